Source: an optimization exercise on an open RTL-to-GDS flow (aim: small area and a short achievable clock period). Production flows keep margins and buffers that such runs may drop.
At most, simulation tests tie the RTL to the original design; equivalence was not proved.
The runs stand in the order in which they began. Some may have run side by side, so a run need not build on the results above it, and the first need not be the original design.
Not every run is shown, and edits may drop behaviour that the tests do not exercise.
For runs 2 to 4, only the layout was checked, not whether the RTL still works.

File: run.sh
#!/bin/bash
# synth_recipe.tcl (not shown) runs the flow's synth.tcl, then flattens the netlist and writes it again
# the make line also repeats each setting of config.mk as NAME=value (left out here)
make -C /OpenROAD-flow-scripts/flow DESIGN_CONFIG=/design/flow/config.mk WORK_HOME=/design/flow/orfs CLKGATE_MAP_FILE= SYNTH_SCRIPT=/design/flow/synth_recipe.tcl finish
File: config.mk
export PLATFORM = sky130hd
export DESIGN_NAME = mem_responder
export DESIGN_NICKNAME = mem_responder
export VERILOG_FILES = /design/flow/design.v
export SDC_FILE = /design/flow/constraint.sdc
export NUM_CORES = 4
export LEC_CHECK = 0
export CAP_MARGIN = 20
export CORE_MARGIN = 2
export CORE_UTILIZATION = 40
export SLEW_MARGIN = 20
File: constraint.sdc
create_clock -name core_clock -period 5.0 [get_ports {clk}]
set_input_delay 1.0000 -clock core_clock [delete_from_list [all_inputs] [get_ports {clk}]]
set_output_delay 1.0000 -clock core_clock [all_outputs]
set_load 0.01 [all_outputs]
File: design.v
package mem_pkg;
    localparam int WORD_W = 32;
    localparam int BE_W   = 4;
    localparam int MAX_AW = 64;
    function automatic logic addr_ok(
        input logic [MAX_AW-1:0] addr,
        input int unsigned       depth
    );
        logic [MAX_AW-1:0] idx;
        idx = addr >> 2;
        addr_ok = (addr[1:0] == 2'b00) && (idx < MAX_AW'(depth));
    endfunction
endpackage
module mem_array #(
    parameter int DEPTH = 64,
    parameter int IW    = 6
) (
    input  logic                       clk_i,
    input  logic [IW-1:0]              addr_i,
    input  logic                       we_i,
    input  logic [mem_pkg::BE_W-1:0]   be_i,
    input  logic [mem_pkg::WORD_W-1:0] wdata_i,
    output logic [mem_pkg::WORD_W-1:0] rdata_o
);
    logic [DEPTH-1:0][mem_pkg::WORD_W-1:0] mem;
    for (genvar w = 0; w < DEPTH; w++) begin : g_word
        for (genvar b = 0; b < mem_pkg::BE_W; b++) begin : g_byte
            always_ff @(posedge clk_i) begin
                if (we_i && be_i[b] && (addr_i == IW'(w))) begin
                    mem[w][8*b +: 8] <= wdata_i[8*b +: 8];
                end
            end
        end
    end
    assign rdata_o = mem[addr_i];
endmodule
module mem_responder #(
    parameter int DEPTH_WORDS = 64,
    parameter int WAIT_STATES = 2,
    parameter int ADDR_W      = 32
) (
    input  logic              clk,
    input  logic              reset,
    input  logic              req,
    input  logic              we,
    input  logic [ADDR_W-1:0] addr,
    input  logic [mem_pkg::WORD_W-1:0] wdata,
    input  logic [mem_pkg::BE_W-1:0]   be,
    output logic [mem_pkg::WORD_W-1:0] rdata,
    output logic              ready,
    output logic              err,
    output logic              busy
);
    localparam int IW = $clog2(DEPTH_WORDS);
    logic [mem_pkg::BE_W-1:0] be_w;
    assign be_w = be;
    logic                       busy_q, ready_q, err_q;
    logic [WAIT_STATES:1]       stage_q;     
    logic                       bad_q;       
    logic [mem_pkg::WORD_W-1:0] rdata_q;
    logic [mem_pkg::WORD_W-1:0] ram_rdata;
    logic                       acc, ok;
    assign acc = req && !busy_q;
    assign ok  = mem_pkg::addr_ok(mem_pkg::MAX_AW'(addr), DEPTH_WORDS);
    always_ff @(posedge clk or negedge reset) begin
        if (!reset) begin
            busy_q  <= 1'b0;
            stage_q <= '0;
            ready_q <= 1'b0;
            err_q   <= 1'b0;
        end else begin
            busy_q  <= acc || (|stage_q);
            stage_q <= {stage_q[WAIT_STATES-1:1], acc};
            ready_q <= stage_q[WAIT_STATES];
            err_q   <= stage_q[WAIT_STATES] && bad_q;
        end
    end
    always_ff @(posedge clk) begin
        if (!busy_q) begin
            bad_q   <= !ok;
            rdata_q <= ok ? ram_rdata : '0;
        end
    end
    mem_array #(
        .DEPTH (DEPTH_WORDS),
        .IW    (IW)
    ) u_array (
        .clk_i   (clk),
        .addr_i  (addr[IW+1:2]),
        .we_i    (reset && acc && we && ok),
        .be_i    (be_w),
        .wdata_i (wdata),
        .rdata_o (ram_rdata)
    );
    assign rdata = rdata_q;
    assign ready = ready_q;
    assign err   = err_q;
    assign busy  = busy_q;
endmodule
==> run summary, run 1 <==
antenna violations before repair 14; TritonCTS Buffers 204; crit path max fanout 36; CP max stage delay 650 ps; RSZ-0062 raised after global routing no; Unique masters post-synth 27; MaxCap Viol Count 0; P&R area growth vs syn 15.01%; post-synth top area share 0.7796; height of the die 451.7 µm; share of cells above drive strength 1 0.2273; routed len/inst 29.51 µm; Initial DRT Pass Iterations 6; clk slew on worst S/H paths 60 ps; GR Overflow Total 0; DRT antenna net count 0; cell mode on critical path buf_4; # hold bufs at CTS 0; Post-Syn Area per Cell 20.60 µm²; CP Launch Type primary input; post-cts resize count 0; Post-Route WL 209000 µm; clk sink count between 2000 and 2500; Starting DRT DRC Count about 5100; NumNets Final 4324; commonest non-fill, non-tap cell in the layout edfxtp_1; htree depth 4; largest net degree at the start of global routing 138; CP max-delay cell clkdlybuf4s50_1; Placer Congestion approximately 0.85; relative slew slack 0.2299; root cell of the clock tree clkbuf_16; Post-synth EDFFs 2081; Vias/cell 5.660; Top Ports 107; CP Data Arrival Time 4080 ps; post-CTS setup buffer count 0; Clock Skews 28.86 ps; DR vias 40100; maximum clock rate 281.5 MHz; setup violators final 0; status timing/DRC/antenna clean; crit path cell chain clkdlybuf4s50_1, buf_4, and2_4, buf_4, nand3_1, buf_4, nor2_1, buf_4; CTS tree done; register area share after synthesis 0.7811; total negative slack 0 ps; top cells by area, synth edfxtp_1, mux4_2, mux2i_1, a22oi_1, nor2_1; vias in the first global route around 40000; Slew @ Worst Pin 1155 ps; initial core utilization 0.4019; core region area 199500 µm²; Cells after Synth 3892; Syn Nets 3964; Yosys reg bits 2086; synth warn 2; Synth async-reset ratio 0.002397; CTS Buffer Depth 3; Hold WC Path Type flop to flop; main flop type after synthesis edfxtp_1; Min Clock Period, post-route 3552 ps; Setup crit end kind flop; area leader, netlist edfxtp_1; most frequent cells in the layout edfxtp_1, mux4_2, a22oi_1, buf_4, nor2_1; period utilization 0.7105; drt drc 0; Max Slew Vio Count 0; HPWL Detailed 129100 µm; gr usage total 0.2032; first-pass GRT wire length 297900 µm; PortBufs 106; clock latency on the worst-skew pair 850 ps; Critical Path RT 5530 ps; CP Class primary input to flop; Rows 164; mapped cell area 80160 µm²; Die W 451.7 µm; Final Hold Fails 0; Die Area ~200000 µm²
-- per-stage QoR --
| step | std cells | area (µm²) | hold WS (ps) | util | worst slack [ps] |
|---|---|---|---|---|---|
| after global routing | 7073 | 92160 | 380.5 | 0.4621 | 1434 |
| after CTS | 7073 | 92150 | 329.0 | 0.4620 | 1587 |
| after detailed placement | 6702 | 85690 | 358.6 | 0.4296 | 699.0 |
| after floorplan | 3892 | 80160 | 348.0 | - | 2017 |
| after global placement | 6701 | 85670 | 356.5 | 0.4295 | 705.9 |
| final | 7084 | 92190 | 365.7 | 0.4622 | 1448 |
-- cells by family after synthesis --
logic type / count (synthesis) / synth area share
AOI/OAI and AO/OA: 384 / 0.03646
buffers and inverters: 240 / 0.01494
and+or+nand+nor: 542 / 0.02760
DFF: 2086 / 0.7811
muxes: 640 / 0.1399
-- layout make-up --
class	instances	area, µm²
Fill cell	16640	107300
Sequential cell	2086	62620
Multi-Input combinational cell	1566	16440
Clock buffer	260	5358
Tap cell	2656	3323
Timing Repair Buffer	393	3318
Clock inverter	111	1104
Antenna cell	11	27.53
Inverter	1	3.754
-- worst max-delay path, delay by kind of cell --
kind                   cells  cell delay (ps)
buffers and inverters      5             1950
AND/OR/NAND/NOR            3             1110
-- final timing paths --
check / from / endpoint / slack, ps / cells after the start
max in group asynchronous: reset / stage_q[1]$_DFF_PN0_ / 4390 / 1
worst min register to register: stage_q[1]$_DFF_PN0_ / stage_q[2]$_DFF_PN0_ / 370 / 0
worst max-delay path: addr[4] / u_array.mem[927]$_DFFE_PP_ / 1450 / 8
worst max register to register: busy_q$_DFF_PN0_ / u_array.mem[1537]$_DFFE_PP_ / 2160 / 7
min in group asynchronous: reset / err_q$_DFF_PN0_ / 400 / 1
worst min-delay path: stage_q[1]$_DFF_PN0_ / stage_q[2]$_DFF_PN0_ / 370 / 0
-- flip-flops by register name, indices dropped and copies added, names as in the netlist --
register,count
u_array.mem,2048
rdata_q,32
stage_q,2
bad_q,1
busy_q,1
err_q,1
ready_q,1
-- layer usage --
| layer | global-route usage | vias up | share of wire |
|---|---|---|---|
| met3 | 0.03519 | 323 | 0.072 |
| met5 | 0 | - | 0.00022 |
| met2 | 0.3214 | 1655 | 0.48 |
| li1 | - | 16860 | - |
| met1 | 0.2882 | 21260 | 0.42 |
| met4 | 0.06428 | 8 | 0.030 |
-- synthesized netlist by cell type, drive strengths merged (2+ instances only) --
cell    instances
edfxtp       2081
mux4          384
a22oi         288
nor2          272
mux2i         256
nand2         162
clkbuf        150
buf            89
nand3          70
a21oi          32
a221o          32
a41oi          32
nor2b          10
nor4            7
nor3            6
and2            5
dfrtp           5
nand2b          4
or2             2
or3             2
Power of run 1 is not shown: the default activity estimate is doubtful for this run.
==> run 2: changes to the inputs <==
--- a/design.v
+++ b/design.v
@@ -17,6 +17,7 @@
 ) (
     input  logic                       clk_i,
     input  logic [IW-1:0]              addr_i,
+    input  logic                       re_i,
     input  logic                       we_i,
     input  logic [mem_pkg::BE_W-1:0]   be_i,
     input  logic [mem_pkg::WORD_W-1:0] wdata_i,
@@ -32,7 +33,12 @@
             end
         end
     end
-    assign rdata_o = mem[addr_i];
+    logic [DEPTH-1:0] sel;
+    always_comb begin
+        for (int w = 0; w < DEPTH; w++) sel[w] = re_i && (addr_i == IW'(w));
+        rdata_o = '0;
+        for (int w = 0; w < DEPTH; w++) rdata_o |= mem[w] & {mem_pkg::WORD_W{sel[w]}};
+    end
 endmodule
 module mem_responder #(
     parameter int DEPTH_WORDS = 64,
@@ -78,7 +84,7 @@
     always_ff @(posedge clk) begin
         if (!busy_q) begin
             bad_q   <= !ok;
-            rdata_q <= ok ? ram_rdata : '0;
+            rdata_q <= ram_rdata;
         end
     end
     mem_array #(
@@ -87,6 +93,7 @@
     ) u_array (
         .clk_i   (clk),
         .addr_i  (addr[IW+1:2]),
+        .re_i    (ok),
         .we_i    (reset && acc && we && ok),
         .be_i    (be_w),
         .wdata_i (wdata),
--- a/config.mk
+++ b/config.mk
@@ -7,5 +7,6 @@
 export LEC_CHECK = 0
 export CAP_MARGIN = 20
 export CORE_MARGIN = 2
-export CORE_UTILIZATION = 40
+export CORE_UTILIZATION = 55
+export SETUP_SLACK_MARGIN = 2.5
 export SLEW_MARGIN = 20
==> run 2 against run 1 <==
Largest cell class unchanged; clock-buffer cell count shrank 1; register-to-register slack improved by 350 ps; highest routed layer unchanged; wire length grew 26%; core utilization up 24 points; sequential cell count unchanged; critical path type unchanged; cell count decreased by 1.5%; non-clock buffer count rose by 330; sequential share of layout area down 3.6 points.
==> run summary, run 2 <==
Post-Route WL about 260000 µm; most frequent cells in the layout edfxtp_1, a22oi_1, nor2_4, buf_4, clkbuf_16; core region area ~140000 µm²; antenna violations before repair 7; setup violators final 0; Syn Nets between 4000 and 5000; Vias/cell 6.858; # hold bufs at CTS 0; CTS tree done; relative slew slack 0.2802; CP Data Arrival Time 3290 ps; crit path max fanout 8; WL met2 117200 µm; Die Area 142900 µm²; total negative slack 0 ps; Slew @ Worst Pin between 1000 and 1500 ps; Crit path depth 10; Starting DRT DRC Count 7621; highest routed layer met5; most flop-heavy register u_array.mem; mapped cell area 76960 µm²; Worst path top cell family by delay simple AND/OR/NAND/NOR gates; root cell of the clock tree clkbuf_16; Metal-1 WL 97270 µm; CP max-delay cell nor4_4; most common cell in the netlist edfxtp_1; WHS Path Cells 1; Critical Path RT between 5000 and 6000 ps; htree depth 4; DP Cell Count between 6000 and 7000; post-placement cell area between 80000 and 90000 µm²; Max Slew Vio Count 0; area of the multi-input gates approximately 17000 µm²; largest net degree at the start of global routing between 60 and 70; post-layout util 0.6995; Unique masters post-synth 44; Rows 137; Reg area 62620 µm²; Largest regs u_array.mem: 2048 flops, rdata_q: 32 flops, stage_q: 2 flops; top post-synthesis cells by count edfxtp_1, a22oi_1, nor2_1; cell mode on critical path buf_12; commonest non-fill, non-tap cell in the layout edfxtp_1; maximum clock rate roughly 370 MHz; main flop type after synthesis edfxtp_1; height of the die approximately 380 µm; CP Launch Type primary input; Post-synth EDFFs 2081; CP Class primary input to flop; P&R area growth vs syn 26.51%; Placer Congestion 0.9013; status timing/DRC/antenna clean; R2R setup slack 2510 ps; TritonCTS Buffers ~200; filler cell count between 8000 and 9000; Synth async-reset ratio 0.002397; routed len/inst 37.85 µm; DRT antenna net count 0; FF-to-FF path depth 11; period utilization 0.5457; first-pass GRT wire length approximately 350000 µm; CTS Buffer Depth 3; gr usage total 0.3620; HPWL Detailed 153000 µm; Post-Syn Area per Cell 17.78 µm²; Yosys reg bits 2086; RSZ-0062 raised after global routing yes; share of cells above drive strength 1 0.3174; Largest register FFs 2048; met3 wire length 34080 µm; top cells by area, synth edfxtp_1, a22oi_1, nand4_1, nor2_1, a32oi_1; Setup crit end kind flop; Top Ports 107; NumNets Final roughly 5000; area leader, netlist edfxtp_1; synth warn 2; clk sink count between 2000 and 2500; initial core utilization 0.5529; clock latency on the worst-skew pair about 840 ps; clk slew on worst S/H paths 60 ps; CP max stage delay 570 ps; drt drc 0; Final Hold Fails 0; Hold WC Path Type primary input to flop; Cells after Synth approximately 4300; Min Clock Period, post-route roughly 2700 ps; DR vias 47860; Worst Path Buf+Inv 4; Die W 378.1 µm; fin cells 6979; MaxCap Viol Count 0; register area share after synthesis 0.8136; GR Overflow Total 0; PortBufs 106; post-synth top area share 0.8120; Design Area, Final 97370 µm²; Initial DRT Pass Iterations 8; Clock Skews 32.27 ps; vias in the first global route 44860; crit path cell chain buf_12, buf_12, and4bb_1, buf_6, and2_4, buf_12, a22oi_2, nand4_1, nor4_4, a31oi_1
==> run 2: cell type report <==
cell class / count / area share
clock buffers: 259 / 0.05521
repair buffers: 723 / 0.09667
inverters: 1 / 0.00003855
multi-input cells: 1933 / 0.1728
well taps: 1876 / 0.02411
flip-flops and latches: 2086 / 0.6431
clock inverters: 99 / 0.008070
diodes: 2 / 0.00005140
==> run 2: path summary, 6_finish.rpt <==
kind	startpoint	endpoint
worst max-delay path	addr[5]	rdata_q[7]$_DFFE_PN_
max in group asynchronous	reset	ready_q$_DFF_PN0_
worst max register to register	busy_q$_DFF_PN0_	u_array.mem[1937]$_DFFE_PP_
worst min register to register	stage_q[1]$_DFF_PN0_	stage_q[2]$_DFF_PN0_
worst min-delay path	wdata[7]	u_array.mem[647]$_DFFE_PP_
min in group asynchronous	reset	stage_q[2]$_DFF_PN0_
==> run 2: routing by layer <==
layer / up-vias / global-route usage
met5: - / 0.009605
met4: 4 / 0.1815
met3: 757 / 0.09356
met2: 3640 / 0.5325
met1: 24340 / 0.5042
li1: 19120 / -
==> run 2: per-stage QoR <==
| step | setup slack [ps] | hold slack (ps) |
|---|---|---|
| global placement | -86.18 | 356.0 |
| global route | 2244 | 364.8 |
| CTS | 2338 | 337.9 |
| floorplan | 1787 | 348.0 |
| finish | 2271 | 383.6 |
| detailed placement | 77.70 | 363.6 |
==> run 2: worst reg2reg max path, cell delays in order, from the launching register on <==
cell and delay, ps:
dfrtp_1 390, buf_4 150, nor2b_1 180, nand3_1 170, nor2_4 140, buf_12 160
buf_6 110, buf_12 100, nand2_8 90, buf_12 180, buf_16 190, nor2_4 300
==> run 2: what timing repair did <==
action	CTS	global route
gates resized for setup	992	301
gates cloned	56	12
pin swaps	221	214
setup buffers	190	64
setup endpoints to repair	2115	2086
==> run 2: kinds of logic (layout without fill, tap and decap cells) <==
kind of cell    Yosys count  count (layout)  synth area share
compound gates         1021            1021            0.1025
simple gates            840             848           0.05435
other cells               0               2                 0
flops                  2086            2086            0.8136
buf+inv                 317            1082           0.02073
mux                      64              64          0.008844
Power of run 2 is not shown: the default activity estimate is doubtful for this run.
==> run 3: changes to the inputs <==
--- a/design.v
+++ b/design.v
@@ -16,7 +16,9 @@
     parameter int IW    = 6
 ) (
     input  logic                       clk_i,
-    input  logic [IW-1:0]              addr_i,
+    input  logic [IW-1:0]              waddr_i,
+    input  logic [7:0]                 rhi_i,
+    input  logic [7:0]                 rlo_i,
     input  logic                       re_i,
     input  logic                       we_i,
     input  logic [mem_pkg::BE_W-1:0]   be_i,
@@ -27,7 +29,7 @@
     for (genvar w = 0; w < DEPTH; w++) begin : g_word
         for (genvar b = 0; b < mem_pkg::BE_W; b++) begin : g_byte
             always_ff @(posedge clk_i) begin
-                if (we_i && be_i[b] && (addr_i == IW'(w))) begin
+                if (we_i && be_i[b] && (waddr_i == IW'(w))) begin
                     mem[w][8*b +: 8] <= wdata_i[8*b +: 8];
                 end
             end
@@ -35,7 +37,7 @@
     end
     logic [DEPTH-1:0] sel;
     always_comb begin
-        for (int w = 0; w < DEPTH; w++) sel[w] = re_i && (addr_i == IW'(w));
+        for (int w = 0; w < DEPTH; w++) sel[w] = re_i && rhi_i[w/8] && rlo_i[w%8];
         rdata_o = '0;
         for (int w = 0; w < DEPTH; w++) rdata_o |= mem[w] & {mem_pkg::WORD_W{sel[w]}};
     end
@@ -62,7 +64,8 @@
     assign be_w = be;
     logic                       busy_q, ready_q, err_q;
     logic [WAIT_STATES:1]       stage_q;     
-    logic                       bad_q;       
+    logic [7:0]                 hi_q, lo_q;  
+    logic                       ok_q;
     logic [mem_pkg::WORD_W-1:0] rdata_q;
     logic [mem_pkg::WORD_W-1:0] ram_rdata;
     logic                       acc, ok;
@@ -78,22 +81,28 @@
             busy_q  <= acc || (|stage_q);
             stage_q <= {stage_q[WAIT_STATES-1:1], acc};
             ready_q <= stage_q[WAIT_STATES];
-            err_q   <= stage_q[WAIT_STATES] && bad_q;
+            err_q   <= stage_q[WAIT_STATES] && !ok_q;
         end
     end
     always_ff @(posedge clk) begin
         if (!busy_q) begin
-            bad_q   <= !ok;
-            rdata_q <= ram_rdata;
+            hi_q  <= 8'(1) << addr[7:5];
+            lo_q  <= 8'(1) << addr[4:2];
+            ok_q  <= ok;
         end
+    end
+    always_ff @(posedge clk) begin
+        rdata_q <= ram_rdata;
     end
     mem_array #(
         .DEPTH (DEPTH_WORDS),
         .IW    (IW)
     ) u_array (
         .clk_i   (clk),
-        .addr_i  (addr[IW+1:2]),
-        .re_i    (ok),
+        .waddr_i (addr[IW+1:2]),
+        .rhi_i   (hi_q),
+        .rlo_i   (lo_q),
+        .re_i    (ok_q),
         .we_i    (reset && acc && we && ok),
         .be_i    (be_w),
         .wdata_i (wdata),
--- a/config.mk
+++ b/config.mk
@@ -8,5 +8,8 @@
 export CAP_MARGIN = 20
 export CORE_MARGIN = 2
 export CORE_UTILIZATION = 55
-export SETUP_SLACK_MARGIN = 2.5
+export CTS_BUF_LIST = sky130_fd_sc_hd__clkbuf_16
+export CTS_CLUSTER_DIAMETER = 100
+export CTS_CLUSTER_SIZE = 25
+export SETUP_SLACK_MARGIN = 2.6
 export SLEW_MARGIN = 20
==> run 3 against run 2 <==
Via count fell by 1.7%; synthesized area barely moved; design area fell by 5.2%; clock skew fell by 1.9 ps; synthesized cell count fell by 0.51%; non-clock buffer count fell by 135; global-route usage fell by 0.39 points.
==> run summary, run 3 <==
Adder-Cell Fraction of Synth Area 0; most frequent cells in the layout edfxtp_1, a22oi_1, nor2_4, buf_4, buf_12; Crit Reg-Reg Startpoint ok_q$_DFFE_PN_; commonest non-fill, non-tap cell in the layout edfxtp_1; filler cell count 9327; NumNets Final 4758; Clock Skews ~30 ps; share of cells above drive strength 1 0.2636; CP Class flop to flop; mapped cell area approximately 77000 µm²; Reg area ~63000 µm²; Max Slew Vio Count 0; Compound-Gate Fraction of Synth Area 0.1266; DRT antenna net count 0; CTS tree done; Cells after Synth between 4000 and 5000; Die Area approximately 140000 µm²; routed len/inst 39.49 µm; drt drc 0; simple-gate portion of the synthesized area 0.03931; clock latency on the worst-skew pair 770 ps; Largest register FFs 2048; Final Hold Fails 0; Rows between 100 and 150; Unique masters post-synth 45; area of the multi-input gates about 17000 µm²; largest family of logic cells by synthesized area compound AO/OA/AOI/OAI gates; vias in the first global route 43990; period utilization 0.5716; post-synth top area share 0.8056; top cells by area, synth edfxtp_1, a22oi_1, a221oi_1, a22o_1, a222oi_1; htree depth 3; CTS Buffer Depth 3; largest net degree at the start of global routing roughly 80; post-synthesis xor/xnor area fraction 0; initial core utilization 0.5530; Initial DRT Pass Iterations 12; Syn Nets 4378; Post-Route WL 261400 µm; setup violators final 0; Starting DRT DRC Count 8189; Post-Syn Area per Cell 17.88 µm²; maximum clock rate between 300 and 400 MHz; Setup crit end kind flop; most flop-heavy register u_array.mem; GR Overflow Total 0; r2r endpoint rdata_q[3]$_DFF_P_; clk sink count around 2100; Synth async-reset ratio 0.002379; Hold WC Path Type primary input to asynchronous set/reset pin; PortBufs 106; status timing/DRC/antenna clean; height of the die 378.1 µm; mux contribution to synthesized area 0; crit path max fanout 40; RSZ-0062 raised after global routing yes; Placer Congestion 0.9448; first-pass GRT wire length 351400 µm; total negative slack 0 ps; register area share after synthesis 0.8156; top post-synthesis cells by count edfxtp_1, a22oi_1, nor2_1; Critical Path RT ~5600 ps; CP Launch Type flop; CP Data Arrival Time 3470 ps; gr usage total 0.3581; P&R area growth vs syn 19.91%; core region area approximately 140000 µm²; root cell of the clock tree clkbuf_16; clk slew on worst S/H paths roughly 100 ps; # hold bufs at CTS 0; Largest regs u_array.mem: 2048 flops, rdata_q: 32 flops; Die W 378.1 µm; R2R setup slack 2140 ps; Yosys reg bits 2102; FF-to-FF path depth 7; Post-synth EDFFs 2065; MaxCap Viol Count 0; main flop type after synthesis edfxtp_1; Critical Path Sink rdata_q[3]$_DFF_P_; TritonCTS Buffers 94; antenna violations before repair 16; Slew @ Worst Pin roughly 1200 ps; Top Ports 107; relative slew slack 0.2069; Min Clock Period, post-route 2858 ps; area leader, netlist edfxtp_1; HPWL Detailed ~160000 µm; most common cell in the netlist edfxtp_1; DR vias roughly 47000; Critical Path Source ok_q$_DFFE_PN_; Vias/cell 7.105; synth warn 2
run 3: cell count changes after synthesis, moves of 34 or more:
cell       previous run  this run
a32oi_1              96         3
o2bb2ai_1             0        34
buf_2               134        88
a221oi_1              3       157
nand2_1             192       147
a21oi_1               0        61
and2_1               46         3
a22o_1                3       128
clkbuf_1            125       188
o22ai_1               0       131
a222oi_1              0       100
nand4_1             156        63
a22oi_1             842       567
run 3: worst max-delay path, stage by stage (launching register included):
cell      delay (ps)
edfxtp_1         440
buf_4            190
buf_12           180
and3_4           280
buf_6            210
a221oi_4         390
nand4_1          270
or4_4            630
run 3: cell families (layout without fill, tap and decap cells):
group,after synthesis,in the layout
compound gates,1224,1224
simple gates,658,675
buf+inv,322,737
flops,2102,2102
other cells,0,4
run 3: metal layers:
layer	GRT usage	share of wire	routed length, µm
met5	0.005489	0.00099	259
met4	0.1694	0.056	14580
met3	0.1009	0.13	33950
met2	0.5313	0.45	117200
met1	0.4934	0.37	95420
run 3: final cells by class:
class	instances	share of cell area
Multi-Input combinational cell	1899	0.1844
Clock buffer	95	0.02576
Timing Repair Buffer	588	0.08140
Antenna cell	4	0.0001084
Inverter	1	0.00004067
Tap cell	1876	0.02543
Sequential cell	2102	0.6802
Clock inverter	53	0.002711
run 3: timing repair:
action | in CTS | in global routing
resized for setup | 970 | 203
gates cloned | 36 | 10
setup endpoints to repair | 2115 | 2013
pin swaps | 235 | 202
setup buffers | 195 | 59
run 3: stage by stage:
stage	std cells	area [µm²]	hold WS (ps)	util	setup WS, ps
after CTS	6545	90440	182.8	0.6498	2212
final	6618	92300	199.0	0.6631	2142
after global placement	6164	81110	373.0	0.5827	720.0
after detailed placement	6166	81150	367.4	0.5830	769.7
after global routing	6615	92290	199.7	0.6631	2176
after floorplan	4306	77710	348.0	-	2156
run 3: worst min-delay path by stage:
stage	from	end	cells after the start
after floorplan	stage_q[1]$_DFF_PN0_	stage_q[2]$_DFF_PN0_	0
final	reset	stage_q[1]$_DFF_PN0_	1
after CTS	reset	stage_q[1]$_DFF_PN0_	1
after global placement	stage_q[1]$_DFF_PN0_	stage_q[2]$_DFF_PN0_	0
after global routing	reset	stage_q[1]$_DFF_PN0_	1
after detailed placement	stage_q[1]$_DFF_PN0_	stage_q[2]$_DFF_PN0_	0
Power of run 3 is not shown: the default activity estimate is doubtful for this run.
==> run 4: changes to the inputs <==
--- a/design.v
+++ b/design.v
@@ -38,9 +38,67 @@
     logic [DEPTH-1:0] sel;
     always_comb begin
         for (int w = 0; w < DEPTH; w++) sel[w] = re_i && rhi_i[w/8] && rlo_i[w%8];
-        rdata_o = '0;
-        for (int w = 0; w < DEPTH; w++) rdata_o |= mem[w] & {mem_pkg::WORD_W{sel[w]}};
     end
+    for (genvar i = 0; i < mem_pkg::WORD_W; i++) begin : g_col
+        logic [DEPTH-1:0] col;
+        for (genvar w = 0; w < DEPTH; w++) begin : g_bit
+            assign col[w] = mem[w][i];
+        end
+        mem_rd_col u_col (
+            .sel_i (sel),
+            .d_i   (col),
+            .q_o   (rdata_o[i])
+        );
+    end
+endmodule
+module mem_rd_col (
+    input  logic [63:0] sel_i,
+    input  logic [63:0] d_i,
+    output logic        q_o
+);
+    logic [21:0] t_n;    
+    logic [5:0]  g;      
+    logic [1:0]  h_n;
+    for (genvar k = 0; k < 21; k++) begin : g_aoi
+        mem_aoi222 u_aoi (
+            .a0 (sel_i[3*k]),   .b0 (d_i[3*k]),
+            .a1 (sel_i[3*k+1]), .b1 (d_i[3*k+1]),
+            .a2 (sel_i[3*k+2]), .b2 (d_i[3*k+2]),
+            .y  (t_n[k])
+        );
+    end
+    mem_nand2 u_last (.a(sel_i[63]), .b(d_i[63]), .y(t_n[21]));
+    for (genvar k = 0; k < 5; k++) begin : g_nd
+        mem_nand4 u_nd (.a(t_n[4*k]), .b(t_n[4*k+1]), .c(t_n[4*k+2]), .d(t_n[4*k+3]), .y(g[k]));
+    end
+    mem_nand2 u_nd5 (.a(t_n[20]), .b(t_n[21]), .y(g[5]));
+    mem_nor3 u_nr0 (.a(g[0]), .b(g[1]), .c(g[2]), .y(h_n[0]));
+    mem_nor3 u_nr1 (.a(g[3]), .b(g[4]), .c(g[5]), .y(h_n[1]));
+    mem_nand2 u_out (.a(h_n[0]), .b(h_n[1]), .y(q_o));
+endmodule
+module mem_aoi222 (
+    input  logic a0, b0, a1, b1, a2, b2,
+    output logic y
+);
+    assign y = !((a0 && b0) || (a1 && b1) || (a2 && b2));
+endmodule
+module mem_nand4 (
+    input  logic a, b, c, d,
+    output logic y
+);
+    assign y = !(a && b && c && d);
+endmodule
+module mem_nand2 (
+    input  logic a, b,
+    output logic y
+);
+    assign y = !(a && b);
+endmodule
+module mem_nor3 (
+    input  logic a, b, c,
+    output logic y
+);
+    assign y = !(a || b || c);
 endmodule
 module mem_responder #(
     parameter int DEPTH_WORDS = 64,
--- a/config.mk
+++ b/config.mk
@@ -13,3 +13,5 @@
 export CTS_CLUSTER_SIZE = 25
 export SETUP_SLACK_MARGIN = 2.6
 export SLEW_MARGIN = 20
+export SYNTH_HIERARCHICAL = 1
+export SYNTH_MINIMUM_KEEP_SIZE = 0
==> run 4 against run 3 <==
Still clean; critical path depth up 2; die area is 4.2% lower; sequential share of layout area rose by 6.0 points; hold slack better by 24 ps; first-iteration DRC count up 26%; register-to-register slack improved by 20 ps; via count down 10%; fmax increased by 0.84%; synthesized cell count shrank 18%; critical endpoint is now rdata_q[6]$_DFF_P_; highest routed layer unchanged.
==> run summary, run 4 <==
Top Ports around 110; CP max-delay cell a222oi_1; WL met2 103700 µm; Cells after Synth 3542; routed len/inst ~39 µm; HPWL Detailed about 130000 µm; Slew @ Worst Pin 1108 ps; Starting DRT DRC Count between 10000 and 15000; most frequent cells in the layout edfxtp_1, a222oi_1, nor2_4, nand4_1, clkbuf_16; Metal-1 WL 82670 µm; area leader, netlist edfxtp_1; Yosys reg bits 2102; post-synth top area share 0.8409; initial core utilization 0.5532; Placer Congestion between 0.9 and 1; met3 wire length 25580 µm; core region area around 130000 µm²; Post-synth EDFFs 2065; clk slew on worst S/H paths 90 ps; crit path cell chain buf_8, buf_12, clkbuf_16, and3_4, buf_12, a222oi_1, nand4_1, nor3_4, nand2_1; Syn Nets 3614; Initial DRT Pass Iterations 12; Post-Syn Area per Cell 20.82 µm²; top post-synthesis cells by count edfxtp_1, a222oi_1, nor2_1; P&R area growth vs syn 14.99%; Min Clock Period, post-route roughly 2800 ps; commonest non-fill, non-tap cell in the layout edfxtp_1; crit path max fanout 16; MaxCap Viol Count 0; Largest register FFs 2048; Synth async-reset ratio 0.002379; relative slew slack 0.2616; maximum clock rate 352.9 MHz; CP Class flop to flop; setup violators final 0; DRT antenna net count 0; CTS tree done; CP Data Arrival Time 3440 ps; CTS Buffer Depth 3; Critical Path RT approximately 5600 ps; DR vias about 42000; main flop type after synthesis edfxtp_1; top cells by area, synth edfxtp_1, a222oi_1, nand4_1, nor2_1, dfxtp_1; synth warn 8; register area share after synthesis 0.8513; Clock Skews 30.31 ps; height of the die between 300 and 400 µm; first-pass GRT wire length approximately 300000 µm; largest net degree at the start of global routing between 60 and 70; most flop-heavy register u_array.mem; CP max stage delay 650 ps; highest routed layer met5; htree depth 3; most common cell in the netlist edfxtp_1; Final Hold Fails 0; vias in the first global route ~40000; Worst Path Buf+Inv 4; clock latency on the worst-skew pair 740 ps; drt drc 0; period utilization 0.5668; Die Area 137000 µm²; cell mode on critical path buf_12; clk sink count 2102; mapped cell area around 74000 µm²; RSZ-0062 raised after global routing yes; Setup crit end kind flop; Hold WC Path Type primary input to asynchronous set/reset pin; TritonCTS Buffers between 90 and 100; CP Launch Type flop; total negative slack 0 ps; Vias/cell about 7.4; Die W approximately 370 µm; Max Slew Vio Count 0; NumNets Final 3977; gr usage total 0.3165; Rows 134; Worst path top cell family by delay simple AND/OR/NAND/NOR gates; status timing/DRC/antenna clean; root cell of the clock tree clkbuf_16; GR Overflow Total 0; Post-Route WL 221000 µm; Largest regs u_array.mem: 2048 flops, rdata_q: 32 flops; Unique masters post-synth 28; PortBufs ~110; antenna violations before repair 4; share of cells above drive strength 1 0.1995
[run 4: changes by cell type in the layout (fill, tap and decap cells not counted), moves of 34 or more]
cell	before	now
a222oi_1	100	672
buf_12	130	54
a221oi_1	55	0
a221oi_2	101	0
o2bb2ai_1	34	0
nand4_1	63	166
buf_4	175	102
buf_6	120	67
a22oi_1	556	0
nand2_2	52	14
a22o_1	124	0
nand3_1	60	0
a21oi_1	61	0
o22ai_1	120	0
[run 4: layer usage]
layer / vias to the layer above / global-route usage
met5: - / 0
met4: 2 / 0.1112
met3: 436 / 0.06053
met2: 3386 / 0.4963
met1: 21560 / 0.4498
li1: 16810 / -
[run 4: cells by family (layout without fill, tap and decap cells)]
family | count (synthesis) | in the layout | share of synthesized area
compound gates | 672 | 672 | 0.09122
other cells | 0 | 3 | 0
simple gates | 705 | 705 | 0.05333
flops | 2102 | 2102 | 0.8513
buf+inv | 63 | 480 | 0.004157
[run 4: metrics by stage]
stage | setup WS (ps) | util | instances | area (µm²) | hold slack [ps]
floorplan | 1892 | - | 3542 | 75420 | 348.0
global placement | 787.8 | 0.5939 | 5484 | 79160 | 358.2
detailed placement | 745.0 | 0.5939 | 5484 | 79160 | 360.3
CTS | 2275 | 0.6319 | 5701 | 84230 | 186.6
global route | 2170 | 0.6361 | 5730 | 84790 | 219.5
finish | 2166 | 0.6361 | 5730 | 84790 | 222.9
[run 4: worst paths after layout]
| kind | slack [ps] | to | from | depth (start not counted) |
|---|---|---|---|---|
| worst max-delay path | 2170 | rdata_q[6]$_DFF_P_ | ok_q$_DFFE_PN_ | 9 |
| worst min-delay path | 220 | busy_q$_DFF_PN0_ | reset | 1 |
| worst max register to register | 2170 | rdata_q[6]$_DFF_P_ | ok_q$_DFFE_PN_ | 9 |
| worst min register to register | 390 | stage_q[2]$_DFF_PN0_ | stage_q[1]$_DFF_PN0_ | 0 |
| max in group asynchronous | 4570 | err_q$_DFF_PN0_ | reset | 1 |
| min in group core_clock | 390 | stage_q[2]$_DFF_PN0_ | stage_q[1]$_DFF_PN0_ | 0 |
[run 4: cell type report]
class | instances | area [µm²]
Sequential cell | 2102 | 62790
Clock buffer | 97 | 2427
Fill cell | 8927 | 48500
Timing Repair Buffer | 329 | 3960
Inverter | 1 | 3.754
Tap cell | 1768 | 2212
Multi-Input combinational cell | 1377 | 13150
Antenna cell | 3 | 7.507
Clock inverter | 53 | 245.2
[run 4: modules after synthesis, one instance, submodules excluded, a selection]
module | flops+latches | cell area (µm²) | cells | times used
mem_responder | 54 | 1495 | 88 | 1
mem_nand2 | 0 | 3.754 | 1 | 96
mem_aoi222 | 0 | 10.01 | 1 | 672
mem_nor3 | 0 | 10.01 | 1 | 64
mem_nand4 | 0 | 6.256 | 1 | 160
[run 4: repair_timing]
action                                   CTS  global route
setup buffers                             54            18
hold buffers                               0             0
resized for setup                        498            93
pin swaps                                260           135
endpoints found under the setup margin  2115          2091
gates cloned                              13             8
Power of run 4 is not shown: the default activity estimate is doubtful for this run.
==> run 5: changes to the inputs <==
--- a/design.v
+++ b/design.v
@@ -16,12 +16,9 @@
     parameter int IW    = 6
 ) (
     input  logic                       clk_i,
-    input  logic [IW-1:0]              waddr_i,
-    input  logic [7:0]                 rhi_i,
-    input  logic [7:0]                 rlo_i,
-    input  logic                       re_i,
-    input  logic                       we_i,
-    input  logic [mem_pkg::BE_W-1:0]   be_i,
+    input  logic [DEPTH-1:0]           wsel_i,
+    input  logic [mem_pkg::BE_W-1:0]   wbe_i,
+    input  logic [DEPTH-1:0]           rsel_i,
     input  logic [mem_pkg::WORD_W-1:0] wdata_i,
     output logic [mem_pkg::WORD_W-1:0] rdata_o
 );
@@ -29,15 +26,11 @@
     for (genvar w = 0; w < DEPTH; w++) begin : g_word
         for (genvar b = 0; b < mem_pkg::BE_W; b++) begin : g_byte
             always_ff @(posedge clk_i) begin
-                if (we_i && be_i[b] && (waddr_i == IW'(w))) begin
+                if (wbe_i[b] && wsel_i[w]) begin
                     mem[w][8*b +: 8] <= wdata_i[8*b +: 8];
                 end
             end
         end
-    end
-    logic [DEPTH-1:0] sel;
-    always_comb begin
-        for (int w = 0; w < DEPTH; w++) sel[w] = re_i && rhi_i[w/8] && rlo_i[w%8];
     end
     for (genvar i = 0; i < mem_pkg::WORD_W; i++) begin : g_col
         logic [DEPTH-1:0] col;
@@ -45,7 +38,7 @@
             assign col[w] = mem[w][i];
         end
         mem_rd_col u_col (
-            .sel_i (sel),
+            .sel_i (rsel_i),
             .d_i   (col),
             .q_o   (rdata_o[i])
         );
@@ -124,6 +117,10 @@
     logic [WAIT_STATES:1]       stage_q;     
     logic [7:0]                 hi_q, lo_q;  
     logic                       ok_q;
+    logic [DEPTH_WORDS-1:0]     row;         
+    logic [DEPTH_WORDS-1:0]     rsel_q;      
+    logic [mem_pkg::BE_W-1:0]   wbe_q;       
+    logic [mem_pkg::WORD_W-1:0] wdata_q;
     logic [mem_pkg::WORD_W-1:0] rdata_q;
     logic [mem_pkg::WORD_W-1:0] ram_rdata;
     logic                       acc, ok;
@@ -149,7 +146,21 @@
             ok_q  <= ok;
         end
     end
+    always_comb begin
+        for (int w = 0; w < DEPTH_WORDS; w++) row[w] = hi_q[w/8] && lo_q[w%8];
+    end
+    always_ff @(posedge clk or negedge reset) begin
+        if (!reset) begin
+            wbe_q <= '0;
+        end else begin
+            wbe_q <= (acc && we && ok) ? be_w : '0;
+        end
+    end
     always_ff @(posedge clk) begin
+        wdata_q <= wdata;
+    end
+    always_ff @(posedge clk) begin
+        rsel_q  <= ok_q ? row : '0;
         rdata_q <= ram_rdata;
     end
     mem_array #(
@@ -157,13 +168,10 @@
         .IW    (IW)
     ) u_array (
         .clk_i   (clk),
-        .waddr_i (addr[IW+1:2]),
-        .rhi_i   (hi_q),
-        .rlo_i   (lo_q),
-        .re_i    (ok_q),
-        .we_i    (reset && acc && we && ok),
-        .be_i    (be_w),
-        .wdata_i (wdata),
+        .wsel_i  (row),
+        .wbe_i   (wbe_q),
+        .wdata_i (wdata_q),
+        .rsel_i  (rsel_q),
         .rdata_o (ram_rdata)
     );
     assign rdata = rdata_q;
--- a/config.mk
+++ b/config.mk
@@ -10,7 +10,7 @@
 export CORE_UTILIZATION = 55
 export CTS_BUF_LIST = sky130_fd_sc_hd__clkbuf_16
 export CTS_CLUSTER_DIAMETER = 100
-export CTS_CLUSTER_SIZE = 25
+export CTS_CLUSTER_SIZE = 20
 export SETUP_SLACK_MARGIN = 2.6
 export SLEW_MARGIN = 20
 export SYNTH_HIERARCHICAL = 1
==> run 5 against run 4 <==
Synthesized cell count rose by 3.5%; fmax increased by 14%; clock skew is 2.3 ps higher; critical path type unchanged; still clean on timing, DRC and antenna; die area up 3.8%; critical endpoint is now rdata_q[20]$_DFF_P_; sequential share of layout area rose by 3.4 points.
==> run summary, run 5 <==
maximum clock rate about 400 MHz; mapped cell area around 77000 µm²; Post-synth EDFFs 2065; period utilization 0.4992; Reg area 64980 µm²; PortBufs 106; root cell of the clock tree clkbuf_16; Initial DRT Pass Iterations 10; main flop type after synthesis edfxtp_1; Vias/cell 7.130; Slew @ Worst Pin 1013 ps; Unique masters post-synth 22; Cells after Synth 3666; Min Clock Period, post-route 2496 ps; Starting DRT DRC Count 8190; NumNets Final 4000; largest net degree at the start of global routing 66; status timing/DRC/antenna clean; P&R area growth vs syn 9.596%; CTS Buffer Depth 3; most flop-heavy register u_array.mem; first-pass GRT wire length 294900 µm; Top Ports 107; routed len/inst 36.51 µm; DR vias 41600; height of the die 377.2 µm; Post-Syn Area per Cell ~21 µm²; CP Data Arrival Time 3120 ps; Die Area about 140000 µm²; top post-synthesis cells by count edfxtp_1, a222oi_1, and2_2; antenna violations before repair 27; commonest non-fill, non-tap cell in the layout edfxtp_1; post-layout util 0.6090; crit path max fanout 32; DRT antenna net count 0; RSZ-0062 raised after global routing no; top cells by area, synth edfxtp_1, a222oi_1, dfxtp_1, and2_2, nand4_1; Final Hold Fails 0; clk sink count 2202; Hold WC Path Type flop to flop; core region area between 100000 and 150000 µm²; Largest register FFs 2048; synth warn 8; GR Overflow Total 0; MaxCap Viol Count 0; worst hold slack just under 400 ps; Placer Congestion 0.8574; clk slew on worst S/H paths 90 ps; total negative slack 0 ps; Largest regs u_array.mem: 2048 flops, rsel_q: 64 flops; filler cell count approximately 9800; Yosys reg bits about 2200; HPWL Detailed 131700 µm; Max Slew Vio Count 0; share of cells above drive strength 1 0.1413; Synth async-reset ratio 0.004087; CP Launch Type flop; TritonCTS Buffers 120; CP Class flop to flop; register area share after synthesis 0.8461; Clock Skews ~33 ps; post-synth top area share 0.8097; most frequent cells in the layout edfxtp_1, a222oi_1, and2_2, nand4_1, and2_1; clock latency on the worst-skew pair 770 ps; Setup crit end kind flop; relative slew slack 0.3236; Critical Path RT 5630 ps; Rows approximately 140; area leader, netlist edfxtp_1; CTS tree done; Syn Nets 3738; Post-Route WL 213000 µm; Die W 377.2 µm; area of the multi-input gates ~12000 µm²; setup violators final 0; initial core utilization 0.5556; gr usage total 0.2960; vias in the first global route 39680; drt drc 0; htree depth 3; most common cell in the netlist edfxtp_1
==> run 5: cell types whose count changed in the layout (fill, tap and decap cells not counted), moves of 51 or more <==
cell	change
and2_2	+165
nor2_4	-256
dfxtp_2	+65
clkdlybuf4s50_1	+65
buf_12	-51
and2_1	+155
inv_1	+53
buf_6	-66
==> run 5: cell families after synthesis <==
logic type | after synthesis | share of synthesized area
flops | 2202 | 0.8461
simple gates | 744 | 0.06336
compound gates | 672 | 0.08783
buf+inv | 48 | 0.002745
==> run 5: worst paths after layout <==
path,startpoint,to,slack (ps),depth (start not counted)
hold / removal,stage_q[1]$_DFF_PN0_,stage_q[2]$_DFF_PN0_,390,0
hold reg to reg,stage_q[1]$_DFF_PN0_,stage_q[2]$_DFF_PN0_,390,0
max in group asynchronous,reset,wbe_q[2]$_DFF_PN0_,4160,1
setup / recovery,rsel_q[54]$_SDFF_PN0_,rdata_q[20]$_DFF_P_,2500,5
setup reg to reg,rsel_q[54]$_SDFF_PN0_,rdata_q[20]$_DFF_P_,2500,5
min in group asynchronous,reset,wbe_q[1]$_DFF_PN0_,520,1
==> run 5: metrics by stage <==
stage / instances / instance area [µm²] / setup WS, ps
floorplan: 3666 / 76590 / 3120
global placement: 5592 / 80320 / 2385
detailed placement: 5592 / 80320 / 2365
CTS: 5825 / 83860 / 2457
global route: 5828 / 83920 / 2598
finish: 5835 / 83940 / 2504
==> run 5: cell type report <==
type | instances | share of cell area
diodes | 7 | 0.0002087
clock buffers | 123 | 0.03667
clock inverters | 105 | 0.005068
inverters | 1 | 0.00004472
multi-input cells | 1416 | 0.1382
flip-flops and latches | 2202 | 0.7742
well taps | 1794 | 0.02674
repair buffers | 187 | 0.01886
==> run 5: timing repair <==
item	in CTS	in global routing
hold buffers	0	0
endpoints found under the setup margin	64	31
pin swaps	2	5
setup buffers	5	3
gates resized for setup	184	7
endpoints found under the hold margin	0	0
==> run 5: critical path: stages, from the launching register on <==
cell      delay, ps
dfxtp_1         310
buf_4           280
a222oi_1        620
nand4_1         370
nor3_2          660
nand2_1         110
==> run 5: routing by layer <==
layer  GRT usage  vias to the layer above  share of wire
met3     0.05552                      266           0.11
met5           0                        -        0.00028
met4     0.08438                       10          0.028
met1      0.4190                    21710           0.38
met2      0.4753                     2684           0.48
li1            -                    16940              -
==> run 5: modules after synthesis, one instance, submodules excluded, excerpt <==
module         times used  flip-flops and latches
mem_aoi222            672                       0
mem_nand2              96                       0
mem_nand4             160                       0
mem_nor3               64                       0
mem_responder           1                     154
Power of run 5 is not shown: the default activity estimate is doubtful for this run.
==> run 6: changes to the inputs <==
--- a/config.mk
+++ b/config.mk
@@ -7,11 +7,12 @@
 export LEC_CHECK = 0
 export CAP_MARGIN = 20
 export CORE_MARGIN = 2
-export CORE_UTILIZATION = 55
+export CORE_UTILIZATION = 68
 export CTS_BUF_LIST = sky130_fd_sc_hd__clkbuf_16
 export CTS_CLUSTER_DIAMETER = 100
 export CTS_CLUSTER_SIZE = 20
-export SETUP_SLACK_MARGIN = 2.6
+export PLACE_DENSITY = 0.76
+export SETUP_SLACK_MARGIN = 3.0
 export SLEW_MARGIN = 20
 export SYNTH_HIERARCHICAL = 1
 export SYNTH_MINIMUM_KEEP_SIZE = 0
==> run 6 against run 5 <==
Cell count is 3.3% lower; first-iteration DRC count is 21% higher; critical path depth is 1 higher; wire length down 3.6%; sequential share of layout area shrank 1.2 points; sequential cell count did not move; synthesized cell count unchanged; register-to-register slack improved by 40 ps; die area decreased by 19%; fmax is 1.5% higher; largest cell class unchanged.
==> run summary, run 6 <==
filler cell count between 6000 and 7000; Slew @ Worst Pin approximately 1000 ps; CTS tree done; post-synth top area share 0.8097; relative slew slack 0.3298; MaxCap Viol Count 0; maximum clock rate 406.8 MHz; TritonCTS Buffers 120; most frequent cells in the layout edfxtp_1, a222oi_1, and2_2, nand4_1, and2_1; most flop-heavy register u_array.mem; P&R area growth vs syn 11.42%; Cells after Synth roughly 3700; Syn Nets 3738; clock latency on the worst-skew pair 760 ps; initial core utilization 0.6836; Largest regs u_array.mem: 2048 flops, rsel_q: 64 flops; Top Ports 107; GR Overflow Total 0; Largest register FFs a little over 2000; CP Class flop to flop; mapped cell area 76590 µm²; crit path max fanout 8; Die W about 340 µm; most common cell in the netlist edfxtp_1; Critical Path RT roughly 5600 ps; share of cells above drive strength 1 0.1661; Final Hold Fails 0; Yosys reg bits 2202; Post-synth EDFFs 2065; routed len/inst 36.42 µm; vias in the first global route 40230; Setup crit end kind flop; status timing/DRC/antenna clean; Rows 123; CP Data Arrival Time 3060 ps; top cells by area, synth edfxtp_1, a222oi_1, dfxtp_1, and2_2, nand4_1; Initial DRT Pass Iterations 10; HPWL Detailed 122700 µm; Hold WC Path Type flop to flop; Unique masters post-synth 22; core region area 112000 µm²; area leader, netlist edfxtp_1; gr usage total 0.3523; CTS Buffer Depth 3; period utilization 0.4916; Clock Skews 41.44 ps; DR vias 43090; first-pass GRT wire length around 290000 µm; Max Slew Vio Count 0; Vias/cell 7.639; total negative slack 0 ps; Post-Route WL 205400 µm; commonest non-fill, non-tap cell in the layout edfxtp_1; NumNets Final between 4000 and 5000; htree depth 3; DRT antenna net count 0; drt drc 0; Synth async-reset ratio 0.004087; Post-Syn Area per Cell 20.89 µm²; RSZ-0062 raised after global routing yes; main flop type after synthesis edfxtp_1; largest net degree at the start of global routing 66; synth warn 8; Starting DRT DRC Count about 9900; CP Launch Type flop; root cell of the clock tree clkbuf_16; height of the die approximately 340 µm; register area share after synthesis 0.8461; Die Area ~120000 µm²; antenna violations before repair 9; PortBufs about 110; clk sink count 2202; top post-synthesis cells by count edfxtp_1, a222oi_1, and2_2; Placer Congestion 0.8907; setup violators final 0; clk slew on worst S/H paths 80 ps; Min Clock Period, post-route 2458 ps
-- run 6: cell types whose count changed in the layout (fill, tap and decap cells not counted), moves of 6 or more --
cell / delta
buf_12: +21
buf_16: +6
buf_2: -22
buf_4: +43
buf_6: +60
clkbuf_16: +7
dfxtp_2: -20
dfxtp_4: +23
inv_1: -13
nor3_2: -19
nor3_4: +19
-- run 6: cell type report --
cell class | instances | area (µm²) | share of cell area
Inverter | 1 | 3.754 | 0.00004399
Clock buffer | 126 | 3153 | 0.03695
Antenna cell | 11 | 27.53 | 0.0003226
Timing Repair Buffer | 294 | 3139 | 0.03679
Multi-Input combinational cell | 1416 | 11730 | 0.1374
Clock inverter | 90 | 366.6 | 0.004296
Tap cell | 1500 | 1877 | 0.02199
Sequential cell | 2202 | 65040 | 0.7622
-- run 6: routing by layer --
layer | vias up | global-route usage | wire length [µm]
li1 | 17150 | - | -
met4 | 0 | 0.1116 | 7338
met3 | 369 | 0.08843 | 34020
met5 | - | 0 | 0
met2 | 3878 | 0.5299 | 93100
met1 | 21690 | 0.5200 | 70930
-- run 6: per-module statistics from Yosys (local to each module, per instance), excerpt --
| module | cells | area [µm²] | flops+latches |
|---|---|---|---|
| mem_aoi222 | 1 | 10.01 | 0 |
| mem_nand2 | 1 | 3.754 | 0 |
| mem_nand4 | 1 | 6.256 | 0 |
| mem_nor3 | 1 | 10.01 | 0 |
| mem_responder | 346 | 4430 | 154 |
-- run 6: timing repair --
item	CTS	global route
gates resized for setup	366	29
setup buffers	51	26
endpoints found under the setup margin	1460	127
gates cloned	7	4
hold buffers	0	0
pin swaps	150	77
-- run 6: critical path, cell delays in order (launching register included) --
cell and delay, ps:
dfxtp_4 390, buf_4 170, buf_16 140, a222oi_1 480
nand4_1 410, nor3_4 620, nand2_1 110
-- run 6: logic make-up after synthesis --
logic type	share of synthesized area
AOI/OAI and AO/OA	0.08783
buffers and inverters	0.002745
DFF	0.8461
and+or+nand+nor	0.06336
-- run 6: path summary, 6_finish.rpt --
| check | startpoint | end | slack (ps) | cells past startpoint |
|---|---|---|---|---|
| worst max-delay path | rsel_q[21]$_SDFF_PN0_ | rdata_q[9]$_DFF_P_ | 2540 | 6 |
| worst min-delay path | stage_q[1]$_DFF_PN0_ | stage_q[2]$_DFF_PN0_ | 380 | 0 |
| worst max register to register | rsel_q[21]$_SDFF_PN0_ | rdata_q[9]$_DFF_P_ | 2540 | 6 |
| worst min register to register | stage_q[1]$_DFF_PN0_ | stage_q[2]$_DFF_PN0_ | 380 | 0 |
| max in group asynchronous | reset | wbe_q[0]$_DFF_PN0_ | 4180 | 1 |
| min in group asynchronous | reset | stage_q[1]$_DFF_PN0_ | 530 | 1 |
-- run 6: metrics by stage --
| stage | utilization | worst slack (ps) | cells | hold slack (ps) | cell area, µm² |
|---|---|---|---|---|---|
| 2_1_floorplan | - | 3120 | 3666 | 348.0 | 76590 |
| 3_3_place_gp | 0.7151 | 2192 | 5325 | 354.2 | 80120 |
| 3_5_place_dp | 0.7151 | 2189 | 5325 | 360.3 | 80120 |
| 4_1_cts | 0.7578 | 2647 | 5599 | 379.3 | 84900 |
| 5_1_grt | 0.7614 | 2507 | 5629 | 391.6 | 85300 |
| 6_report | 0.7616 | 2542 | 5640 | 377.1 | 85330 |
Power of run 6 is not shown: the default activity estimate is doubtful for this run.
==> run 7: changes to the inputs <==
--- a/config.mk
+++ b/config.mk
@@ -7,11 +7,10 @@
 export LEC_CHECK = 0
 export CAP_MARGIN = 20
 export CORE_MARGIN = 2
-export CORE_UTILIZATION = 68
+export CORE_UTILIZATION = 55
 export CTS_BUF_LIST = sky130_fd_sc_hd__clkbuf_16
 export CTS_CLUSTER_DIAMETER = 100
 export CTS_CLUSTER_SIZE = 20
-export PLACE_DENSITY = 0.76
 export SETUP_SLACK_MARGIN = 3.0
 export SLEW_MARGIN = 20
 export SYNTH_HIERARCHICAL = 1
==> run 7 against run 6 <==
Synthesized cell count stayed put; core utilization fell by 14 points; sequential cell count unchanged; clock skew down 8.4 ps; largest cell class unchanged; highest routed layer is now met5.
==> run summary, run 7 <==
first-pass GRT wire length 300000 µm; commonest non-fill, non-tap cell in the layout edfxtp_1; post-synth top area share 0.8097; Cells after Synth 3666; Hold WC Path Type flop to flop; Post-Syn Area per Cell 20.89 µm²; RSZ-0062 raised after global routing yes; Worst path top cell family by delay flip-flops; clock latency on the worst-skew pair slightly below 800 ps; maximum clock rate roughly 430 MHz; initial core utilization 0.5556; WHS Path Cells 0; CP Class flop to primary output; share of cells above drive strength 1 0.1716; main flop type after synthesis edfxtp_1; Die Area 142300 µm²; gr usage total 0.3021; routed len/inst around 37 µm; core region area 137800 µm²; Critical Path Sink rdata[9]; Unique masters post-synth 22; most frequent cells in the layout edfxtp_1, a222oi_1, and2_2, nand4_1, clkbuf_16; status timing/DRC/antenna clean; TritonCTS Buffers 120; Crit path depth 1; filler cell count ~9600; R2R setup slack 2810 ps; Final Hold Fails 0; Syn Nets 3738; Top Ports 107; crit path cell chain buf_6; synth warn 8; fin cells 5921; mapped cell area approximately 77000 µm²; Initial DRT Pass Iterations 9; crit path max fanout 1; height of the die 377.2 µm; Synth async-reset ratio 0.004087; r2r endpoint rdata_q[21]$_DFF_P_; CTS tree done; DR vias 42120; CP max stage delay 430 ps; Setup crit end kind primary output; Largest regs u_array.mem: 2048 flops, rsel_q: 64 flops; Clock Skews 33.06 ps; P&R area growth vs syn 11.97%; Critical Path Source rdata_q[9]$_DFF_P_; CP Data Arrival Time between 1000 and 1500 ps; Post-synth EDFFs 2065; total negative slack 0 ps; most flop-heavy register u_array.mem; DRT antenna net count 0; Max Slew Vio Count 0; root cell of the clock tree clkbuf_16; MaxCap Viol Count 0; post-layout util 0.6221; area leader, netlist edfxtp_1; clk sink count 2202; Die W roughly 380 µm; antenna violations before repair 26; NumNets Final 4080; clk slew on worst S/H paths 80 ps; drt drc 0; vias in the first global route 40200; top cells by area, synth edfxtp_1, a222oi_1, dfxtp_1, and2_2, nand4_1; setup violators final 0; Rows between 100 and 150; Crit Reg-Reg Startpoint rsel_q[54]$_SDFF_PN0_; Critical Path RT approximately 4000 ps; Vias/cell between 7 and 8; htree depth 3; CP Launch Type flop; top post-synthesis cells by count edfxtp_1, a222oi_1, and2_2; Min Clock Period, post-route 2333 ps; Starting DRT DRC Count between 8000 and 9000; FF-to-FF path depth 5; PortBufs ~110; period utilization 0.4666; Placer Congestion 0.8574; DP Cell Count 5592; GR Overflow Total 0; Worst Path Buf+Inv 1; CP max-delay cell dfxtp_4; CTS Buffer Depth 3; Slew @ Worst Pin 951.8 ps; register area share after synthesis 0.8461; most common cell in the netlist edfxtp_1; relative slew slack 0.3655; Post-Route WL 220500 µm; Largest register FFs around 2000; Yosys reg bits 2202; HPWL Detailed 131700 µm; largest net degree at the start of global routing 66
run 7: cell counts after synthesis:
Identical to the previous run, type by type.
run 7: kinds of logic (layout without fill, tap and decap cells):
logic type	Yosys count	in the layout	share of synthesized area
AO/OA/AOI/OAI	672	672	0.08783
AND/OR/NAND/NOR	744	744	0.06336
flip-flops	2202	2202	0.8461
other	0	13	0
buffers and inverters	48	496	0.002745
run 7: timing repair:
| action | in CTS | in global routing |
|---|---|---|
| hold buffers | 0 | 0 |
| pin swaps | 104 | 104 |
| resized for setup | 393 | 43 |
| setup buffers | 59 | 18 |
| endpoints found under the setup margin | 2091 | 247 |
| gates cloned | 5 | 6 |
run 7: worst min path at each step:
stage,startpoint,endpoint,slack (ps)
floorplan,stage_q[1]$_DFF_PN0_,stage_q[2]$_DFF_PN0_,350
CTS,stage_q[1]$_DFF_PN0_,stage_q[2]$_DFF_PN0_,390
detailed placement,stage_q[1]$_DFF_PN0_,stage_q[2]$_DFF_PN0_,370
finish,stage_q[1]$_DFF_PN0_,stage_q[2]$_DFF_PN0_,390
global placement,stage_q[1]$_DFF_PN0_,stage_q[2]$_DFF_PN0_,360
global route,stage_q[1]$_DFF_PN0_,stage_q[2]$_DFF_PN0_,400
run 7: per-layer routing:
layer,routed length (µm),up-vias,track usage
li1,-,17120,-
met1,82830,21880,0.4298
met2,104600,2830,0.4825
met3,26300,283,0.05424
met4,6761,6,0.09057
met5,39,-,0
run 7: cell type report:
| type | count | area, µm² | share of cell area |
|---|---|---|---|
| flip-flops and latches | 2202 | 65120 | 0.7594 |
| multi-input cells | 1416 | 11830 | 0.1379 |
| clock buffers | 123 | 3078 | 0.03589 |
| repair buffers | 267 | 3025 | 0.03528 |
| well taps | 1794 | 2245 | 0.02618 |
| clock inverters | 105 | 425.4 | 0.004961 |
| diodes | 13 | 32.53 | 0.0003794 |
| inverters | 1 | 3.754 | 0.00004377 |
run 7: metrics by stage:
stage               hold WS [ps]  cell area [µm²]  setup WS, ps
detailed placement         367.2            80320          2365
global route               402.5            85720          2641
finish                     387.4            85750          2667
CTS                        391.6            85230          2623
floorplan                  348.0            76590          3120
global placement           357.6            80320          2385
run 7: worst reg2reg max path, delay by kind of cell (launching register included):
kind	cells	cell delay [ps]
and+or+nand+nor	3	1010
AOI/OAI and AO/OA	1	550
DFF	1	360
buffers and inverters	1	140
run 7: modules after synthesis, one instance, submodules excluded, excerpt:
| module | cells inside | cell area (µm²) |
|---|---|---|
| mem_aoi222 | 1 | 10.01 |
| mem_nand2 | 1 | 3.754 |
| mem_nand4 | 1 | 6.256 |
| mem_nor3 | 1 | 10.01 |
| mem_responder | 346 | 4430 |
Power of run 7 is not shown: the default activity estimate is doubtful for this run.
==> run 8: changes to the inputs <==
--- a/config.mk
+++ b/config.mk
@@ -11,7 +11,7 @@
 export CTS_BUF_LIST = sky130_fd_sc_hd__clkbuf_16
 export CTS_CLUSTER_DIAMETER = 100
 export CTS_CLUSTER_SIZE = 20
-export SETUP_SLACK_MARGIN = 3.0
+export SETUP_SLACK_MARGIN = 2.75
 export SLEW_MARGIN = 20
 export SYNTH_HIERARCHICAL = 1
 export SYNTH_MINIMUM_KEEP_SIZE = 0
==> run 8 against run 7 <==
Die area is the same; global-route usage shrank 0.56 points; cell count down 1.1%; non-clock buffer count down 62; wire length decreased by 3.3%; hold slack got worse by 0.63 ps; sequential cell count unchanged; largest cell class unchanged; design area shrank 1.5%; fmax down 0.71%; still clean on timing, DRC and antenna; sequential share of layout area is 1.1 points higher; synthesized area unchanged; first-iteration DRC count down 3.4%.
==> run summary, run 8 <==
Die Area 142300 µm²; Rows 136; antenna violations before repair 23; largest family of logic cells by synthesized area compound AO/OA/AOI/OAI gates; Max Slew Vio Count 0; WL met2 101800 µm; simple-gate portion of the synthesized area 0.06336; post-synth top area share 0.8097; Largest register FFs approximately 2000; Worst Path Buf+Inv 1; gr usage total 0.2964; Metal-1 WL 81180 µm; P&R area growth vs syn 10.26%; CTS Buffer Depth 3; Initial DRT Pass Iterations 11; Post-Syn Area per Cell 20.89 µm²; vias in the first global route 39820; crit path cell chain buf_6; met3 wire length 24280 µm; Synth async-reset ratio 0.004087; relative slew slack 0.3311; total negative slack 0 ps; top cells by area, synth edfxtp_1, a222oi_1, dfxtp_1, and2_2, nand4_1; Largest regs u_array.mem: 2048 flops, rsel_q: 64 flops; most common cell in the netlist edfxtp_1; maximum clock rate 425.6 MHz; Syn Nets approximately 3700; Die W around 380 µm; share of cells above drive strength 1 0.1483; core region area 137800 µm²; Hold WC Path Type flop to flop; Cells after Synth 3666; clk slew on worst S/H paths roughly 80 ps; post-placement cell area 80320 µm²; Placer Congestion ~0.86; CTS tree done; drt drc 0; period utilization 0.4699; Setup crit end kind primary output; CP max-delay cell dfxtp_4; most frequent cells in the layout edfxtp_1, a222oi_1, and2_2, nand4_1, and2_1; Worst path top cell family by delay flip-flops; routed len/inst 36.42 µm; Critical Path RT 4000 ps; GR Overflow Total 0; register area share after synthesis 0.8461; setup violators final 0; Design Area, Final between 80000 and 90000 µm²; TritonCTS Buffers 120; first-pass GRT wire length 295400 µm; post-layout util 0.6127; Clock Skews 35.50 ps; # hold bufs at CTS 0; mux contribution to synthesized area 0; main flop type after synthesis edfxtp_1; largest net degree at the start of global routing 66; Min Clock Period, post-route approximately 2300 ps; Adder-Cell Fraction of Synth Area 0; NumNets Final 4018; Post-Route WL 213300 µm; filler cell count 9680; htree depth 3; height of the die 377.2 µm; Slew @ Worst Pin 1003 ps; CP Class flop to primary output; CP Launch Type flop; clock latency on the worst-skew pair about 780 ps; PortBufs 106; Starting DRT DRC Count 8301; synth warn 8; Unique masters post-synth 22; DRT antenna net count 0; DR vias 41760; status timing/DRC/antenna clean; RSZ-0062 raised after global routing yes; most flop-heavy register u_array.mem; mapped cell area around 77000 µm²; area leader, netlist edfxtp_1; CP max stage delay 440 ps; Yosys reg bits ~2200; Vias/cell just over 7; HPWL Detailed 131700 µm; root cell of the clock tree clkbuf_16; Final Hold Fails 0; top post-synthesis cells by count edfxtp_1, a222oi_1, and2_2; Top Ports 107; crit path max fanout 1; initial core utilization 0.5556; CP Data Arrival Time approximately 1400 ps; Post-synth EDFFs ~2100; Compound-Gate Fraction of Synth Area 0.08783; commonest non-fill, non-tap cell in the layout edfxtp_1; post-synthesis xor/xnor area fraction 0; MaxCap Viol Count 0; highest routed layer met5; clk sink count 2202
==> run 8: cell counts after synthesis <==
Identical to the previous run, type by type.
==> run 8: path summary, 6_finish.rpt <==
path | from | endpoint | slack (ps) | depth (start not counted)
max | rdata_q[9]$_DFF_P_ | rdata[9] | 2650 | 1
max in group asynchronous | reset | wbe_q[2]$_DFF_PN0_ | 4160 | 1
min in group asynchronous | reset | wbe_q[2]$_DFF_PN0_ | 520 | 1
max reg2reg | rsel_q[51]$_SDFF_PN0_ | rdata_q[19]$_DFF_P_ | 2680 | 5
min | stage_q[1]$_DFF_PN0_ | stage_q[2]$_DFF_PN0_ | 390 | 0
min reg2reg | stage_q[1]$_DFF_PN0_ | stage_q[2]$_DFF_PN0_ | 390 | 0
==> run 8: per-stage QoR <==
stage,hold slack [ps],instances,setup slack [ps]
2_1_floorplan,348.0,3666,3120
3_5_place_dp,367.2,5592,2365
5_1_grt,402.5,5846,2641
4_1_cts,391.6,5842,2594
3_3_place_gp,357.6,5592,2385
6_report,386.8,5856,2650
==> run 8: per-layer routing <==
metal  GRT usage  up-vias
met5           0        -
met4     0.08626        2
met3     0.05789      261
met2      0.4741     2723
met1      0.4190    21790
li1            -    16980
==> run 8: Yosys stat by module, one instance, submodules excluded, excerpt <==
module	cell area, µm²	copies in the design	cells
mem_nor3	10.01	64	1
mem_aoi222	10.01	672	1
mem_nand4	6.256	160	1
mem_nand2	3.754	96	1
mem_responder	4430	1	346
==> run 8: timing repair <==
item,in CTS,in global routing
setup buffers,22,4
resized for setup,256,19
pin swaps,13,12
setup endpoints to repair,533,64
==> run 8: cells by family after synthesis <==
kind of cell,count (synthesis)
buffers and inverters,48
flip-flops,2202
AO/OA/AOI/OAI,672
AND/OR/NAND/NOR,744
==> run 8: cell type report <==
cell class                 instances  area (µm²)  area share
sequential                      2202       65010      0.7699
multi-input combinational       1416       11670      0.1382
clock buffer                     123        3078     0.03645
tap                             1794        2245     0.02658
timing repair buffer             205        1983     0.02348
clock inverter                   105       425.4    0.005038
antenna                           10       25.02   0.0002963
inverter                           1       3.754  0.00004445
Power of run 8 is not shown: the default activity estimate is doubtful for this run.
==> run 9: changes to the inputs <==
==> config.mk (replaced) <==
export PLATFORM = sky130hd
export DESIGN_NAME = mem_responder
export DESIGN_NICKNAME = mem_responder
export VERILOG_FILES = /design/flow/design.v
export SDC_FILE = /design/flow/constraint.sdc
export NUM_CORES = 4
export LEC_CHECK = 0
export CAP_MARGIN = 10
export CORE_MARGIN = 2
export CORE_UTILIZATION = 55
export CTS_BUF_LIST = sky130_fd_sc_hd__clkbuf_16
export CTS_CLUSTER_DIAMETER = 100
export CTS_CLUSTER_SIZE = 20
export SETUP_SLACK_MARGIN = 3.0
export SLEW_MARGIN = 10
export SYNTH_HIERARCHICAL = 1
export SYNTH_MINIMUM_KEEP_SIZE = 0
==> run 9 against run 8 <==
Largest cell class unchanged; global-route usage rose by 1.2 points; critical endpoint unchanged; hold slack improved by 12 ps; die area did not move; register-to-register slack improved by 60 ps; clock skew fell by 6.1 ps.
==> run summary, run 9 <==
GR Overflow Total 0; register area share after synthesis 0.8461; top post-synthesis cells by count edfxtp_1, a222oi_1, and2_2; total negative slack 0 ps; R2R setup slack about 2700 ps; routed len/inst roughly 38 µm; met2 usage 0.4934; CP Data Arrival Time 1350 ps; largest net degree at the start of global routing 66; Initial DRT Pass Iterations 12; TritonCTS Buffers 120; HPWL Detailed between 100000 and 150000 µm; core region area about 140000 µm²; Critical Path Sink rdata[9]; top cells by area, synth edfxtp_1, a222oi_1, dfxtp_1, and2_2, nand4_1; CP Class flop to primary output; Largest register FFs 2048; period utilization 0.4702; Critical Path Source rdata_q[9]$_DFF_P_; Die W 377.2 µm; share of cells above drive strength 1 0.1765; Crit path depth 1; Slew @ Worst Pin approximately 950 ps; Min Clock Period, post-route between 2000 and 2500 ps; Syn Nets 3738; most frequent cells in the layout edfxtp_1, a222oi_1, and2_2, nand4_1, clkbuf_16; Reg area ~65000 µm²; crit path cell chain buf_6; post-synth top area share 0.8097; filler cell count 9500; MaxCap Viol Count 0; Rows 136; DR vias 42560; GR peak layer met2; Cells after Synth 3666; initial core utilization 0.5556; Synth async-reset ratio 0.004087; CP max stage delay 440 ps; Placer Congestion 0.8574; most flop-heavy register u_array.mem; most common cell in the netlist edfxtp_1; Unique masters post-synth 22; Worst path top cell family by delay flip-flops; area leader, netlist edfxtp_1; CTS tree done; Setup crit end kind primary output; clk sink count 2202; met3 usage 0.06404; Top Ports 107; Clock Skews 29.43 ps; Crit Reg-Reg Startpoint rsel_q[54]$_SDFF_PN0_; Vias/cell a little over 7; Max Slew Vio Count 0; vias in the first global route 40680; maximum clock rate 425.3 MHz; Worst Path Buf+Inv 1; setup violators final 0; P&R area growth vs syn 12.41%; status timing/DRC/antenna clean; htree depth 3; relative slew slack 0.3665; Critical Path RT 4000 ps; Die Area 142300 µm²; met1 Use GR 0.4300; antenna violations before repair 31; CP max-delay cell dfxtp_4; commonest non-fill, non-tap cell in the layout edfxtp_1; clk slew on worst S/H paths ~80 ps; Post-Syn Area per Cell 20.89 µm²; CP Launch Type flop; Yosys reg bits 2202; clock latency on the worst-skew pair approximately 770 ps; FF-to-FF path depth 5; height of the die 377.2 µm; NumNets Final 4102; main flop type after synthesis edfxtp_1; Largest regs u_array.mem: 2048 flops, rsel_q: 64 flops; PortBufs 106; root cell of the clock tree clkbuf_16; CTS Buffer Depth 3; first-pass GRT wire length about 300000 µm; RSZ-0062 raised after global routing yes; DRT antenna net count 0; mapped cell area 76590 µm²; Hold WC Path Type flop to flop; Post-synth EDFFs 2065; r2r endpoint rdata_q[21]$_DFF_P_; gr usage total 0.3085; Starting DRT DRC Count 8627; area of the multi-input gates 11840 µm²; Post-Route WL 224400 µm; Final Hold Fails 0; crit path max fanout 1; drt drc 0; synth warn 8
## run 9: cell counts after synthesis
No cell type changed its count.
## run 9: worst min path at each step
stage / startpoint / to / cells after the start
floorplan: stage_q[1]$_DFF_PN0_ / stage_q[2]$_DFF_PN0_ / 0
global placement: stage_q[1]$_DFF_PN0_ / stage_q[2]$_DFF_PN0_ / 0
detailed placement: stage_q[1]$_DFF_PN0_ / stage_q[2]$_DFF_PN0_ / 0
CTS: stage_q[1]$_DFF_PN0_ / stage_q[2]$_DFF_PN0_ / 0
global route: stage_q[1]$_DFF_PN0_ / stage_q[2]$_DFF_PN0_ / 0
finish: stage_q[1]$_DFF_PN0_ / stage_q[2]$_DFF_PN0_ / 0
## run 9: modules after synthesis, one instance, submodules excluded, a selection
module | times used | cell area [µm²] | cells | flops+latches
mem_nor3 | 64 | 10.01 | 1 | 0
mem_nand4 | 160 | 6.256 | 1 | 0
mem_aoi222 | 672 | 10.01 | 1 | 0
mem_responder | 1 | 4430 | 346 | 154
mem_nand2 | 96 | 3.754 | 1 | 0
## run 9: stage by stage
step / hold WS (ps) / instance area [µm²] / setup WS (ps) / util / std cells
global route: 411.4 / 86060 / 2647 / 0.6244 / 5931
global placement: 357.6 / 80320 / 2385 / 0.5827 / 5592
CTS: 397.8 / 85600 / 2626 / 0.6210 / 5905
detailed placement: 367.1 / 80320 / 2306 / 0.5827 / 5592
finish: 399.0 / 86090 / 2649 / 0.6246 / 5943
floorplan: 348.0 / 76590 / 3120 / - / 3666
## run 9: what timing repair did
action / in CTS / in global routing
setup endpoints to repair: 2079 / 250
gates cloned: 8 / 5
gates resized for setup: 401 / 51
setup buffers: 78 / 19
pin swaps: 127 / 112
hold buffers: 0 / 0
## run 9: layer usage
metal / wire [µm] / vias to the layer above
li1: - / 17160
met1: 83520 / 22260
met2: 106100 / 2825
met3: 27410 / 301
met4: 7314 / 8
met5: 56 / -
## run 9: cell families after synthesis
kind of cell,share of synthesized area
buf+inv,0.002745
compound gates,0.08783
flops,0.8461
simple gates,0.06336
## run 9: cell type report
class | instances | share of cell area
diodes | 14 | 0.0004069
clock buffers | 123 | 0.03575
clock inverters | 104 | 0.004854
inverters | 1 | 0.00004360
multi-input cells | 1416 | 0.1375
flip-flops and latches | 2202 | 0.7564
well taps | 1794 | 0.02607
repair buffers | 289 | 0.03898
Power of run 9 is not shown: the default activity estimate is doubtful for this run.
==> run 10: changes to the inputs <==
--- a/design.v
+++ b/design.v
@@ -115,13 +115,12 @@
     assign be_w = be;
     logic                       busy_q, ready_q, err_q;
     logic [WAIT_STATES:1]       stage_q;     
-    logic [7:0]                 hi_q, lo_q;  
-    logic                       ok_q;
-    logic [DEPTH_WORDS-1:0]     row;         
-    logic [DEPTH_WORDS-1:0]     rsel_q;      
+    logic                       ok_q;        
+    logic [DEPTH_WORDS-1:0]     sel_q;       
     logic [mem_pkg::BE_W-1:0]   wbe_q;       
     logic [mem_pkg::WORD_W-1:0] wdata_q;
-    logic [mem_pkg::WORD_W-1:0] rdata_q;
+    logic [mem_pkg::WORD_W-1:0] rd_q;        
+    logic [mem_pkg::WORD_W-1:0] rdata_q;     
     logic [mem_pkg::WORD_W-1:0] ram_rdata;
     logic                       acc, ok;
     assign acc = req && !busy_q;
@@ -141,13 +140,8 @@
     end
     always_ff @(posedge clk) begin
         if (!busy_q) begin
-            hi_q  <= 8'(1) << addr[7:5];
-            lo_q  <= 8'(1) << addr[4:2];
-            ok_q  <= ok;
+            ok_q <= ok;
         end
-    end
-    always_comb begin
-        for (int w = 0; w < DEPTH_WORDS; w++) row[w] = hi_q[w/8] && lo_q[w%8];
     end
     always_ff @(posedge clk or negedge reset) begin
         if (!reset) begin
@@ -157,21 +151,22 @@
         end
     end
     always_ff @(posedge clk) begin
+        for (int w = 0; w < DEPTH_WORDS; w++) begin
+            sel_q[w] <= ok && (addr[IW+1:2] == IW'(w));
+        end
         wdata_q <= wdata;
-    end
-    always_ff @(posedge clk) begin
-        rsel_q  <= ok_q ? row : '0;
-        rdata_q <= ram_rdata;
+        rd_q    <= ram_rdata;
+        rdata_q <= rd_q;
     end
     mem_array #(
         .DEPTH (DEPTH_WORDS),
         .IW    (IW)
     ) u_array (
         .clk_i   (clk),
-        .wsel_i  (row),
+        .wsel_i  (sel_q),
         .wbe_i   (wbe_q),
         .wdata_i (wdata_q),
-        .rsel_i  (rsel_q),
+        .rsel_i  (sel_q),
         .rdata_o (ram_rdata)
     );
     assign rdata = rdata_q;
--- a/config.mk
+++ b/config.mk
@@ -5,13 +5,13 @@
 export SDC_FILE = /design/flow/constraint.sdc
 export NUM_CORES = 4
 export LEC_CHECK = 0
-export CAP_MARGIN = 10
+export CAP_MARGIN = 20
 export CORE_MARGIN = 2
 export CORE_UTILIZATION = 55
 export CTS_BUF_LIST = sky130_fd_sc_hd__clkbuf_16
 export CTS_CLUSTER_DIAMETER = 100
 export CTS_CLUSTER_SIZE = 20
 export SETUP_SLACK_MARGIN = 3.0
-export SLEW_MARGIN = 10
+export SLEW_MARGIN = 20
 export SYNTH_HIERARCHICAL = 1
 export SYNTH_MINIMUM_KEEP_SIZE = 0
==> run 10 against run 9 <==
Critical endpoint is now busy; synthesized cell count decreased by 0.98%; synthesized area barely moved; wire length shrank 0.34%; hold slack worse by 64 ps; clock-buffer cell count increased by 3; via count decreased by 0.34%; cell count down 0.29%; register-to-register slack improved by 100 ps; clock skew up 12 ps; design area is 0.19% higher; fmax is 3.4% higher; global-route usage decreased by 0.95 points.
==> run summary, run 10 <==
status timing/DRC/antenna clean; Design Area, Final 86250 µm²; Min Clock Period, post-route 2273 ps; Syn Nets around 3700; Top Ports ~110; GR Overflow Total 0; htree depth 3; CTS Buffer Depth 3; Critical Path RT roughly 4000 ps; CP Class flop to primary output; Largest register FFs 2048; HPWL Detailed about 120000 µm; met2 usage 0.4744; CP Launch Type flop; Worst Hold Launch rd_q[10]$_DFF_P_; maximum clock rate 439.9 MHz; post-placement cell area between 80000 and 90000 µm²; area leader, netlist edfxtp_1; Setup crit end kind primary output; Rows 136; register area share after synthesis 0.8488; Clock Skews 41.20 ps; Die W 377.0 µm; Synth async-reset ratio 0.004058; root cell of the clock tree clkbuf_16; Unique masters post-synth 26; CP max stage delay 380 ps; DRT antenna net count 0; top cells by area, synth edfxtp_1, a222oi_1, dfxtp_1, and2_2, nand4_1; # hold bufs at CTS 0; P&R area growth vs syn 12.71%; first-pass GRT wire length 296000 µm; drt drc 0; Cells after Synth 3630; post-synth top area share 0.8040; met1 Use GR 0.4222; Final Hold Fails 0; Slew @ Worst Pin 1145 ps; top post-synthesis cells by count edfxtp_1, a222oi_1, and2_2; share of cells above drive strength 1 0.1827; Critical Path Source busy_q$_DFF_PN0_; DR vias 42410; gr usage total 0.2990; CP Data Arrival Time 1270 ps; initial core utilization 0.5552; relative slew slack 0.2369; CP max-delay cell dfrtp_1; mapped cell area 76520 µm²; GR peak layer met2; synth warn 8; crit path max fanout 2; most frequent cells in the layout edfxtp_1, a222oi_1, and2_2, nand4_1, clkbuf_16; Max Slew Vio Count 0; commonest non-fill, non-tap cell in the layout edfxtp_1; DP Cell Count between 5000 and 6000; crit path cell chain buf_2; Yosys reg bits between 2000 and 2500; NumNets Final 4093; largest net degree at the start of global routing 70; core region area 137800 µm²; period utilization 0.4547; Largest regs u_array.mem: 2048 flops, sel_q: 64 flops; clock latency on the worst-skew pair 770 ps; Hold WC Path Type flop to flop; most flop-heavy register u_array.mem; Placer Congestion 0.8223; vias in the first global route 39770; MaxCap Viol Count 0; main flop type after synthesis edfxtp_1; total negative slack 0 ps; antenna violations before repair 26; Starting DRT DRC Count between 9000 and 10000; Initial DRT Pass Iterations 9; setup violators final 0; TritonCTS Buffers 120; clk sink count 2218; Post-synth EDFFs 2049; Post-Route WL approximately 220000 µm; Worst Path Buf+Inv 1; routed len/inst 37.74 µm; fin cells just under 6000; met3 usage 0.05411; PortBufs 106; height of the die 377.0 µm; RSZ-0062 raised after global routing yes; Die Area about 140000 µm²; Worst path top cell family by delay flip-flops; clk slew on worst S/H paths 80 ps; Vias/cell roughly 7; CTS tree done; Crit Reg-Reg Startpoint sel_q[18]$_DFF_P_; most common cell in the netlist edfxtp_1; Post-Syn Area per Cell 21.08 µm²
==> run 10: cell count changes after synthesis, sizes merged, moves of 8 or more <==
cell,previous run,this run
and3,66,0
and2,320,257
nor3,67,119
dfxtp,128,160
edfxtp,2065,2049
clkbuf,47,32
nand3,4,14
nand2,100,109
buf,0,8
==> run 10: per-module statistics from Yosys (local to each module, per instance), a selection <==
module / copies in the design / cell area [µm²]
mem_aoi222: 672 / 10.01
mem_nor3: 64 / 10.01
mem_responder: 1 / 4369
mem_nand2: 96 / 3.754
mem_nand4: 160 / 6.256
==> run 10: cells by family after synthesis <==
logic type | Yosys count | share of synthesized area
and+or+nand+nor | 699 | 0.06069
AOI/OAI and AO/OA | 672 | 0.08790
DFF | 2218 | 0.8488
buffers and inverters | 41 | 0.002567
==> run 10: through the flow <==
step                        util  setup slack (ps)  hold WS, ps
after floorplan                -              2973        309.6
after detailed placement  0.5821              1932        317.5
after global routing      0.6257              2654        337.8
after global placement    0.5821              2015        314.0
after CTS                 0.6182              2660        333.9
final                     0.6258              2727        335.4
==> run 10: repair_timing <==
item / in CTS / in global routing
setup endpoints to repair: 355 / 103
gates resized for setup: 287 / 47
cloned: 2 / 6
setup buffers: 75 / 60
pin swaps: 118 / 129
==> run 10: routing by layer <==
layer  vias up  wire [µm]  share of wire
met2      2900     104400           0.47
met3       329      27380           0.12
met4         8       9325          0.042
met5         -         46        0.00021
li1      17140          -              -
met1     22030      82490           0.37
==> run 10: final cells by class <==
class,instances,area [µm²]
Sequential cell,2218,65250
Inverter,1,3.754
Clock inverter,102,395.4
Fill cell,9405,51580
Clock buffer,126,3153
Antenna cell,5,12.51
Multi-Input combinational cell,1372,11550
Tap cell,1794,2245
Timing Repair Buffer,308,3643
==> run 10: final timing paths <==
| kind | end | slack (ps) | depth (start not counted) |
|---|---|---|---|
| worst min-delay path | rdata_q[10]$_DFF_P_ | 340 | 0 |
| worst max-delay path | busy | 2730 | 1 |
| max in group asynchronous | wbe_q[1]$_DFF_PN0_ | 3960 | 1 |
| worst max register to register | rd_q[9]$_DFF_P_ | 2840 | 6 |
| worst min register to register | rdata_q[10]$_DFF_P_ | 340 | 0 |
| min in group asynchronous | wbe_q[3]$_DFF_PN0_ | 600 | 1 |
==> run 10: worst reg2reg max path, cell delays in order (launching register included) <==
cell	delay, ps
dfxtp_4	390
buf_12	150
buf_4	140
a222oi_1	520
nand4_1	420
nor3_2	320
nand2_1	100
Power of run 10 is not shown: the default activity estimate is doubtful for this run.
==> run 11: changes to the inputs <==
--- a/config.mk
+++ b/config.mk
@@ -10,7 +10,7 @@
 export CORE_UTILIZATION = 55
 export CTS_BUF_LIST = sky130_fd_sc_hd__clkbuf_16
 export CTS_CLUSTER_DIAMETER = 100
-export CTS_CLUSTER_SIZE = 20
+export CTS_CLUSTER_SIZE = 25
 export SETUP_SLACK_MARGIN = 3.0
 export SLEW_MARGIN = 20
 export SYNTH_HIERARCHICAL = 1
==> run 11 against run 10 <==
Still clean; clock-buffer cell count down 23; critical endpoint unchanged; synthesized area unchanged; non-clock buffer count down 27; critical path type unchanged; hold slack worse by 4.8 ps.
==> run summary, run 11 <==
area of the multi-input gates between 10000 and 15000 µm²; CTS Buffer Depth 3; HPWL Detailed 118300 µm; Starting DRT DRC Count about 8500; most frequent cells in the layout edfxtp_1, a222oi_1, and2_2, nand4_1, clkbuf_16; period utilization 0.4479; post-synthesis xor/xnor area fraction 0; post-layout util 0.6182; simple-gate portion of the synthesized area 0.06069; Die W approximately 380 µm; status timing/DRC/antenna clean; htree depth 3; clk slew on worst S/H paths 100 ps; clk sink count 2218; gr usage total 0.2951; share of cells above drive strength 1 0.1748; Yosys reg bits between 2000 and 2500; top cells by area, synth edfxtp_1, a222oi_1, dfxtp_1, and2_2, nand4_1; post-synth top area share 0.8040; commonest non-fill, non-tap cell in the layout edfxtp_1; most flop-heavy register u_array.mem; Unique masters post-synth 26; Largest register FFs 2048; PortBufs 106; clock latency on the worst-skew pair 740 ps; most common cell in the netlist edfxtp_1; Initial DRT Pass Iterations 10; core region area ~140000 µm²; MaxCap Viol Count 0; Reg area 65250 µm²; Worst Path Buf+Inv 1; mapped cell area between 70000 and 80000 µm²; CP Data Arrival Time 1240 ps; Critical Path RT 4000 ps; CTS tree done; DR vias 41870; TritonCTS Buffers 98; CP Launch Type flop; Placer Congestion 0.8223; area leader, netlist edfxtp_1; largest net degree at the start of global routing 70; Hold WC Path Type flop to flop; Clock Skews 27.30 ps; Synth async-reset ratio 0.004058; Min Clock Period, post-route 2240 ps; main flop type after synthesis edfxtp_1; first-pass GRT wire length 293500 µm; P&R area growth vs syn 11.35%; Post-synth EDFFs 2049; register area share after synthesis 0.8488; Post-Syn Area per Cell ~21 µm²; Setup crit end kind primary output; DRT antenna net count 0; CP Class flop to primary output; crit path cell chain buf_2; total negative slack 0 ps; mux contribution to synthesized area 0; RSZ-0062 raised after global routing yes; height of the die 377.0 µm; Worst Slack Setup Final approximately 2800 ps; Post-Route WL 216800 µm; Adder-Cell Fraction of Synth Area 0; GR Overflow Total 0; drt drc 0; root cell of the clock tree clkbuf_16; initial core utilization 0.5552; # hold bufs at CTS 0; pre-CTS setup slack slightly below 2000 ps; largest family of logic cells by synthesized area compound AO/OA/AOI/OAI gates; post-placement cell area around 80000 µm²; antenna violations before repair 16; Final Hold Fails 0; CP max-delay cell dfrtp_1; Compound-Gate Fraction of Synth Area 0.08790; Max Slew Vio Count 0; Worst path top cell family by delay flip-flops; relative slew slack 0.2580; Design Area, Final ~85000 µm²; maximum clock rate between 400 and 500 MHz; Syn Nets 3702; NumNets Final approximately 4000; routed len/inst between 30 and 40 µm; Vias/cell 7.146; top post-synthesis cells by count edfxtp_1, a222oi_1, and2_2; Slew @ Worst Pin 1113 ps; setup violators final 0; CP max stage delay 380 ps; Top Ports 107; crit path max fanout 2; Rows 136; Cells after Synth 3630; filler cell count around 9500; Largest regs u_array.mem: 2048 flops, sel_q: 64 flops; vias in the first global route just under 40000; synth warn 8; Die Area 142100 µm²
run 11: per-layer routing:
metal	vias up	part of all wire	global-route usage
li1	17030	-	-
met1	21960	0.38	0.4146
met2	2583	0.47	0.4709
met3	295	0.11	0.05461
met4	4	0.040	0.09872
met5	-	0.00011	0
run 11: per-stage QoR:
step	std cells	hold WS, ps
final	5859	330.6
after global placement	5550	314.0
after detailed placement	5550	317.5
after CTS	5811	339.9
after global routing	5850	334.3
after floorplan	3630	309.6
run 11: cell type report:
class / count / share of cell area
timing repair buffer: 281 / 0.03774
antenna: 9 / 0.0002643
tap: 1794 / 0.02634
multi-input combinational: 1372 / 0.1356
inverter: 1 / 0.00004405
clock inverter: 81 / 0.003950
clock buffer: 103 / 0.03025
sequential: 2218 / 0.7658
run 11: Yosys stat by module, one instance, submodules excluded, excerpt:
module	cells inside	times used	cell area, µm²	flops+latches
mem_responder	310	1	4369	170
mem_nand4	1	160	6.256	0
mem_nand2	1	96	3.754	0
mem_nor3	1	64	10.01	0
mem_aoi222	1	672	10.01	0
run 11: worst paths after layout:
path	startpoint	end	slack [ps]	cells past startpoint
min in group asynchronous	reset	stage_q[2]$_DFF_PN0_	650	1
hold reg to reg	rd_q[13]$_DFF_P_	rdata_q[13]$_DFF_P_	330	0
setup reg to reg	sel_q[21]$_DFF_P_	rd_q[15]$_DFF_P_	2840	6
hold / removal	rd_q[13]$_DFF_P_	rdata_q[13]$_DFF_P_	330	0
setup / recovery	busy_q$_DFF_PN0_	busy	2760	1
max in group asynchronous	reset	wbe_q[1]$_DFF_PN0_	3880	1
run 11: cell families (layout without fill, tap and decap cells):
family	Yosys count	after routing
AO/OA/AOI/OAI	672	672
other	0	9
AND/OR/NAND/NOR	699	700
buffers and inverters	41	466
flip-flops	2218	2218
run 11: timing repair:
action	in CTS	in global routing
gates cloned	0	3
gates resized for setup	279	50
setup buffers	77	36
endpoints found under the setup margin	347	123
pin swaps	103	98
Power of run 11 is not shown: the default activity estimate is doubtful for this run.
==> run 12: changes to the inputs <==
--- a/design.v
+++ b/design.v
@@ -122,7 +122,7 @@
     logic [mem_pkg::WORD_W-1:0] rd_q;        
     logic [mem_pkg::WORD_W-1:0] rdata_q;     
     logic [mem_pkg::WORD_W-1:0] ram_rdata;
-    logic                       acc, ok;
+    logic                       acc, ok, busy_d;
     assign acc = req && !busy_q;
     assign ok  = mem_pkg::addr_ok(mem_pkg::MAX_AW'(addr), DEPTH_WORDS);
     always_ff @(posedge clk or negedge reset) begin
@@ -132,12 +132,19 @@
             ready_q <= 1'b0;
             err_q   <= 1'b0;
         end else begin
-            busy_q  <= acc || (|stage_q);
+            busy_q  <= busy_d;
             stage_q <= {stage_q[WAIT_STATES-1:1], acc};
             ready_q <= stage_q[WAIT_STATES];
             err_q   <= stage_q[WAIT_STATES] && !ok_q;
         end
     end
+    assign busy_d = acc || (|stage_q);
+    mem_flag u_busy (
+        .clk_i   (clk),
+        .rst_ni  (reset),
+        .d_i     (busy_d),
+        .q_o     (busy)
+    );
     always_ff @(posedge clk) begin
         if (!busy_q) begin
             ok_q <= ok;
@@ -172,5 +179,18 @@
     assign rdata = rdata_q;
     assign ready = ready_q;
     assign err   = err_q;
-    assign busy  = busy_q;
 endmodule
+module mem_flag (
+    input  logic clk_i,
+    input  logic rst_ni,
+    input  logic d_i,
+    output logic q_o
+);
+    always_ff @(posedge clk_i or negedge rst_ni) begin
+        if (!rst_ni) begin
+            q_o <= 1'b0;
+        end else begin
+            q_o <= d_i;
+        end
+    end
+endmodule
--- a/config.mk
+++ b/config.mk
@@ -7,10 +7,11 @@
 export LEC_CHECK = 0
 export CAP_MARGIN = 20
 export CORE_MARGIN = 2
-export CORE_UTILIZATION = 55
+export CORE_UTILIZATION = 60
 export CTS_BUF_LIST = sky130_fd_sc_hd__clkbuf_16
 export CTS_CLUSTER_DIAMETER = 100
 export CTS_CLUSTER_SIZE = 25
+export PLACE_DENSITY = 0.66
 export SETUP_SLACK_MARGIN = 3.0
 export SLEW_MARGIN = 20
 export SYNTH_HIERARCHICAL = 1
==> run 12 against run 11 <==
Still clean; first-iteration DRC count grew 5.6%; global-route usage rose by 0.53 points; wire length is 7.8% lower; non-clock buffer count increased by 25; sequential share of layout area down 0.10 points; setup slack worse by 31 ps; core utilization grew 5.3 points; die area is 8.2% lower; sequential cell count grew 1; critical path type unchanged; critical endpoint is now ready; largest cell class unchanged.
==> run summary, run 12 <==
MaxCap Viol Count 0; core region area between 100000 and 150000 µm²; Largest regs u_array.mem: 2048 flops, sel_q: 64 flops; drt drc 0; largest net degree at the start of global routing 65; clk sink count about 2200; main flop type after synthesis edfxtp_1; most common cell in the netlist edfxtp_1; Post-Syn Area per Cell 21.08 µm²; DRT antenna net count 0; Die Area 130500 µm²; period utilization 0.4542; Slew @ Worst Pin 922.7 ps; share of cells above drive strength 1 0.1753; register area share after synthesis 0.8489; commonest non-fill, non-tap cell in the layout edfxtp_1; root cell of the clock tree clkbuf_16; mapped cell area 76550 µm²; initial core utilization 0.6026; top cells by area, synth edfxtp_1, a222oi_1, dfxtp_1, and2_2, nand4_1; PortBufs 106; vias in the first global route 39710; most frequent cells in the layout edfxtp_1, a222oi_1, and2_2, nand4_1, nand2_1; Synth async-reset ratio 0.004507; HPWL Detailed between 100000 and 150000 µm; clock latency on the worst-skew pair 750 ps; Rows ~130; first-pass GRT wire length 280000 µm; NumNets Final 4071; Placer Congestion between 0.8 and 0.9; status timing/DRC/antenna clean; htree depth 3; DP Cell Count between 5000 and 6000; CP Data Arrival Time 1270 ps; P&R area growth vs syn 11.38%; most flop-heavy register u_array.mem; CP Launch Type flop; post-synth top area share 0.8038; Max Slew Vio Count 0; GR Overflow Total 0; height of the die 361.2 µm; Worst path top cell family by delay flip-flops; Largest register FFs 2048; Setup crit end kind primary output; Post-Route WL between 150000 and 200000 µm; clk slew on worst S/H paths ~100 ps; fin cells 5741; crit path max fanout 1; Vias/cell 7.201; Clock Skews about 37 ps; Final Hold Fails 0; top post-synthesis cells by count edfxtp_1, a222oi_1, and2_2; Syn Nets roughly 3700; routed len/inst 34.84 µm; relative slew slack 0.3849; CP max stage delay 390 ps; setup violators final 0; CTS tree done; Yosys reg bits 2219; Min Clock Period, post-route 2271 ps; Post-synth EDFFs between 2000 and 2500; maximum clock rate 440.4 MHz; CP Class flop to primary output; DR vias 41340; Worst Path Buf+Inv 1; Hold WC Path Type flop to flop; post-layout util 0.6712; CP max-delay cell dfrtp_1; Cells after Synth 3631; crit path cell chain buf_2; Unique masters post-synth 26; area leader, netlist edfxtp_1; TritonCTS Buffers 99; CTS Buffer Depth 3; RSZ-0062 raised after global routing yes; total negative slack 0 ps; antenna violations before repair 9; Die W 361.2 µm; Initial DRT Pass Iterations 10; gr usage total 0.3004; Top Ports 107; Critical Path RT 4000 ps; Starting DRT DRC Count a little under 9000; synth warn 9
==> run 12: modules after synthesis (local to each module, per instance), a selection <==
module         area (µm²)  cells inside  flip-flops and latches
mem_responder        4369           310                     170
mem_flag            25.02             1                       1
mem_aoi222          10.01             1                       0
mem_nor3            10.01             1                       0
mem_nand4           6.256             1                       0
mem_nand2           3.754             1                       0
==> run 12: path summary, 6_finish.rpt <==
| check | start | end | slack, ps | cells past startpoint |
|---|---|---|---|---|
| setup / recovery | ready_q$_DFF_PN0_ | ready | 2730 | 1 |
| hold / removal | rd_q[7]$_DFF_P_ | rdata_q[7]$_DFF_P_ | 340 | 0 |
| setup reg to reg | sel_q[17]$_DFF_P_ | rd_q[7]$_DFF_P_ | 2780 | 6 |
| hold reg to reg | rd_q[7]$_DFF_P_ | rdata_q[7]$_DFF_P_ | 340 | 0 |
| max in group asynchronous | reset | wbe_q[0]$_DFF_PN0_ | 4070 | 1 |
| min in group asynchronous | reset | wbe_q[0]$_DFF_PN0_ | 570 | 1 |
==> run 12: per-layer routing <==
layer | up-vias | part of all wire | track usage
li1 | 17040 | - | -
met1 | 21420 | 0.37 | 0.4119
met2 | 2575 | 0.49 | 0.4980
met3 | 299 | 0.10 | 0.04490
met4 | 4 | 0.038 | 0.1076
met5 | - | 0.00016 | 0
==> run 12: cell families (layout without fill, tap and decap cells) <==
family	Yosys count	count (layout)	synth area share
flip-flops	2219	2219	0.8489
other	0	7	0
AO/OA/AOI/OAI	672	672	0.08787
buffers and inverters	41	481	0.002566
AND/OR/NAND/NOR	699	700	0.06067
==> run 12: cell type report <==
class,count,area (µm²)
inverters,1,3.754
repair buffers,306,3408
diodes,7,17.52
fillers,8005,41770
well taps,1662,2079
flip-flops and latches,2219,65210
clock buffers,103,2577
multi-input cells,1372,11670
clock inverters,71,300.3
==> run 12: per-stage QoR <==
step	hold slack (ps)	worst slack (ps)	instance area, µm²
finish	342.4	2729	85260
global route	346.5	2694	85240
CTS	336.5	2693	84520
detailed placement	316.8	1448	80370
global placement	317.6	1573	80360
floorplan	309.6	2973	76630
==> run 12: what timing repair did <==
item                       4_1_cts  5_1_grt
resized for setup              343       69
setup buffers                   51       34
hold buffers                     0        0
setup endpoints to repair      556      116
pin swaps                      131      100
cloned                           7        6
Power of run 12 is not shown: the default activity estimate is doubtful for this run.
==> run 13: changes to the inputs <==
--- a/config.mk
+++ b/config.mk
@@ -7,11 +7,10 @@
 export LEC_CHECK = 0
 export CAP_MARGIN = 20
 export CORE_MARGIN = 2
-export CORE_UTILIZATION = 60
+export CORE_UTILIZATION = 55
 export CTS_BUF_LIST = sky130_fd_sc_hd__clkbuf_16
 export CTS_CLUSTER_DIAMETER = 100
 export CTS_CLUSTER_SIZE = 25
-export PLACE_DENSITY = 0.66
 export SETUP_SLACK_MARGIN = 3.0
 export SLEW_MARGIN = 20
 export SYNTH_HIERARCHICAL = 1
==> run 13 against run 12 <==
Still clean on timing, DRC and antenna; hold slack got worse by 12 ps; cell count increased by 1.6%; non-clock buffer count decreased by 46; first-iteration DRC count decreased by 16%; via count decreased by 3.8%; clock-buffer cell count unchanged; design area decreased by 0.48%; synthesized area unchanged; sequential share of layout area increased by 0.26 points; clock skew decreased by 17 ps; sequential cell count unchanged; core utilization decreased by 5.6 points; critical path type unchanged; highest routed layer unchanged.
==> run summary, run 13 <==
Vias/cell just under 7; Top Ports about 110; synth warn 9; HPWL Detailed 112800 µm; CP max stage delay 380 ps; CTS Buffer Depth 3; CP max-delay cell dfrtp_1; Worst Slack Setup Final about 2800 ps; root cell of the clock tree clkbuf_16; MaxCap Viol Count 0; Initial DRT Pass Iterations 10; Unique masters post-synth 26; total negative slack 0 ps; commonest non-fill, non-tap cell in the layout edfxtp_1; routed len/inst 31.79 µm; Setup crit end kind primary output; main flop type after synthesis edfxtp_1; Worst path top cell family by delay flip-flops; area leader, netlist edfxtp_1; Min Clock Period, post-route 2250 ps; Die Area approximately 140000 µm²; Post-Route WL 185400 µm; period utilization 0.4499; Synth async-reset ratio 0.004507; register area share after synthesis 0.8489; first-pass GRT wire length 260400 µm; Clock Skews 20.08 ps; GR Overflow Total 0; Largest regs u_array.mem: 2048 flops, sel_q: 64 flops; post-synth top area share 0.8038; core region area 137800 µm²; PortBufs 106; CP Launch Type flop; Rows 136; height of the die roughly 380 µm; RSZ-0062 raised after global routing yes; crit path max fanout 1; initial core utilization 0.5554; Syn Nets 3703; Yosys reg bits 2219; maximum clock rate 444.5 MHz; gr usage total 0.2515; CP Data Arrival Time 1250 ps; htree depth 3; Starting DRT DRC Count 7469; P&R area growth vs syn 10.84%; share of cells above drive strength 1 0.1603; most common cell in the netlist edfxtp_1; Post-synth EDFFs 2049; Cells after Synth 3631; DRT antenna net count 0; Hold WC Path Type flop to flop; CP Class flop to primary output; vias in the first global route 38400; # hold bufs at CTS 0; filler cell count between 9000 and 10000; antenna violations before repair 5; Die W between 300 and 400 µm; Post-Syn Area per Cell 21.08 µm²; Final Hold Fails 0; NumNets Final 4024; drt drc 0; Placer Congestion 0.8367; Max Slew Vio Count 0; pre-CTS setup slack 1955 ps; Largest register FFs approximately 2000; top cells by area, synth edfxtp_1, a222oi_1, dfxtp_1, and2_2, nand4_1; mapped cell area between 70000 and 80000 µm²; top post-synthesis cells by count edfxtp_1, a222oi_1, and2_2; Worst Path Buf+Inv 1; largest net degree at the start of global routing 70; CTS tree done; most flop-heavy register u_array.mem; DR vias 39780; Slew @ Worst Pin roughly 800 ps; clock latency on the worst-skew pair roughly 730 ps; Critical Path RT 4000 ps; clk slew on worst S/H paths 90 ps; setup violators final 0; relative slew slack 0.4517; most frequent cells in the layout edfxtp_1, a222oi_1, and2_2, nand4_1, clkbuf_16; TritonCTS Buffers 98; status timing/DRC/antenna clean; clk sink count 2219; crit path cell chain buf_2
run 13: cell counts after synthesis:
Identical to the previous run, type by type.
run 13: stage by stage:
step,cell area [µm²],hold slack [ps],std cells,utilization
floorplan,76630,309.6,3631,-
global placement,80510,310.7,5592,0.5841
detailed placement,80510,312.1,5592,0.5841
CTS,84100,331.0,5799,0.6101
global route,84850,342.9,5832,0.6156
finish,84850,330.7,5832,0.6156
run 13: kinds of logic after synthesis:
kind of cell	after synthesis	share of synthesized area
AO/OA/AOI/OAI	672	0.08787
AND/OR/NAND/NOR	699	0.06067
buffers and inverters	41	0.002566
flip-flops	2219	0.8489
run 13: area by class of cell:
type | instances | area, µm² | area share
clock buffer | 103 | 2577 | 0.03038
multi-input combinational | 1372 | 11660 | 0.1375
clock inverter | 82 | 317.8 | 0.003746
inverter | 1 | 3.754 | 0.00004424
timing repair buffer | 260 | 2922 | 0.03443
tap | 1794 | 2245 | 0.02645
antenna | 1 | 2.502 | 0.00002949
sequential | 2219 | 65120 | 0.7674
run 13: worst paths after layout:
| path | from | to | slack [ps] | depth (start not counted) |
|---|---|---|---|---|
| max in group asynchronous | reset | wbe_q[0]$_DFF_PN0_ | 4050 | 1 |
| worst max-delay path | u_busy.q_o$_DFF_PN0_ | busy | 2750 | 1 |
| worst min register to register | rd_q[27]$_DFF_P_ | rdata_q[27]$_DFF_P_ | 330 | 0 |
| min in group asynchronous | reset | err_q$_DFF_PN0_ | 580 | 1 |
| worst min-delay path | rd_q[27]$_DFF_P_ | rdata_q[27]$_DFF_P_ | 330 | 0 |
| worst max register to register | sel_q[36]$_DFF_P_ | rd_q[13]$_DFF_P_ | 2860 | 6 |
run 13: per-module statistics from Yosys (local to each module, per instance), excerpt:
module | area (µm²) | flops+latches
mem_nand2 | 3.754 | 0
mem_nand4 | 6.256 | 0
mem_nor3 | 10.01 | 0
mem_aoi222 | 10.01 | 0
mem_flag | 25.02 | 1
mem_responder | 4369 | 170
run 13: what timing repair did:
action / 4_1_cts / 5_1_grt
endpoints found under the hold margin: 0 / 0
gates resized for setup: 279 / 102
endpoints found under the setup margin: 410 / 365
pin swaps: 120 / 131
gates cloned: 5 / 10
setup buffers: 17 / 22
run 13: metal layers:
metal,global-route usage,part of all wire
met1,0.3564,0.39
met4,0.05479,0.016
met5,0,0.00016
met3,0.05315,0.10
met2,0.4065,0.49
Power of run 13 is not shown: the default activity estimate is doubtful for this run.
==> run 14: changes to the inputs <==
--- a/config.mk
+++ b/config.mk
@@ -7,7 +7,7 @@
 export LEC_CHECK = 0
 export CAP_MARGIN = 20
 export CORE_MARGIN = 2
-export CORE_UTILIZATION = 55
+export CORE_UTILIZATION = 48
 export CTS_BUF_LIST = sky130_fd_sc_hd__clkbuf_16
 export CTS_CLUSTER_DIAMETER = 100
 export CTS_CLUSTER_SIZE = 25
==> run 14 against run 13 <==
Still clean on timing, DRC and antenna; non-clock buffer count shrank 2; wire length shrank 1.0%; critical path depth is the same; synthesized area is the same; global-route usage shrank 3.4 points; synthesized cell count is the same; fmax shrank 0.15%; sequential cell count is the same; clock-buffer cell count shrank 2; first-iteration DRC count shrank 15%.
==> run summary, run 14 <==
top cells by area, synth edfxtp_1, a222oi_1, dfxtp_1, and2_2, nand4_1; filler cell count 12150; Rows 146; Top Ports 107; most common cell in the netlist edfxtp_1; main flop type after synthesis edfxtp_1; CP Launch Type flop; synth warn 9; DRT antenna net count 0; CTS Buffer Depth 3; vias in the first global route 37630; status timing/DRC/antenna clean; largest net degree at the start of global routing 70; Worst Hold Endpoint rdata_q[8]$_DFF_P_; Placer Congestion 0.7965; Die W 403.3 µm; Slew @ Worst Pin 802.0 ps; height of the die 403.3 µm; Initial DRT Pass Iterations 7; period utilization 0.4506; Crit Reg-Reg Startpoint sel_q[18]$_DFF_P_; area leader, netlist edfxtp_1; CP Class flop to primary output; clk sink count between 2000 and 2500; routed len/inst 30.06 µm; number of diodes 0; Post-synth EDFFs slightly above 2000; relative slew slack 0.4653; TritonCTS Buffers about 100; RSZ-0062 raised after global routing yes; Post-Syn Area per Cell 21.08 µm²; clk slew on worst S/H paths 90 ps; Critical Path RT roughly 4000 ps; P&R area growth vs syn 10.93%; FF-to-FF path depth 6; crit path cell chain buf_2; mux contribution to synthesized area 0; Synth async-reset ratio 0.004507; Adder-Cell Fraction of Synth Area 0; share of cells above drive strength 1 0.1661; mapped cell area 76550 µm²; Setup crit end kind primary output; most frequent cells in the layout edfxtp_1, a222oi_1, and2_2, nand4_1, nand2_1; Unique masters post-synth 26; core region area ~160000 µm²; NumNets Final a little over 4000; Worst Path Buf+Inv 1; most flop-heavy register u_array.mem; total negative slack 0 ps; maximum clock rate 443.9 MHz; Min Clock Period, post-route approximately 2300 ps; gr usage total 0.2176; initial core utilization 0.4833; setup violators final 0; register area share after synthesis 0.8489; simple-gate portion of the synthesized area 0.06067; post-synth top area share 0.8038; Largest regs u_array.mem: 2048 flops, sel_q: 64 flops; Cells after Synth 3631; Largest register FFs 2048; WL met2 90270 µm; antenna violations before repair 2; root cell of the clock tree clkbuf_16; Starting DRT DRC Count 6381; PortBufs 106; top post-synthesis cells by count edfxtp_1, a222oi_1, and2_2; met3 wire length 13230 µm; Worst Hold Launch rd_q[8]$_DFF_P_; Metal-1 WL 77300 µm; Vias/cell approximately 6.5; CTS tree done; Die Area 162700 µm²; crit path max fanout 1; first-pass GRT wire length 260700 µm; Worst Slack Setup Final 2747 ps; Syn Nets 3703; Worst path top cell family by delay flip-flops; drt drc 0; WHS Path Cells 0; pre-CTS setup slack 1991 ps; highest routed layer met4; clock latency on the worst-skew pair 750 ps; Hold WC Path Type flop to flop; largest family of logic cells by synthesized area compound AO/OA/AOI/OAI gates; Yosys reg bits roughly 2200; Compound-Gate Fraction of Synth Area 0.08787; CP Data Arrival Time 1250 ps; HPWL Detailed 107900 µm; Clock Skews 31.19 ps; GR Overflow Total 0; post-synthesis xor/xnor area fraction 0; htree depth 3; MaxCap Viol Count 0; Post-Route WL 183500 µm; R2R setup slack 2770 ps; commonest non-fill, non-tap cell in the layout edfxtp_1; r2r endpoint rd_q[0]$_DFF_P_; DR vias 39670; CP max-delay cell dfrtp_1; Final Hold Fails 0; CP max stage delay 380 ps; Max Slew Vio Count 0
## run 14: cell counts after synthesis
No cell type changed its count.
## run 14: area by class of cell
class | count | area [µm²] | area share
clock buffer | 101 | 2527 | 0.02976
clock inverter | 83 | 364.1 | 0.004288
inverter | 1 | 3.754 | 0.00004420
multi-input combinational | 1371 | 11630 | 0.1370
sequential | 2219 | 65120 | 0.7668
tap | 2072 | 2592 | 0.03053
timing repair buffer | 258 | 2678 | 0.03153
## run 14: worst max-delay path by stage
stage | from | end | slack (ps) | cells past startpoint
2_1_floorplan | addr[30] | sel_q[0]$_DFF_P_ | 2970 | 4
3_3_place_gp | addr[12] | sel_q[39]$_DFF_P_ | 2010 | 4
5_1_grt | err_q$_DFF_PN0_ | err | 2690 | 1
4_1_cts | ready_q$_DFF_PN0_ | ready | 2680 | 1
3_5_place_dp | addr[12] | sel_q[34]$_DFF_P_ | 1990 | 4
6_report | ready_q$_DFF_PN0_ | ready | 2750 | 1
## run 14: cells by family (layout without fill, tap and decap cells)
logic type      count (synthesis)  in the layout
compound gates                672            672
simple gates                  699            699
buf+inv                        41            443
flops                        2219           2219
## run 14: routing by layer
metal / global-route usage / vias up
met2: 0.3547 / 1627
met4: 0.04212 / 0
li1: - / 16970
met3: 0.02413 / 152
met5: 0 / -
met1: 0.3214 / 20920
## run 14: per-module statistics from Yosys (local to each module, per instance), a selection
module | cell area (µm²) | flops+latches | times used | cells
mem_nand4 | 6.256 | 0 | 160 | 1
mem_flag | 25.02 | 1 | 1 | 1
mem_nand2 | 3.754 | 0 | 96 | 1
mem_responder | 4369 | 170 | 1 | 310
mem_aoi222 | 10.01 | 0 | 672 | 1
mem_nor3 | 10.01 | 0 | 64 | 1
## run 14: through the flow
stage                     hold slack [ps]    util  std cells  instance area [µm²]
after floorplan                     309.6       -       3631                76630
after global placement              313.1  0.5105       5870                80860
after detailed placement            315.4  0.5105       5870                80860
after CTS                           337.7  0.5314       6068                84160
after global routing                340.9  0.5362       6105                84920
final                               335.8  0.5362       6105                84920
## run 14: timing repair
item                                    4_1_cts  5_1_grt
hold buffers                                  0        0
endpoints found under the setup margin      496      305
resized for setup                           253      128
gates cloned                                  2        4
pin swaps                                   100      114
setup buffers                                12       33
Power of run 14 is not shown: the default activity estimate is doubtful for this run.
==> run 15: changes to the inputs <==
--- a/config.mk
+++ b/config.mk
@@ -7,11 +7,11 @@
 export LEC_CHECK = 0
 export CAP_MARGIN = 20
 export CORE_MARGIN = 2
-export CORE_UTILIZATION = 48
+export CORE_UTILIZATION = 55
 export CTS_BUF_LIST = sky130_fd_sc_hd__clkbuf_16
 export CTS_CLUSTER_DIAMETER = 100
 export CTS_CLUSTER_SIZE = 25
-export SETUP_SLACK_MARGIN = 3.0
+export SETUP_SLACK_MARGIN = 3.3
 export SLEW_MARGIN = 20
 export SYNTH_HIERARCHICAL = 1
 export SYNTH_MINIMUM_KEEP_SIZE = 0
==> run 15 against run 14 <==
Still clean on timing, DRC and antenna; sequential cell count is the same; sequential share of layout area shrank 0.31 points; critical path depth is the same; synthesized cell count is the same; design area grew 0.43%; hold slack lost 2.0 ps; register-to-register slack is essentially flat; clock-buffer cell count is the same; via count grew 1.6%; core utilization grew 8.3 points; highest routed layer unchanged.
==> run summary, run 15 <==
status timing/DRC/antenna clean; Syn Nets 3703; Max Slew Vio Count 0; post-placement cell area between 80000 and 90000 µm²; pre-CTS setup slack 1792 ps; vias in the first global route 38810; MaxCap Viol Count 0; relative slew slack 0.4371; share of cells above drive strength 1 0.1910; PortBufs approximately 110; Starting DRT DRC Count 7651; main flop type after synthesis edfxtp_1; htree depth 3; most frequent cells in the layout edfxtp_1, a222oi_1, and2_2, nand4_1, nand2_1; Post-Syn Area per Cell 21.08 µm²; height of the die 377.1 µm; largest net degree at the start of global routing 65; clk sink count 2219; gr usage total 0.2598; Cells after Synth 3631; Clock Skews approximately 33 ps; Top Ports 107; TritonCTS Buffers slightly below 100; drt drc 0; Worst Path Buf+Inv 1; Post-Route WL 188100 µm; Min Clock Period, post-route 2238 ps; Post-synth EDFFs 2049; CP Data Arrival Time between 1000 and 1500 ps; Initial DRT Pass Iterations 8; Placer Congestion 0.8258; crit path cell chain buf_2; post-synth top area share 0.8038; RSZ-0062 raised after global routing yes; first-pass GRT wire length 267100 µm; Synth async-reset ratio 0.004507; CTS tree done; clk slew on worst S/H paths 100 ps; filler cell count about 9600; CP Class flop to primary output; P&R area growth vs syn 11.41%; Vias/cell 6.889; clock latency on the worst-skew pair roughly 740 ps; top cells by area, synth edfxtp_1, a222oi_1, dfxtp_1, and2_2, nand4_1; Crit path depth 1; Largest register FFs 2048; crit path max fanout 1; Largest regs u_array.mem: 2048 flops, sel_q: 64 flops; DR vias 40310; Slew @ Worst Pin 844.3 ps; Design Area, Final approximately 85000 µm²; Yosys reg bits between 2000 and 2500; root cell of the clock tree clkbuf_16; commonest non-fill, non-tap cell in the layout edfxtp_1; HPWL Detailed 114800 µm; FF-to-FF path depth 6; Worst path top cell family by delay flip-flops; mapped cell area between 70000 and 80000 µm²; core region area 137800 µm²; Hold WC Path Type flop to flop; period utilization 0.4476; Worst Slack Setup Final 2762 ps; maximum clock rate 446.8 MHz; Rows 136; top post-synthesis cells by count edfxtp_1, a222oi_1, and2_2; CTS Buffer Depth 3; CP max stage delay 370 ps; most flop-heavy register u_array.mem; total negative slack 0 ps; DRT antenna net count 0; Die W about 380 µm; CP max-delay cell dfrtp_1; most common cell in the netlist edfxtp_1; setup violators final 0; NumNets Final 4046; Die Area ~140000 µm²; post-layout util 0.6187; Final Hold Fails 0; area leader, netlist edfxtp_1; Unique masters post-synth 26; Critical Path RT about 4000 ps; Setup crit end kind primary output; number of diodes 0; routed len/inst 32.14 µm; GR Overflow Total 0; synth warn 9; initial core utilization 0.5554; WHS Path Cells 0; register area share after synthesis 0.8489; antenna violations before repair 2; CP Launch Type flop
==> run 15: cell counts after synthesis <==
No cell type changed its count.
==> run 15: per-stage QoR <==
step | hold WS [ps] | std cells
2_1_floorplan | 309.6 | 3631
3_5_place_dp | 312.1 | 5595
6_report | 333.8 | 5851
5_1_grt | 338.1 | 5851
4_1_cts | 332.9 | 5833
3_3_place_gp | 318.2 | 5595
==> run 15: final cells by class <==
cell class / count / area [µm²] / area share
Tap cell: 1794 / 2245 / 0.02632
Timing Repair Buffer: 282 / 3002 / 0.03520
Clock buffer: 101 / 2527 / 0.02964
Clock inverter: 82 / 344.1 / 0.004035
Inverter: 1 / 3.754 / 0.00004401
Multi-Input combinational cell: 1372 / 12030 / 0.1410
Sequential cell: 2219 / 65130 / 0.7637
==> run 15: per-module statistics from Yosys, one instance, submodules excluded, a selection <==
module,cells,cell area [µm²],times used,flops+latches
mem_responder,310,4369,1,170
mem_flag,1,25.02,1,1
mem_aoi222,1,10.01,672,0
mem_nor3,1,10.01,64,0
mem_nand4,1,6.256,160,0
mem_nand2,1,3.754,96,0
==> run 15: path summary, 6_finish.rpt <==
path,to,slack [ps],startpoint
setup / recovery,busy,2760,u_busy.q_o$_DFF_PN0_
hold / removal,rdata_q[22]$_DFF_P_,330,rd_q[22]$_DFF_P_
setup reg to reg,rd_q[22]$_DFF_P_,2770,sel_q[9]$_DFF_P_
hold reg to reg,rdata_q[22]$_DFF_P_,330,rd_q[22]$_DFF_P_
max in group asynchronous,wbe_q[1]$_DFF_PN0_,4110,reset
min in group asynchronous,wbe_q[1]$_DFF_PN0_,560,reset
==> run 15: kinds of logic after synthesis <==
kind of cell / Yosys count / share of synthesized area
flip-flops: 2219 / 0.8489
AND/OR/NAND/NOR: 699 / 0.06067
AO/OA/AOI/OAI: 672 / 0.08787
buffers and inverters: 41 / 0.002566
==> run 15: routing by layer <==
layer  vias to the layer above  global-route usage  wire (µm)
met1                     21050              0.3777      76110
li1                      17000                   -          -
met2                      2043              0.4147      90750
met3                       214             0.04763      17470
met5                         -                   0          0
met4                         0             0.05804       3751
==> run 15: what timing repair did <==
item	CTS	global route
endpoints found under the setup margin	1774	905
pin swaps	161	68
cloned	13	4
gates resized for setup	375	111
hold buffers	0	0
setup buffers	42	14
Power of run 15 is not shown: the default activity estimate is doubtful for this run.

==> what the ideal ports hide <==
No port has a modelled driver above. Below, the same layouts with a new extraction and two added sets of constraints. Step 1: set_driving_cell puts a clkbuf_16 on clk and a buf_2 on each other input, an assumption about the parent block. Step 2 adds t to the input delays and takes it off the output delays; t is the mean of the earliest and latest rising clock arrival at the registers after step 1. Input paths then give back, and output paths get back, about the clock's delay inside the block. Slacks: ideal ports / drivers / drivers and shift; pairs: ideal ports / drivers.
run | shift t [ns] | setup WS [ns] | latest minus earliest clock arrival (ns) | worst register clock-pin slew, ns
run 1 | 0.918 | 1.448 / 1.372 / 0.454 | 0.031 / 0.032 | 0.07 / 0.07
run 2 | 0.911 | 2.271 / 2.109 / 1.197 | 0.034 / 0.033 | 0.07 / 0.07
run 3 | 0.836 | 2.142 / 2.142 / 1.514 | 0.038 / 0.038 | 0.12 / 0.12
run 4 | 0.813 | 2.166 / 2.166 / 1.539 | 0.042 / 0.042 | 0.10 / 0.10
run 5 | 0.844 | 2.504 / 2.504 / 2.504 | 0.040 / 0.040 | 0.09 / 0.09
run 6 | 0.818 | 2.542 / 2.542 / 2.464 | 0.043 / 0.043 | 0.10 / 0.10
run 7 | 0.837 | 2.667 / 2.586 / 2.553 | 0.041 / 0.041 | 0.09 / 0.09
run 8 | 0.841 | 2.650 / 2.568 / 2.555 | 0.039 / 0.039 | 0.09 / 0.09
run 9 | 0.841 | 2.649 / 2.566 / 2.494 | 0.033 / 0.033 | 0.09 / 0.09
run 10 | 0.830 | 2.727 / 2.650 / 2.170 | 0.042 / 0.043 | 0.09 / 0.09
run 11 | 0.806 | 2.760 / 2.681 / 2.245 | 0.030 / 0.031 | 0.10 / 0.10
run 12 | 0.809 | 2.729 / 2.653 / 2.233 | 0.045 / 0.045 | 0.10 / 0.10
run 13 | 0.796 | 2.750 / 2.681 / 2.279 | 0.030 / 0.029 | 0.10 / 0.10
run 14 | 0.814 | 2.747 / 2.674 / 2.313 | 0.037 / 0.037 | 0.10 / 0.10
run 15 | 0.798 | 2.762 / 2.688 / 2.526 | 0.035 / 0.035 | 0.10 / 0.10
After both steps every run listed still meets setup and hold. For run 2, which loses most, drivers alone change the setup slack by -0.162 ns; drivers and shift together by -1.074 ns.
